Source: an optimization exercise on an open RTL-to-GDS flow (aim: a short achievable clock period and few clock cycles per item). Production flows keep margins and buffers that such runs may drop. In this exercise RTL edits were held to simulation tests only and were not proved equivalent to the original. The runs stand in the order in which they began. Some may have run side by side, so a run need not build on the results above it, and the first need not be the original design. Not every run is shown, and edits may drop behaviour that the tests do not exercise.

==> flow/design.v <==
`timescale 1ns/1ps
package md_lr_pkg;
  localparam int GSIZE1D = 4;                      
  localparam int NNN1D   = 2;                      
  localparam int NNN3D   = NNN1D * NNN1D * NNN1D;  
  localparam int GADDRW  = 2;                      
  localparam int BADDRW  = 3;                      
  localparam int MAXNUMP = 16;                     
  localparam int PADDRW  = 4;                      
  localparam int QW      = 8;                      
  localparam int GELEW   = 16;                     
  localparam int FW      = 18;                     
  typedef struct packed {
    logic        [GADDRW-1:0] z;
    logic        [GADDRW-1:0] y;
    logic        [GADDRW-1:0] x;
    logic signed [QW-1:0]     q;                   
  } particle_t;
  typedef logic signed [GELEW-1:0] grid_elem_t;
  typedef struct packed {
    logic signed [FW-1:0] fz;
    logic signed [FW-1:0] fy;
    logic signed [FW-1:0] fx;
  } force_t;
  function automatic logic [BADDRW-1:0] bank_of(
    input logic [GADDRW-1:0] x,
    input logic [GADDRW-1:0] y,
    input logic [GADDRW-1:0] z
  );
    bank_of = {z[0], y[0], x[0]};
  endfunction
  function automatic logic [BADDRW-1:0] bank_addr_of(
    input logic [GADDRW-1:0] x,
    input logic [GADDRW-1:0] y,
    input logic [GADDRW-1:0] z
  );
    bank_addr_of = {z[GADDRW-1], y[GADDRW-1], x[GADDRW-1]};
  endfunction
  function automatic logic [GADDRW-1:0] neighbour_coord(
    input logic [GADDRW-1:0] c,
    input logic              off
  );
    neighbour_coord = c + {{(GADDRW-1){1'b0}}, off};      
  endfunction
endpackage
`timescale 1ns/1ps
module bank_ram #(
  parameter int  DEPTH   = 8,
  parameter int  WIDTH   = 8
) (
  input  logic                     clk,
  input  logic                     en,
  input  logic                     we,
  input  logic [$clog2(DEPTH)-1:0] addr,
  input  logic [WIDTH-1:0]         wdata,
  output logic [WIDTH-1:0]         rdata
);
  logic [WIDTH-1:0] mem [0:DEPTH-1];                  
  always_ff @(posedge clk) begin
    if (en) begin
      if (we) begin
        mem[addr] <= wdata;             
      end
      rdata <= mem[addr];               
    end
  end
endmodule
`timescale 1ns/1ps
module clustered_grid_mem (
  input  logic                                             clk,
  input  logic                                             rst,
  input  logic                                             clr,
  input  logic [md_lr_pkg::BADDRW-1:0]                     clr_addr,
  input  logic [md_lr_pkg::GADDRW-1:0]                     base_x,
  input  logic [md_lr_pkg::GADDRW-1:0]                     base_y,
  input  logic [md_lr_pkg::GADDRW-1:0]                     base_z,
  input  logic                                             rd_en,
  input  logic                                             wr_en,
  input  md_lr_pkg::grid_elem_t [md_lr_pkg::NNN3D-1:0]     wdata,
  output md_lr_pkg::grid_elem_t [md_lr_pkg::NNN3D-1:0]     rdata
);
  logic [md_lr_pkg::BADDRW-1:0] base_bank;         
  logic [md_lr_pkg::BADDRW-1:0] base_bank_d;       
  md_lr_pkg::grid_elem_t        bank_q [md_lr_pkg::NNN3D];  
  assign base_bank = md_lr_pkg::bank_of(base_x, base_y, base_z);
  always_ff @(posedge clk) begin
    if (rst) begin
      base_bank_d <= '0;
    end else if (rd_en) begin
      base_bank_d <= base_bank;
    end
  end
  for (genvar b = 0; b < md_lr_pkg::NNN3D; b++) begin : g_bank
    logic [md_lr_pkg::BADDRW-1:0] nbr;             
    logic [md_lr_pkg::GADDRW-1:0] nx;
    logic [md_lr_pkg::GADDRW-1:0] ny;
    logic [md_lr_pkg::GADDRW-1:0] nz;
    logic [md_lr_pkg::BADDRW-1:0] addr;
    md_lr_pkg::grid_elem_t        bank_wdata;
    assign nbr = md_lr_pkg::BADDRW'(b) ^ base_bank;  
    assign nx  = md_lr_pkg::neighbour_coord(base_x, nbr[0]);
    assign ny  = md_lr_pkg::neighbour_coord(base_y, nbr[1]);
    assign nz  = md_lr_pkg::neighbour_coord(base_z, nbr[2]);
    assign addr       = clr ? clr_addr : md_lr_pkg::bank_addr_of(nx, ny, nz);  
    assign bank_wdata = clr ? '0 : wdata[nbr];
    bank_ram #(
      .DEPTH   (2 ** md_lr_pkg::BADDRW),
      .WIDTH   (md_lr_pkg::GELEW)
    ) u_bank (
      .clk   (clk),
      .en    (clr | rd_en | wr_en),
      .we    (clr | wr_en),
      .addr  (addr),
      .wdata (bank_wdata),
      .rdata (bank_q[b])
    );
  end
  for (genvar n = 0; n < md_lr_pkg::NNN3D; n++) begin : g_unperm
    assign rdata[n] = bank_q[md_lr_pkg::BADDRW'(n) ^ base_bank_d];
  end
endmodule
`timescale 1ns/1ps
module charge_spreader (
  input  logic                                         clk,
  input  logic                                         rst,
  input  logic                                         accept,
  input  md_lr_pkg::particle_t                         particle,
  output logic                                         busy,
  output logic [md_lr_pkg::GADDRW-1:0]                 gm_x,
  output logic [md_lr_pkg::GADDRW-1:0]                 gm_y,
  output logic [md_lr_pkg::GADDRW-1:0]                 gm_z,
  output logic                                         gm_rd,
  output logic                                         gm_wr,
  output md_lr_pkg::grid_elem_t [md_lr_pkg::NNN3D-1:0] gm_wdata,
  input  md_lr_pkg::grid_elem_t [md_lr_pkg::NNN3D-1:0] gm_rdata
);
  logic       rd_q;                     
  logic       wr_q;                     
  md_lr_pkg::particle_t  part_q;                   
  md_lr_pkg::grid_elem_t q_ext;                    
  always_ff @(posedge clk) begin
    if (rst) begin
      rd_q <= 1'b0;
      wr_q <= 1'b0;
    end else begin
      rd_q <= accept;                   
      wr_q <= rd_q;                     
    end
  end
  always_ff @(posedge clk) begin
    if (accept) begin
      part_q <= particle;               
    end
  end
  assign busy = rd_q | wr_q;
  assign gm_x  = part_q.x;
  assign gm_y  = part_q.y;
  assign gm_z  = part_q.z;
  assign gm_rd = rd_q;
  assign gm_wr = wr_q;
  assign q_ext = {{(md_lr_pkg::GELEW-md_lr_pkg::QW){part_q.q[md_lr_pkg::QW-1]}}, part_q.q};  
  for (genvar n = 0; n < md_lr_pkg::NNN3D; n++) begin : g_acc
    assign gm_wdata[n] = gm_rdata[n] + q_ext;
  end
endmodule
`timescale 1ns/1ps
module force_gather (
  input  logic                                         clk,
  input  logic                                         rst,
  input  logic                                         start,
  input  logic [md_lr_pkg::PADDRW-1:0]                 last_addr,
  output logic                                         pm_en,
  output logic [md_lr_pkg::PADDRW-1:0]                 pm_addr,
  input  md_lr_pkg::particle_t                         pm_rdata,
  output logic [md_lr_pkg::GADDRW-1:0]                 gm_x,
  output logic [md_lr_pkg::GADDRW-1:0]                 gm_y,
  output logic [md_lr_pkg::GADDRW-1:0]                 gm_z,
  output logic                                         gm_rd,
  input  md_lr_pkg::grid_elem_t [md_lr_pkg::NNN3D-1:0] gm_rdata,
  input  logic                                         fready,
  output logic                                         fvalid,
  output logic [md_lr_pkg::PADDRW-1:0]                 faddr,
  output logic                                         flast,
  output md_lr_pkg::force_t                            fdata,
  output logic                                         done
);
  logic              stall;             
  logic              issue;             
  logic              running;           
  logic [md_lr_pkg::PADDRW-1:0] cnt;
  logic              cnt_last;          
  logic              s1_valid;          
  logic              s1_last;
  logic [md_lr_pkg::PADDRW-1:0] s1_addr;
  logic              s2_valid;          
  logic              s2_last;
  logic [md_lr_pkg::PADDRW-1:0] s2_addr;
  logic signed [md_lr_pkg::FW-1:0] sum_x;
  logic signed [md_lr_pkg::FW-1:0] sum_y;
  logic signed [md_lr_pkg::FW-1:0] sum_z;
  assign stall    = fvalid & ~fready;
  assign issue    = running & ~stall;
  assign cnt_last = (cnt == last_addr);
  assign pm_en   = issue;
  assign pm_addr = cnt;
  assign gm_x  = pm_rdata.x;
  assign gm_y  = pm_rdata.y;
  assign gm_z  = pm_rdata.z;
  assign gm_rd = s1_valid & ~stall;     
  always_comb begin
    logic signed [md_lr_pkg::FW-1:0] elem;
    sum_x = '0;
    sum_y = '0;
    sum_z = '0;
    for (int n = 0; n < md_lr_pkg::NNN3D; n++) begin
      elem = {{(md_lr_pkg::FW-md_lr_pkg::GELEW){gm_rdata[n][md_lr_pkg::GELEW-1]}}, gm_rdata[n]};
      sum_x = n[0] ? sum_x + elem : sum_x - elem;  
      sum_y = n[1] ? sum_y + elem : sum_y - elem;
      sum_z = n[2] ? sum_z + elem : sum_z - elem;
    end
  end
  always_ff @(posedge clk) begin
    if (rst) begin
      running  <= 1'b0;
      cnt      <= '0;
      s1_valid <= 1'b0;
      s1_last  <= 1'b0;
      s2_valid <= 1'b0;
      s2_last  <= 1'b0;
      fvalid   <= 1'b0;
      flast    <= 1'b0;
    end else begin
      if (start) begin
        running <= 1'b1;
        cnt     <= '0;
      end else if (issue) begin
        cnt <= cnt + 1'b1;
        if (cnt_last) begin
          running <= 1'b0;              
        end
      end
      if (!stall) begin
        s1_valid <= issue;
        s1_last  <= issue & cnt_last;
        s2_valid <= s1_valid;
        s2_last  <= s1_last;
        fvalid   <= s2_valid;
        flast    <= s2_valid & s2_last;
      end
    end
  end
  always_ff @(posedge clk) begin
    if (!stall) begin
      s1_addr  <= cnt;
      s2_addr  <= s1_addr;
      faddr    <= s2_addr;
      fdata.fx <= sum_x;
      fdata.fy <= sum_y;
      fdata.fz <= sum_z;
    end
  end
  assign done = fvalid & fready & flast;  
endmodule
`timescale 1ns/1ps
module md_lr_seqr (
  input  logic                         clk,
  input  logic                         rst,
  input  logic                         pvalid,
  input  logic [md_lr_pkg::PADDRW-1:0] paddr,
  input  logic                         plast,
  output logic                         pready,
  output logic                         accept,
  input  logic                         spread_busy,
  output logic                         gather_start,
  output logic [md_lr_pkg::PADDRW-1:0] last_addr,
  input  logic                         gather_done,
  output logic                         gm_clr,
  output logic [md_lr_pkg::BADDRW-1:0] gm_clr_addr,
  output logic                         gather_phase
);
  typedef enum logic [1:0] {
    PH_CLEAR,                           
    PH_LOAD,                            
    PH_DRAIN,                           
    PH_GATHER                           
  } phase_t;
  phase_t            phase;
  logic [md_lr_pkg::BADDRW-1:0] clr_cnt;           
  assign pready       = (phase == PH_LOAD) & ~spread_busy;
  assign accept       = pvalid & pready;
  assign gather_start = (phase == PH_DRAIN) & ~spread_busy;  
  assign gather_phase = (phase == PH_GATHER);
  assign gm_clr       = (phase == PH_CLEAR);
  assign gm_clr_addr  = clr_cnt;
  always_ff @(posedge clk) begin
    if (rst) begin
      phase   <= PH_CLEAR;              
      clr_cnt <= '0;
    end else begin
      case (phase)
        PH_CLEAR: begin
          clr_cnt <= clr_cnt + 1'b1;    
          if (clr_cnt == '1) begin
            phase <= PH_LOAD;
          end
        end
        PH_LOAD: begin
          if (accept && plast) begin
            phase <= PH_DRAIN;
          end
        end
        PH_DRAIN: begin
          if (!spread_busy) begin
            phase <= PH_GATHER;
          end
        end
        default: begin
          if (gather_done) begin
            phase <= PH_CLEAR;
          end
        end
      endcase
    end
  end
  always_ff @(posedge clk) begin
    if (accept && plast) begin
      last_addr <= paddr;               
    end
  end
endmodule
`timescale 1ns/1ps
module md_lr_top (
  input  logic                         clk,
  input  logic                         rst,
  output logic                         pready,
  input  logic                         pvalid,
  input  logic [md_lr_pkg::PADDRW-1:0] paddr,
  input  md_lr_pkg::particle_t         pwdata,
  input  logic                         plast,
  input  logic                         fready,
  output logic                         fvalid,
  output logic [md_lr_pkg::PADDRW-1:0] faddr,
  output logic                         flast,
  output md_lr_pkg::force_t            fdata
);
  logic              accept;
  logic              spread_busy;
  logic              gather_start;
  logic [md_lr_pkg::PADDRW-1:0] last_addr;
  logic              gather_done;
  logic              gm_clr;
  logic [md_lr_pkg::BADDRW-1:0] gm_clr_addr;
  logic              gather_phase;
  logic              pm_en;
  logic [md_lr_pkg::PADDRW-1:0] pm_addr;
  md_lr_pkg::particle_t         pm_rdata;
  logic [md_lr_pkg::GADDRW-1:0]             sp_x;
  logic [md_lr_pkg::GADDRW-1:0]             sp_y;
  logic [md_lr_pkg::GADDRW-1:0]             sp_z;
  logic                          sp_rd;
  logic                          sp_wr;
  md_lr_pkg::grid_elem_t [md_lr_pkg::NNN3D-1:0]        sp_wdata;
  logic [md_lr_pkg::GADDRW-1:0]             ga_x;
  logic [md_lr_pkg::GADDRW-1:0]             ga_y;
  logic [md_lr_pkg::GADDRW-1:0]             ga_z;
  logic                          ga_rd;
  logic [md_lr_pkg::GADDRW-1:0]             gm_x;
  logic [md_lr_pkg::GADDRW-1:0]             gm_y;
  logic [md_lr_pkg::GADDRW-1:0]             gm_z;
  logic                          gm_rd;
  logic                          gm_wr;
  md_lr_pkg::grid_elem_t [md_lr_pkg::NNN3D-1:0]        gm_rdata;
  bank_ram #(
    .DEPTH   (md_lr_pkg::MAXNUMP),
    .WIDTH   (3 * md_lr_pkg::GADDRW + md_lr_pkg::QW)
  ) u_particle_mem (
    .clk   (clk),
    .en    (accept | pm_en),
    .we    (accept),                     
    .addr  (accept ? paddr : pm_addr),
    .wdata (pwdata),
    .rdata (pm_rdata)
  );
  md_lr_seqr u_seqr (
    .clk          (clk),
    .rst          (rst),
    .pvalid       (pvalid),
    .paddr        (paddr),
    .plast        (plast),
    .pready       (pready),
    .accept       (accept),
    .spread_busy  (spread_busy),
    .gather_start (gather_start),
    .last_addr    (last_addr),
    .gather_done  (gather_done),
    .gm_clr       (gm_clr),
    .gm_clr_addr  (gm_clr_addr),
    .gather_phase (gather_phase)
  );
  charge_spreader u_spreader (
    .clk      (clk),
    .rst      (rst),
    .accept   (accept),
    .particle (pwdata),
    .busy     (spread_busy),
    .gm_x     (sp_x),
    .gm_y     (sp_y),
    .gm_z     (sp_z),
    .gm_rd    (sp_rd),
    .gm_wr    (sp_wr),
    .gm_wdata (sp_wdata),
    .gm_rdata (gm_rdata)
  );
  assign gm_x  = gather_phase ? ga_x : sp_x;
  assign gm_y  = gather_phase ? ga_y : sp_y;
  assign gm_z  = gather_phase ? ga_z : sp_z;
  assign gm_rd = gather_phase ? ga_rd : sp_rd;
  assign gm_wr = ~gather_phase & sp_wr;  
  clustered_grid_mem u_grid_mem (
    .clk      (clk),
    .rst      (rst),
    .clr      (gm_clr),
    .clr_addr (gm_clr_addr),
    .base_x   (gm_x),
    .base_y   (gm_y),
    .base_z   (gm_z),
    .rd_en    (gm_rd),
    .wr_en    (gm_wr),
    .wdata    (sp_wdata),
    .rdata    (gm_rdata)
  );
  force_gather u_gather (
    .clk       (clk),
    .rst       (rst),
    .start     (gather_start),
    .last_addr (last_addr),
    .pm_en     (pm_en),
    .pm_addr   (pm_addr),
    .pm_rdata  (pm_rdata),
    .gm_x      (ga_x),
    .gm_y      (ga_y),
    .gm_z      (ga_z),
    .gm_rd     (ga_rd),
    .gm_rdata  (gm_rdata),
    .fready    (fready),
    .fvalid    (fvalid),
    .faddr     (faddr),
    .flast     (flast),
    .fdata     (fdata),
    .done      (gather_done)
  );
endmodule
==> flow/run.sh <==
#!/bin/bash
# synth_recipe.tcl (not shown) runs the flow's synth.tcl, then flattens the netlist and writes it again
# the make line also repeats each setting of config.mk as NAME=value (left out here)
make -C /OpenROAD-flow-scripts/flow DESIGN_CONFIG=/design/flow/config.mk WORK_HOME=/design/flow/orfs CLKGATE_MAP_FILE= SYNTH_SCRIPT=/design/flow/synth_recipe.tcl finish
==> flow/config.mk <==
export PLATFORM = sky130hd
export DESIGN_NAME = md_lr_top
export DESIGN_NICKNAME = md_lr_top
export VERILOG_FILES = /design/flow/design.v
export SDC_FILE = /design/flow/constraint.sdc
export NUM_CORES = 4
export LEC_CHECK = 0
export CAP_MARGIN = 20
export CORE_MARGIN = 2
export CORE_UTILIZATION = 40
export SLEW_MARGIN = 20
==> flow/constraint.sdc <==
create_clock -name core_clock -period 10.0 [get_ports {clk}]
set_input_delay 2.0000 -clock core_clock [delete_from_list [all_inputs] [get_ports {clk}]]
set_output_delay 2.0000 -clock core_clock [all_outputs]
set_load 0.01 [all_outputs]
==> results.yml, run 1 <==
status:
  status: "no timing/DRC/antenna violations"
synth:
  async_reset_ff_share_pct: 0
  synth.ff_latch_count: 1359
  dominantRegCellSynth: "edfxtp_1"
  synth_nets: 6503
  synth_edf_count: 1338
  syn_area_sq_mm: 0.0769
  synth.distinct_cells: 90
  yosys-top-cells-count: "edfxtp_1 (1338), nand2_1 (566), inv_1 (457)"
  yosysWarnings: 7
  synth_largest_area_cell: "edfxtp_1"
  synthTopCellsByArea: "edfxtp_1 (52%), mux4_2 (6.9%), fa_1 (6.7%)"
  synth.top_cell.area_share_pct: 52.2
  syn-instance-count: 5983
  yosysMostFrequentCell: "edfxtp_1"
  syn_avg_cell_area_sq_um: 12.9
  ys_seq_area_share_pct: 52.8
placement:
  finalWeightedCongestion: 0.995
  io_buffers: 83
  place_hpwl_um: 194000
route:
  vias_per_cell: 5.89
  route.antenna.remaining_nets: 0
  vias: 51300
  routedWlPerCell_um: 30.1
  drt_pass1_iterations: 6
  route.detailed.drc: 0
  dr.first_iter.drc_count: 6038
  wl_um: 262000
floorplan:
  num_rows: 160
  die-area_sq_mm: 0.196
  start_util_pct: 40.4
  core_sq_mm: 0.191
  die_x_um: 443
  die_h_um: 443
  io_pins: 84
global_route:
  grt_max_degree: 131
  antenna_found_initial: 17
  grt_pass1_vias: 49500
  grt_usage_pct: 26.4
  grt_overflow: 0
  grt_pass1_wl_um: 369000
clock_network:
  cts_hold_buffers: 0
  cts-buffers-inserted: 144
  clk_latency_ns: 0.83
  cts-htree-levels: 4
  clockBufferDepth: 3
  cts_tree: "built"
  post_cts_buffers: 0
  root_buffer: "clkbuf_16"
  cts.sinks: 1359
  cts-resized-gates: 0
  clk_pin_slew_ns: 0.07
layout:
  fill_cells: 17100
  nNetsFinal: 6595
  regArea_sq_mm: 0.0406
  syn2layout_area_growth_pct: 12.0
  multi_input_area_sq_mm: 0.0336
  post_route_cells_drive_above_1_share_pct: 13.1
sta:
  finalSetupViolCount: 0
  setup_tns_ns: 0
  rsz0062_at_grt: "false"
  period_share_pct: 89.6
  relSlewSlack_pct: 15.5
  fin_skew_ns: 0.0643
  worst_pin_slew_ns: 1.25
  finalCriticalPeriod_ns: 8.96
  hold_violations: 0
  slew_violations: 0
  fmax_mhz: 112
setup_path:
  regToRegSetupSlack_ns: 1.04
  required_ns: 10.55
  end_kind: "flop"
  ff2ff_path_depth: 28
  endpoint: "u_gather.fdata[35]$_DFFE_PN_"
  timing.rr.end: "u_gather.fdata[35]$_DFFE_PN_"
  critPathMaxFanout: 58
  worstSetupStartpointType: "flop"
  cp.arrival_ns: 9.51
  crit_type: "reg -> reg"
  worstReg2RegStart: "u_grid_mem.base_bank_d[0]$_SDFFE_PP0P_"
  cpMostUsedCell: "fa_1"
  crit_slowest_cell: "dfxtp_4"
  critPathMaxStageDelay_ns: 0.79
  crit_path_start: "u_grid_mem.base_bank_d[0]$_SDFFE_PP0P_"
min_path:
  hold_class: "reg -> reg"
job:
  cap_viol_max_count: 0
## per-stage QoR
step / std cells / area (sq um) / setup WS [ns] / utilization (%) / hold WS, ns
6_report: 8710 / 86100 / 1.04 / 45.2 / 0.418
3_5_place_dp: 8439 / 81400 / 1.05 / 42.7 / 0.405
2_1_floorplan: 5983 / 76900 / 1.00 / - / 0.400
4_1_cts: 8699 / 86100 / 1.07 / 45.2 / 0.420
3_3_place_gp: 8437 / 81400 / 1.19 / 42.7 / 0.406
5_1_grt: 8705 / 86100 / 0.598 / 45.2 / 0.423
## worst min path at each step
stage | startpoint | end | slack, ns | depth (start not counted)
floorplan | u_gather.s2_addr[0]$_DFFE_PN_ | u_gather.faddr[0]$_DFFE_PN_ | 0.40 | 0
global placement | u_gather.s1_addr[1]$_DFFE_PN_ | u_gather.s2_addr[1]$_DFFE_PN_ | 0.41 | 0
detailed placement | u_gather.s1_addr[1]$_DFFE_PN_ | u_gather.s2_addr[1]$_DFFE_PN_ | 0.41 | 0
CTS | u_gather.s2_addr[3]$_DFFE_PN_ | u_gather.faddr[3]$_DFFE_PN_ | 0.42 | 0
global route | u_gather.s2_addr[0]$_DFFE_PN_ | u_gather.faddr[0]$_DFFE_PN_ | 0.42 | 0
finish | u_gather.s2_addr[3]$_DFFE_PN_ | u_gather.faddr[3]$_DFFE_PN_ | 0.42 | 0
## registers in the layout (all words and copies together) (netlist names), 2 cells and up
signal and cells:
u_grid_mem.g_bank.u_bank.mem 1024, u_grid_mem.g_bank.u_bank.rdata 128, u_particle_mem.mem 96, u_gather.fdata 54, u_spreader.part_q 14, u_particle_mem.rdata 6
u_gather.cnt 4, u_gather.faddr 4, u_gather.s1_addr 4, u_gather.s2_addr 4, u_seqr.last_addr 4, u_grid_mem.base_bank_d 3
u_seqr.clr_cnt 3, u_seqr.phase 2
## final cells by class
cell class              count  share of cell area (%)
flip-flops and latches   1359                    47.1
repair buffers            271                    2.69
well taps                2511                    3.65
clock inverters            77                    1.01
diodes                     10                  0.0291
clock buffers             183                    4.41
inverters                 461                    2.01
multi-input cells        3838                    39.1
## critical path, delay by kind of cell, from the launching register on
family          cells  cell delay [ns]
buf+inv             3             0.22
simple gates        1             0.50
flops               1             0.79
compound gates     12             2.92
xor+xnor            5             1.02
fa+ha+maj           7             3.23
## logic make-up after synthesis
| logic type | share of synthesized area [%] |
|---|---|
| flops | 52.8 |
| simple gates | 7.29 |
| compound gates | 9.93 |
| buf+inv | 3.92 |
| mux | 13.0 |
| fa+ha+maj | 10.6 |
| xor+xnor | 2.47 |
## cell usage in the layout (no fill, tap or decap), drive strengths merged, types with 188 or more instances in the layout
cell type	n
edfxtp	1338
nand2	567
inv	463
nor2	380
mux2i	373
a21oi	352
fa	257
ha	240
mux4	236
buf	188
## routing by layer
layer | routed length (um) | GRT usage (%)
met1 | 112000 | 37.0
met2 | 117000 | 40.4
met3 | 20800 | 4.90
met4 | 12600 | 10.9
met5 | 50 | 0
Testbench counts, summed over its fixed seeds: cycles 6,008, items 1,214.
Power of run 1 is not shown: default switching activity piles up to over one toggle a cycle in this logic, so the estimate is an artifact.
==> run 2, diff against run 1 <==
==> flow/design.v (replaced) <==
`timescale 1ns/1ps
package md_lr_pkg;
  localparam int GSIZE1D = 4;                      
  localparam int NNN1D   = 2;                      
  localparam int NNN3D   = NNN1D * NNN1D * NNN1D;  
  localparam int GADDRW  = 2;                      
  localparam int BADDRW  = 3;                      
  localparam int MAXNUMP = 16;                     
  localparam int PADDRW  = 4;                      
  localparam int QW      = 8;                      
  localparam int GELEW   = 16;                     
  localparam int FW      = 18;                     
  localparam int NSLOT   = 4;                      
  localparam int SLOTW   = 2;
  localparam int GW      = 12;                     
  localparam int OFIFO   = 8;                      
  typedef struct packed {
    logic        [GADDRW-1:0] z;
    logic        [GADDRW-1:0] y;
    logic        [GADDRW-1:0] x;
    logic signed [QW-1:0]     q;                   
  } particle_t;
  typedef logic signed [GELEW-1:0] grid_elem_t;
  typedef struct packed {
    logic signed [FW-1:0] fz;
    logic signed [FW-1:0] fy;
    logic signed [FW-1:0] fx;
  } force_t;
  function automatic logic [BADDRW-1:0] bank_of(
    input logic [GADDRW-1:0] x,
    input logic [GADDRW-1:0] y,
    input logic [GADDRW-1:0] z
  );
    bank_of = {z[0], y[0], x[0]};
  endfunction
  function automatic logic [BADDRW-1:0] bank_addr_of(
    input logic [GADDRW-1:0] x,
    input logic [GADDRW-1:0] y,
    input logic [GADDRW-1:0] z
  );
    bank_addr_of = {z[GADDRW-1], y[GADDRW-1], x[GADDRW-1]};
  endfunction
  function automatic logic [GADDRW-1:0] neighbour_coord(
    input logic [GADDRW-1:0] c,
    input logic              off
  );
    neighbour_coord = c + {{(GADDRW-1){1'b0}}, off};      
  endfunction
  function automatic logic [GSIZE1D-1:0] blk_mask(
    input logic [GADDRW-1:0] a
  );
    for (int c = 0; c < GSIZE1D; c++) begin
      blk_mask[c] = (a == c[GADDRW-1:0]) | (neighbour_coord(a, 1'b1) == c[GADDRW-1:0]);
    end
  endfunction
endpackage
`timescale 1ns/1ps
module bank_ram #(
  parameter int W    = 8,
  parameter int SELW = 3
) (
  input  logic [(2**SELW)*W-1:0] din,
  input  logic [SELW-1:0]        sel,
  output logic [W-1:0]           dout
);
  logic [SELW:0][(2**SELW)*W-1:0] lvl;    
  assign lvl[0] = din;
  for (genvar l = 1; l <= SELW; l++) begin : g_lvl
    for (genvar i = 0; i < 2 ** (SELW - l); i++) begin : g_m
      assign lvl[l][i*W +: W] = sel[l-1] ? lvl[l-1][(2*i+1)*W +: W] : lvl[l-1][2*i*W +: W];
    end
    if (2 ** (SELW - l) * W < (2 ** SELW) * W) begin : g_pad
      assign lvl[l][(2**SELW)*W-1:(2**(SELW-l))*W] = '0;
    end
  end
  assign dout = lvl[SELW][W-1:0];
endmodule
`timescale 1ns/1ps
module md_lr_top (
  input  logic                         clk,
  input  logic                         rst,
  output logic                         pready,
  input  logic                         pvalid,
  input  logic [md_lr_pkg::PADDRW-1:0] paddr,
  input  md_lr_pkg::particle_t         pwdata,
  input  logic                         plast,
  input  logic                         fready,
  output logic                         fvalid,
  output logic [md_lr_pkg::PADDRW-1:0] faddr,
  output logic                         flast,
  output md_lr_pkg::force_t            fdata
);
  localparam int NSLOT = md_lr_pkg::NSLOT;
  localparam int SW    = md_lr_pkg::SLOTW;
  localparam int GW    = md_lr_pkg::GW;
  logic          pready_q;
  logic          accept;
  logic          first_q;                 
  logic [SW-1:0] alloc_ptr;               
  logic [SW-1:0] cur_slot;                
  logic [SW:0]   used;                    
  logic [SW:0]   used_nxt;
  logic          free_slot;               
  assign pready = pready_q;
  assign accept = pvalid & pready_q;
  assign used_nxt = used + {{SW{1'b0}}, accept & first_q} - {{SW{1'b0}}, free_slot};
  always_ff @(posedge clk) begin
    if (rst) begin
      pready_q  <= 1'b1;
      first_q   <= 1'b1;
      alloc_ptr <= '0;
      used      <= '0;
    end else begin
      if (accept) begin
        first_q <= plast;
      end
      if (accept & first_q) begin
        alloc_ptr <= alloc_ptr + 1'b1;
      end
      used     <= used_nxt;
      pready_q <= (accept ? ~plast : ~first_q) | (used_nxt != NSLOT[SW:0]);
    end
  end
  always_ff @(posedge clk) begin
    if (accept & first_q) begin
      cur_slot <= alloc_ptr;
    end
  end
  logic                     in_v;
  logic                     in_first;
  logic                     in_last;
  logic [3:0]               in_idx;
  md_lr_pkg::particle_t     in_p;
  always_ff @(posedge clk) begin
    if (rst) begin
      in_v <= 1'b0;
    end else begin
      in_v <= accept;
    end
  end
  always_ff @(posedge clk) begin
    in_first <= first_q;
    in_last  <= plast;
    in_idx   <= paddr;
    in_p     <= pwdata;
  end
  logic [7:0][7:0][GW-1:0] sgrid;
  logic [3:0]           mx, my, mz;       
  logic signed [GW-1:0] q_ext;
  logic                 sfull;            
  logic [SW-1:0]        snap_slot;
  assign mx    = md_lr_pkg::blk_mask(in_p.x);
  assign my    = md_lr_pkg::blk_mask(in_p.y);
  assign mz    = md_lr_pkg::blk_mask(in_p.z);
  assign q_ext = {{(GW-md_lr_pkg::QW){in_p.q[md_lr_pkg::QW-1]}}, in_p.q};
  always_ff @(posedge clk) begin
    if (in_v) begin
      for (int c = 0; c < 64; c++) begin
        sgrid[{c[4], c[2], c[0]}][{c[5], c[3], c[1]}] <=
          (in_first ? '0 : sgrid[{c[4], c[2], c[0]}][{c[5], c[3], c[1]}]) +
          ((mx[c[1:0]] & my[c[3:2]] & mz[c[5:4]]) ? q_ext : '0);
      end
    end
  end
  always_ff @(posedge clk) begin
    if (rst) begin
      sfull <= 1'b0;
    end else begin
      sfull <= in_v & in_last;
    end
  end
  always_ff @(posedge clk) begin
    if (in_v & in_last) begin
      snap_slot <= cur_slot;
    end
  end
  logic [NSLOT-1:0][7:0][7:0][GW-1:0] slot_grid;
  logic [NSLOT-1:0][15:0][5:0] slot_pos;
  logic [3:0]           slot_nlast [NSLOT];
  logic [NSLOT-1:0]     slot_full;
  logic [NSLOT-1:0]     slot_set;
  logic [NSLOT-1:0]     slot_clr;
  for (genvar s = 0; s < NSLOT; s++) begin : g_set
    assign slot_set[s] = sfull & (snap_slot == SW'(s));
  end
  always_ff @(posedge clk) begin
    for (int s = 0; s < NSLOT; s++) begin
      if (slot_set[s]) begin
        slot_grid[s] <= sgrid;
      end
    end
    for (int s = 0; s < NSLOT; s++) begin
      for (int i = 0; i < 16; i++) begin
        if (in_v & (cur_slot == SW'(s)) & (in_idx == i[3:0])) begin
          slot_pos[s][i] <= {in_p.z, in_p.y, in_p.x};
        end
      end
      if (in_v & in_last & (cur_slot == SW'(s))) begin
        slot_nlast[s] <= in_idx;
      end
    end
  end
  always_ff @(posedge clk) begin
    if (rst) begin
      slot_full <= '0;
    end else begin
      slot_full <= (slot_full | slot_set) & ~slot_clr;
    end
  end
  localparam int OCAP = md_lr_pkg::OFIFO + 1;   
  logic [SW-1:0] rd_slot;
  logic [3:0]    g_idx;
  logic          g_rdy;
  logic          g_last;
  logic          issue;
  logic [4:0]    outst;                   
  logic          take;
  logic [5:0]    g_pos;
  assign g_rdy  = slot_full[rd_slot] | (sfull & (snap_slot == rd_slot));
  assign issue  = g_rdy & (outst < 5'(OCAP));
  assign g_last = (g_idx == slot_nlast[rd_slot]);
  bank_ram #(.W(6), .SELW(SW + 4)) u_pos_mux (
    .din  (slot_pos),
    .sel  ({rd_slot, g_idx}),
    .dout (g_pos)
  );
  assign free_slot = issue & g_last;
  for (genvar s = 0; s < NSLOT; s++) begin : g_clr
    assign slot_clr[s] = free_slot & (rd_slot == SW'(s));
  end
  always_ff @(posedge clk) begin
    if (rst) begin
      rd_slot <= '0;
      g_idx   <= '0;
      outst   <= '0;
    end else begin
      if (issue) begin
        if (g_last) begin
          g_idx   <= '0;
          rd_slot <= rd_slot + 1'b1;
        end else begin
          g_idx <= g_idx + 1'b1;
        end
      end
      outst <= outst + {4'd0, issue} - {4'd0, take};
    end
  end
  logic          r1_v, r1_last;
  logic [3:0]    r1_idx;
  logic [SW-1:0] r1_slot;
  logic [1:0]    r1_hx, r1_hy, r1_hz;     
  logic          r1_x0, r1_y0, r1_z0;
  always_ff @(posedge clk) begin
    if (rst) begin
      r1_v <= 1'b0;
    end else begin
      r1_v <= issue;
    end
  end
  always_ff @(posedge clk) begin
    r1_last <= g_last;
    r1_idx  <= g_idx;
    r1_slot <= rd_slot;
    r1_hx   <= {g_pos[1], g_pos[1] ^ g_pos[0]};
    r1_hy   <= {g_pos[3], g_pos[3] ^ g_pos[2]};
    r1_hz   <= {g_pos[5], g_pos[5] ^ g_pos[4]};
    r1_x0   <= g_pos[0];
    r1_y0   <= g_pos[2];
    r1_z0   <= g_pos[4];
  end
  logic                 r2_v, r2_last;
  logic [3:0]           r2_idx;
  logic                 r2_x0, r2_y0, r2_z0;
  logic signed [GW-1:0] r2_b [8];
  for (genvar b = 0; b < 8; b++) begin : g_rd
    logic [2:0] a;
    assign a = {r1_hz[b / 4], r1_hy[(b / 2) % 2], r1_hx[b % 2]};
    logic [NSLOT*8*GW-1:0] cand;           
    logic [GW-1:0]         rd;
    for (genvar s = 0; s < NSLOT; s++) begin : g_c
      assign cand[s*8*GW +: 8*GW] = slot_grid[s][b];
    end
    bank_ram #(.W(GW), .SELW(SW + 3)) u_mux (
      .din  (cand),
      .sel  ({r1_slot, a}),
      .dout (rd)
    );
    always_ff @(posedge clk) begin
      r2_b[b] <= rd;
    end
  end
  always_ff @(posedge clk) begin
    if (rst) begin
      r2_v <= 1'b0;
    end else begin
      r2_v <= r1_v;
    end
  end
  always_ff @(posedge clk) begin
    r2_last <= r1_last;
    r2_idx  <= r1_idx;
    r2_x0   <= r1_x0;
    r2_y0   <= r1_y0;
    r2_z0   <= r1_z0;
  end
  logic                   r3_v, r3_last;
  logic [3:0]             r3_idx;
  logic                   r3_y0, r3_z0;
  logic signed [GW:0]     r3_u [4];
  logic signed [GW:0]     r3_s [4];
  for (genvar p = 0; p < 4; p++) begin : g_s3
    logic signed [GW:0] b0, b1;
    assign b0 = {r2_b[2 * p][GW-1], r2_b[2 * p]};
    assign b1 = {r2_b[2 * p + 1][GW-1], r2_b[2 * p + 1]};
    always_ff @(posedge clk) begin
      r3_u[p] <= r2_x0 ? (b0 - b1) : (b1 - b0);
      r3_s[p] <= b0 + b1;
    end
  end
  always_ff @(posedge clk) begin
    if (rst) begin
      r3_v <= 1'b0;
    end else begin
      r3_v <= r2_v;
    end
  end
  always_ff @(posedge clk) begin
    r3_last <= r2_last;
    r3_idx  <= r2_idx;
    r3_y0   <= r2_y0;
    r3_z0   <= r2_z0;
  end
  logic               r4_v, r4_last;
  logic [3:0]         r4_idx;
  logic               r4_y0, r4_z0;
  logic signed [GW+1:0] r4_x0s, r4_x1s;   
  logic signed [GW+1:0] r4_yp, r4_yn;     
  logic signed [GW+1:0] r4_zp, r4_zn;     
  function automatic logic signed [GW+1:0] add2(input logic signed [GW:0] a,
                                                input logic signed [GW:0] b);
    add2 = {a[GW], a} + {b[GW], b};
  endfunction
  always_ff @(posedge clk) begin
    r4_x0s <= add2(r3_u[0], r3_u[1]);
    r4_x1s <= add2(r3_u[2], r3_u[3]);
    r4_yp  <= add2(r3_s[1], r3_s[3]);
    r4_yn  <= add2(r3_s[0], r3_s[2]);
    r4_zp  <= add2(r3_s[2], r3_s[3]);
    r4_zn  <= add2(r3_s[0], r3_s[1]);
    r4_last <= r3_last;
    r4_idx  <= r3_idx;
    r4_y0   <= r3_y0;
    r4_z0   <= r3_z0;
  end
  always_ff @(posedge clk) begin
    if (rst) begin
      r4_v <= 1'b0;
    end else begin
      r4_v <= r3_v;
    end
  end
  localparam int RW = GW + 3;
  logic          r5_v, r5_last;
  logic [3:0]    r5_idx;
  logic signed [RW-1:0] r5_fx, r5_fy, r5_fz;
  function automatic logic signed [RW-1:0] sub2(input logic signed [GW+1:0] a,
                                                input logic signed [GW+1:0] b);
    sub2 = {a[GW+1], a} - {b[GW+1], b};
  endfunction
  always_ff @(posedge clk) begin
    r5_fx   <= {r4_x0s[GW+1], r4_x0s} + {r4_x1s[GW+1], r4_x1s};
    r5_fy   <= r4_y0 ? sub2(r4_yn, r4_yp) : sub2(r4_yp, r4_yn);
    r5_fz   <= r4_z0 ? sub2(r4_zn, r4_zp) : sub2(r4_zp, r4_zn);
    r5_last <= r4_last;
    r5_idx  <= r4_idx;
  end
  always_ff @(posedge clk) begin
    if (rst) begin
      r5_v <= 1'b0;
    end else begin
      r5_v <= r4_v;
    end
  end
  localparam int OD  = md_lr_pkg::OFIFO;
  localparam int ODW = $clog2(OD);
  localparam int EW  = 3 * RW + 5;
  logic [EW-1:0]  ofifo [OD];
  logic [ODW-1:0] owp, orp;
  logic [ODW:0]   ocnt;
  logic           oempty;
  logic           oload;
  logic           opush;
  logic           opop;
  logic [EW-1:0]  r5_e;
  logic [EW-1:0]  onext;
  logic           fvalid_q;
  logic [EW-1:0]  out_q;
  assign r5_e   = {r5_last, r5_idx, r5_fz, r5_fy, r5_fx};
  assign oempty = (ocnt == '0);
  assign oload  = ~fvalid_q | fready;
  assign take   = fvalid_q & fready;
  assign opop   = oload & ~oempty;
  assign opush  = r5_v & ~(oload & oempty);
  assign onext  = oempty ? r5_e : ofifo[orp];
  always_ff @(posedge clk) begin
    if (rst) begin
      owp      <= '0;
      orp      <= '0;
      ocnt     <= '0;
      fvalid_q <= 1'b0;
    end else begin
      if (opush) owp <= owp + 1'b1;
      if (opop)  orp <= orp + 1'b1;
      ocnt <= ocnt + {{ODW{1'b0}}, opush} - {{ODW{1'b0}}, opop};
      if (oload) fvalid_q <= ~oempty | r5_v;
    end
  end
  always_ff @(posedge clk) begin
    if (opush) ofifo[owp] <= r5_e;
    if (oload) out_q <= onext;
  end
  assign fvalid   = fvalid_q;
  assign flast    = out_q[EW-1];
  assign faddr    = out_q[EW-2 -: 4];
  assign fdata.fx = {{(md_lr_pkg::FW-RW){out_q[RW-1]}}, out_q[RW-1:0]};
  assign fdata.fy = {{(md_lr_pkg::FW-RW){out_q[2*RW-1]}}, out_q[2*RW-1:RW]};
  assign fdata.fz = {{(md_lr_pkg::FW-RW){out_q[3*RW-1]}}, out_q[3*RW-1:2*RW]};
endmodule
==> run 2 against run 1 <==
  * Maximum frequency rose by 53%
  * Critical path depth fell by 13
  * Routed wire length increased by 110%
  * Count of clock-buffer cells in the layout rose by 513
  * Register-to-register slack improved by 3.1 ns
  * Sequential cell count up 3754
  * Hold slack got worse by 0.11 ns
==> results.yml, run 2 <==
status:
  status: "no timing/DRC/antenna violations"
synth:
  synth.ff_latch_count: 5113
  syn_avg_cell_area_sq_um: 16.4
  yosysMostFrequentCell: "edfxtp_1"
  ys_seq_area_share_pct: 64.9
  synth.top_cell.area_share_pct: 61.2
  async_reset_ff_share_pct: 0
  synth.distinct_cells: 79
  yosys-top-cells-count: "edfxtp_1 (4685), mux4_2 (1143), ha_1 (1028)"
  synth_edf_count: 4685
  synth_largest_area_cell: "edfxtp_1"
  syn-instance-count: 14000
  yosysWarnings: 5
  synth_nets: 15100
  dominantRegCellSynth: "edfxtp_1"
  syn_area_sq_mm: 0.230
  synthTopCellsByArea: "edfxtp_1 (61%), mux4_2 (11%), ha_1 (5.6%)"
clock_network:
  clk_pin_slew_ns: 0.06
  cts-htree-levels: 6
  cts-buffers-inserted: 559
  cts_hold_buffers: 0
  root_buffer: "clkbuf_16"
  cts_tree: "built"
  clk_latency_ns: 1.11
  cts-resized-gates: 0
  post_cts_buffers: 0
  clockBufferDepth: 4
  cts.sinks: 5113
setup_path:
  cp_num_buf_inv: 4
  critPathMaxStageDelay_ns: 0.89
  critPathMaxFanout: 67
  cp_top_family: "simple AND/OR/NAND/NOR gates"
  crit_type: "reg -> reg"
  end_kind: "flop"
  cp.arrival_ns: 6.73
  path_cells: "buf_4, inv_1, ha_2, buf_4, inv_1, nor3_1, and2_1, ha_1, a21o_1, a21oi_1, nor2b_1, o21a_1, o41ai_2, or4b_2, o211ai_1"
  worstSetupStartpointType: "flop"
  crit_slowest_cell: "nor3_1"
  required_ns: 10.88
placement:
  finalWeightedCongestion: 0.821
  place_hpwl_um: 352000
  io_buffers: 83
floorplan:
  die-area_sq_mm: 0.581
  start_util_pct: 40.1
  num_rows: 278
  die_h_um: 762
  die_x_um: 762
  io_pins: 84
  core_sq_mm: 0.573
sta:
  slew_violations: 0
  relSlewSlack_pct: 23.1
  period_share_pct: 58.5
  finalSetupViolCount: 0
  fmax_mhz: 171
  fin_skew_ns: 0.0821
  worst_pin_slew_ns: 1.15
  finalCriticalPeriod_ns: 5.85
  hold_violations: 0
  setup_tns_ns: 0
  rsz0062_at_grt: "false"
route:
  vias_per_cell: 5.41
  route.antenna.remaining_nets: 0
  vias: 121000
  route.detailed.drc: 0
  wl_um: 539000
  dr.first_iter.drc_count: 10200
  drt_pass1_iterations: 5
  routedWlPerCell_um: 24.2
global_route:
  grt_pass1_vias: 121000
  grt_max_degree: 158
  grt_overflow: 0
  grt_usage_pct: 18.2
  antenna_found_initial: 33
  grt_pass1_wl_um: 803000
job:
  cap_viol_max_count: 0
min_path:
  hold_class: "reg -> reg"
layout:
  fill_cells: 49100
  regArea_sq_mm: 0.149
  layout_commonest_cell: "edfxtp_1"
  multi_input_area_sq_mm: 0.0769
  syn2layout_area_growth_pct: 12.2
  post_route_cells_drive_above_1_share_pct: 16.2
  utilization_pct: 45.0
  max_flop_register: "slot_grid"
  largest_reg_flops: 3072
  final_cell_mix: "edfxtp_1 (4685), mux4_2 (1143), ha_1 (1027)"
  nNetsFinal: 15400
==> run 2: cell count changes after synthesis, sizes merged, moves of 167 or more <==
cell | before | now
xnor2 | 154 | 660
and2 | 20 | 520
o21a | 52 | 224
nand2 | 567 | 286
nor2b | 66 | 891
nor2 | 380 | 809
mux2i | 373 | 128
edfxtp | 1338 | 4685
ha | 240 | 1028
fa | 257 | 90
dfxtp | 21 | 428
mux4 | 236 | 1143
==> run 2: per-layer routing <==
layer | share of wire (%) | vias to the layer above | track usage [%] | wire length (um)
li1 | - | 54500 | - | -
met1 | 45 | 62400 | 26.4 | 244000
met2 | 48 | 2973 | 29.7 | 257000
met3 | 5.0 | 691 | 1.96 | 27100
met4 | 2.1 | 2 | 4.17 | 11200
met5 | 0.0024 | - | 0 | 13
==> run 2: path summary, 6_finish.rpt <==
kind,startpoint,to,slack [ns],cells after the start
setup / recovery,in_p[10]$_DFF_P_,sgrid[418]$_DFFE_PP_,4.15,15
hold / removal,r4_idx[2]$_DFF_P_,r5_idx[2]$_DFF_P_,0.31,0
setup reg to reg,in_p[10]$_DFF_P_,sgrid[418]$_DFFE_PP_,4.15,15
hold reg to reg,r4_idx[2]$_DFF_P_,r5_idx[2]$_DFF_P_,0.31,0
==> run 2: logic make-up after synthesis <==
kind of cell	Yosys count	share of synthesized area (%)
AO/OA/AOI/OAI	1552	4.50
XOR/XNOR	828	3.15
adder cells (fa/ha/maj)	1118	6.38
buffers and inverters	943	1.67
flip-flops	5113	64.9
multiplexers	1392	12.3
AND/OR/NAND/NOR	3041	7.03
==> run 2: layout make-up <==
cell class	instances	area share, %
sequential	5113	57.9
clock inverter	322	1.26
clock buffer	696	5.75
inverter	432	0.629
timing repair buffer	238	0.933
antenna	15	0.0146
multi-input combinational	7931	29.8
tap	7560	3.67
==> run 2: per-stage QoR <==
stage               hold WS (ns)  area (sq um)  instances  setup slack, ns
global route               0.323        258000      22300             3.78
detailed placement         0.312        240000      21300             4.19
CTS                        0.309        258000      22300             4.13
global placement           0.312        240000      21300             4.17
finish                     0.307        258000      22300             4.15
floorplan                  0.310        230000      14000           -10.46
Testbench counts for the RTL of run 2, summed over its fixed seeds: cycles 1,403, items 1,214.
Power of run 2 is not shown: the default activity estimate is doubtful for this run.
==> run 3, diff against run 2 <==
==> flow/design.v (replaced) <==
`timescale 1ns/1ps
package md_lr_pkg;
  localparam int GSIZE1D = 4;                      
  localparam int NNN1D   = 2;                      
  localparam int NNN3D   = NNN1D * NNN1D * NNN1D;  
  localparam int GADDRW  = 2;                      
  localparam int BADDRW  = 3;                      
  localparam int MAXNUMP = 16;                     
  localparam int PADDRW  = 4;                      
  localparam int QW      = 8;                      
  localparam int GELEW   = 16;                     
  localparam int FW      = 18;                     
  localparam int NSLOT   = 4;                      
  localparam int SLOTW   = 2;
  localparam int TW      = QW + 3;                 
  localparam int RW      = 15;                     
  localparam int OFIFO   = 4;                      
  typedef struct packed {
    logic        [GADDRW-1:0] z;
    logic        [GADDRW-1:0] y;
    logic        [GADDRW-1:0] x;
    logic signed [QW-1:0]     q;                   
  } particle_t;
  typedef logic signed [GELEW-1:0] grid_elem_t;
  typedef struct packed {
    logic signed [FW-1:0] fz;
    logic signed [FW-1:0] fy;
    logic signed [FW-1:0] fx;
  } force_t;
  function automatic logic [BADDRW-1:0] bank_of(
    input logic [GADDRW-1:0] x,
    input logic [GADDRW-1:0] y,
    input logic [GADDRW-1:0] z
  );
    bank_of = {z[0], y[0], x[0]};
  endfunction
  function automatic logic [BADDRW-1:0] bank_addr_of(
    input logic [GADDRW-1:0] x,
    input logic [GADDRW-1:0] y,
    input logic [GADDRW-1:0] z
  );
    bank_addr_of = {z[GADDRW-1], y[GADDRW-1], x[GADDRW-1]};
  endfunction
  function automatic logic [GADDRW-1:0] neighbour_coord(
    input logic [GADDRW-1:0] c,
    input logic              off
  );
    neighbour_coord = c + {{(GADDRW-1){1'b0}}, off};      
  endfunction
  function automatic logic signed [TW-1:0] pair_term(
    input logic signed [QW-1:0]     q,
    input logic        [GADDRW-1:0] da,
    input logic        [GADDRW-1:0] db,
    input logic        [GADDRW-1:0] dc
  );
    logic signed [TW-1:0] mag;
    logic signed [TW-1:0] qx;
    logic                 zero;
    qx   = {{(TW-QW){q[QW-1]}}, q};
    zero = ~da[0] | (db == 2'd2) | (dc == 2'd2);
    case ({db == 2'd0, dc == 2'd0})
      2'b00:   mag = qx;
      2'b11:   mag = qx <<< 2;
      default: mag = qx <<< 1;
    endcase
    if (zero) begin
      pair_term = '0;
    end else if (~da[1]) begin
      pair_term = -mag;                             
    end else begin
      pair_term = mag;                              
    end
  endfunction
endpackage
`timescale 1ns/1ps
module bank_ram #(
  parameter int W    = 8,
  parameter int SELW = 3
) (
  input  logic [(2**SELW)*W-1:0] din,
  input  logic [SELW-1:0]        sel,
  output logic [W-1:0]           dout
);
  logic [SELW:0][(2**SELW)*W-1:0] lvl;    
  assign lvl[0] = din;
  for (genvar l = 1; l <= SELW; l++) begin : g_lvl
    for (genvar i = 0; i < 2 ** (SELW - l); i++) begin : g_m
      assign lvl[l][i*W +: W] = sel[l-1] ? lvl[l-1][(2*i+1)*W +: W] : lvl[l-1][2*i*W +: W];
    end
    if (2 ** (SELW - l) * W < (2 ** SELW) * W) begin : g_pad
      assign lvl[l][(2**SELW)*W-1:(2**(SELW-l))*W] = '0;
    end
  end
  assign dout = lvl[SELW][W-1:0];
endmodule
`timescale 1ns/1ps
module force_gather #(
  parameter int W = 15
) (
  input  logic [W-1:0] a,
  input  logic [W-1:0] b,
  input  logic [W-1:0] c,
  input  logic         cin,
  output logic [W-1:0] s,
  output logic [W-1:0] cy
);
  assign s  = a ^ b ^ c;
  assign cy = {((a[W-2:0] & b[W-2:0]) | (a[W-2:0] & c[W-2:0]) | (b[W-2:0] & c[W-2:0])), cin};
endmodule
`timescale 1ns/1ps
module md_lr_top (
  input  logic                         clk,
  input  logic                         rst,
  output logic                         pready,
  input  logic                         pvalid,
  input  logic [md_lr_pkg::PADDRW-1:0] paddr,
  input  md_lr_pkg::particle_t         pwdata,
  input  logic                         plast,
  input  logic                         fready,
  output logic                         fvalid,
  output logic [md_lr_pkg::PADDRW-1:0] faddr,
  output logic                         flast,
  output md_lr_pkg::force_t            fdata
);
  localparam int NSLOT = md_lr_pkg::NSLOT;
  localparam int SW    = md_lr_pkg::SLOTW;
  localparam int QW    = md_lr_pkg::QW;
  localparam int TW    = md_lr_pkg::TW;
  localparam int RW    = md_lr_pkg::RW;
  localparam int PW    = 3 * md_lr_pkg::GADDRW + QW;
  logic          pready_q;
  logic          accept;
  logic          first_q;                 
  logic [SW-1:0] alloc_ptr;               
  logic [SW-1:0] cur_slot;                
  logic [SW:0]   used;                    
  logic [SW:0]   used_nxt;
  logic          free_slot;               
  assign pready   = pready_q;
  assign accept   = pvalid & pready_q;
  logic          free_q;                  
  assign used_nxt = used + {{SW{1'b0}}, accept & first_q} - {{SW{1'b0}}, free_q};
  always_ff @(posedge clk) begin
    if (rst) begin
      pready_q  <= 1'b1;
      first_q   <= 1'b1;
      free_q    <= 1'b0;
      alloc_ptr <= '0;
      used      <= '0;
    end else begin
      if (accept) begin
        first_q <= plast;
      end
      if (accept & first_q) begin
        alloc_ptr <= alloc_ptr + 1'b1;
      end
      free_q   <= free_slot;
      used     <= used_nxt;
      pready_q <= (accept ? ~plast : ~first_q) | (used_nxt != NSLOT[SW:0]);
    end
  end
  always_ff @(posedge clk) begin
    if (accept & first_q) begin
      cur_slot <= alloc_ptr;
    end
  end
  logic                 in_v;
  logic                 in_first;
  logic                 in_last;
  logic [3:0]           in_idx;
  md_lr_pkg::particle_t in_p;
  always_ff @(posedge clk) begin
    if (rst) begin
      in_v <= 1'b0;
    end else begin
      in_v <= accept;
    end
  end
  always_ff @(posedge clk) begin
    in_first <= first_q;
    in_last  <= plast;
    in_idx   <= paddr;
    in_p     <= pwdata;
  end
  logic [NSLOT-1:0][15:0][PW-1:0] slot_p;    
  logic [3:0]           slot_nlast [NSLOT];
  logic [NSLOT-1:0]     slot_full;
  logic [NSLOT-1:0]     slot_set;
  logic [NSLOT-1:0]     slot_clr;
  for (genvar s = 0; s < NSLOT; s++) begin : g_set
    assign slot_set[s] = in_v & in_last & (cur_slot == SW'(s));
  end
  always_ff @(posedge clk) begin
    for (int s = 0; s < NSLOT; s++) begin
      if (in_v & (cur_slot == SW'(s))) begin
        for (int j = 0; j < 16; j++) begin
          if (in_idx == j[3:0]) begin
            slot_p[s][j] <= in_p;
          end else if (in_first) begin
            slot_p[s][j][QW-1:0] <= '0;
          end
        end
        if (in_last) begin
          slot_nlast[s] <= in_idx;
        end
      end
    end
  end
  always_ff @(posedge clk) begin
    if (rst) begin
      slot_full <= '0;
    end else begin
      slot_full <= (slot_full | slot_set) & ~slot_clr;
    end
  end
  localparam int OCAP = md_lr_pkg::OFIFO + 1;   
  logic [SW-1:0]        ld_ptr;
  logic                 byp;
  logic                 ld_rdy;
  logic                 gr_load;
  logic                 gr_v;             
  logic [PW-1:0]        gr [16];          
  logic [3:0]           gr_nlast;
  logic [3:0]           g_idx;
  logic                 g_last;
  logic                 issue;
  logic [4:0]           outst;            
  logic                 take;
  logic [5:0]           g_pos;            
  assign byp       = in_v & in_last & (cur_slot == ld_ptr);
  assign ld_rdy    = slot_full[ld_ptr] | byp;
  assign g_last    = (g_idx == gr_nlast);
  assign issue     = gr_v & (outst < 5'(OCAP));
  assign gr_load   = ld_rdy & (~gr_v | (issue & g_last));
  assign free_slot = gr_load;
  for (genvar s = 0; s < NSLOT; s++) begin : g_clr
    assign slot_clr[s] = gr_load & (ld_ptr == SW'(s));
  end
  logic [PW-1:0]        gr_new [16];
  always_comb begin
    for (int j = 0; j < 16; j++) begin
      gr_new[j] = slot_p[ld_ptr][j];
      if (byp) begin
        if (in_idx == j[3:0]) begin
          gr_new[j] = in_p;
        end else if (in_first) begin
          gr_new[j][QW-1:0] = '0;
        end
      end
    end
  end
  always_ff @(posedge clk) begin
    if (gr_load) begin
      for (int j = 0; j < 16; j++) begin
        gr[j] <= gr_new[j];
      end
      gr_nlast <= byp ? in_idx : slot_nlast[ld_ptr];
    end
  end
  always_ff @(posedge clk) begin
    if (rst) begin
      ld_ptr <= '0;
      gr_v   <= 1'b0;
      g_idx  <= '0;
      outst  <= '0;
    end else begin
      if (gr_load) begin
        ld_ptr <= ld_ptr + 1'b1;
      end
      if (gr_load) begin
        gr_v <= 1'b1;
      end else if (issue & g_last) begin
        gr_v <= 1'b0;
      end
      if (issue) begin
        g_idx <= g_last ? 4'd0 : g_idx + 1'b1;
      end
      outst <= outst + {4'd0, issue} - {4'd0, take};
    end
  end
  logic [3:0]           g_idx1;           
  logic [5:0]           p0_new;
  assign p0_new = (byp & (in_idx == 4'd0)) ? {in_p.z, in_p.y, in_p.x}
                                           : slot_p[ld_ptr][0][PW-1:QW];
  always_ff @(posedge clk) begin
    if (gr_load) begin
      g_pos <= p0_new;
    end else if (issue & ~g_last) begin
      g_pos <= gr[g_idx1][PW-1:QW];
    end
  end
  always_ff @(posedge clk) begin
    if (rst) begin
      g_idx1 <= 4'd1;
    end else if (issue) begin
      g_idx1 <= g_last ? 4'd1 : g_idx1 + 1'b1;
    end
  end
  localparam int NCOMP = 3;
  logic                 r1_v, r1_last;
  logic [3:0]           r1_idx;
  logic [QW-1:0]        r1_q    [16];
  logic [1:0]           r1_code [NCOMP][16];   
  logic                 r1_neg  [NCOMP][16];   
  always_ff @(posedge clk) begin
    if (rst) begin
      r1_v <= 1'b0;
    end else begin
      r1_v <= issue;
    end
  end
  for (genvar j = 0; j < 16; j++) begin : g_kern
    logic [NCOMP-1:0] od, e0, e2, d1;
    for (genvar a = 0; a < NCOMP; a++) begin : g_ax
      logic [1:0] ci, cj;
      logic       hx;
      assign ci    = g_pos[2*a +: 2];
      assign cj    = gr[j][QW+2*a +: 2];
      assign hx    = ci[1] ^ cj[1];
      assign od[a] = ci[0] ^ cj[0];
      assign e0[a] = ~od[a] & ~hx;
      assign e2[a] = ~od[a] & hx;
      assign d1[a] = od[a] & ~(hx ^ cj[0]);       
    end
    for (genvar c = 0; c < NCOMP; c++) begin : g_c
      localparam int B = (c + 1) % NCOMP;
      localparam int C = (c + 2) % NCOMP;
      logic zero;
      assign zero = ~od[c] | e2[B] | e2[C];
      always_ff @(posedge clk) begin
        r1_code[c][j] <= zero ? 2'd0 : {e0[B] | e0[C], ~(e0[B] ^ e0[C])};
        r1_neg[c][j]  <= ~zero & d1[c];
      end
    end
    always_ff @(posedge clk) begin
      r1_q[j] <= gr[j][QW-1:0];
    end
  end
  always_ff @(posedge clk) begin
    r1_last <= g_last;
    r1_idx  <= g_idx;
  end
  logic                 r2_v, r2_last;
  logic [3:0]           r2_idx;
  logic [RW-1:0]        r2_cs  [NCOMP][4];
  logic [1:0]           r2_neg [NCOMP];      
  for (genvar c = 0; c < NCOMP; c++) begin : g_red2
    logic [RW-1:0] term [16];
    logic [RW-1:0] l1 [11];
    logic [RW-1:0] l2 [8];
    logic [RW-1:0] l3 [6];
    logic [RW-1:0] l4 [4];
    for (genvar j = 0; j < 16; j++) begin : g_t
      logic [RW-1:0] qx, m;
      assign qx = {{(RW-QW){r1_q[j][QW-1]}}, r1_q[j]};
      always_comb begin
        case (r1_code[c][j])
          2'd0:    m = '0;
          2'd1:    m = qx;
          2'd2:    m = qx << 1;
          default: m = qx << 2;
        endcase
      end
      assign term[j] = r1_neg[c][j] ? ~m : m;
    end
    for (genvar k = 0; k < 5; k++) begin : g_l1
      force_gather #(.W(RW)) u_csa (
        .a (term[3*k]), .b (term[3*k+1]), .c (term[3*k+2]), .cin (r1_neg[c][k]),
        .s (l1[2*k]), .cy (l1[2*k+1])
      );
    end
    assign l1[10] = term[15];
    for (genvar k = 0; k < 3; k++) begin : g_l2
      force_gather #(.W(RW)) u_csa (
        .a (l1[3*k]), .b (l1[3*k+1]), .c (l1[3*k+2]), .cin (r1_neg[c][5+k]),
        .s (l2[2*k]), .cy (l2[2*k+1])
      );
    end
    force_gather #(.W(RW)) u_csa2 (
      .a (l1[9]), .b (l1[10]), .c ({{(RW-1){1'b0}}, r1_neg[c][15]}), .cin (r1_neg[c][8]),
      .s (l2[6]), .cy (l2[7])
    );
    for (genvar k = 0; k < 2; k++) begin : g_l3
      force_gather #(.W(RW)) u_csa (
        .a (l2[3*k]), .b (l2[3*k+1]), .c (l2[3*k+2]), .cin (r1_neg[c][9+k]),
        .s (l3[2*k]), .cy (l3[2*k+1])
      );
    end
    assign l3[4] = l2[6];
    assign l3[5] = l2[7];
    for (genvar k = 0; k < 2; k++) begin : g_l4
      force_gather #(.W(RW)) u_csa (
        .a (l3[3*k]), .b (l3[3*k+1]), .c (l3[3*k+2]), .cin (r1_neg[c][11+k]),
        .s (l4[2*k]), .cy (l4[2*k+1])
      );
    end
    always_ff @(posedge clk) begin
      for (int k = 0; k < 4; k++) begin
        r2_cs[c][k] <= l4[k];
      end
      r2_neg[c] <= {r1_neg[c][14], r1_neg[c][13]};
    end
  end
  always_ff @(posedge clk) begin
    r2_last <= r1_last;
    r2_idx  <= r1_idx;
  end
  always_ff @(posedge clk) begin
    if (rst) begin
      r2_v <= 1'b0;
    end else begin
      r2_v <= r1_v;
    end
  end
  logic [RW-1:0] fsum [NCOMP];
  for (genvar c = 0; c < NCOMP; c++) begin : g_red3
    logic [RW-1:0] l5 [3];
    logic [RW-1:0] l6 [2];
    force_gather #(.W(RW)) u_csa5 (
      .a (r2_cs[c][0]), .b (r2_cs[c][1]), .c (r2_cs[c][2]), .cin (r2_neg[c][0]),
      .s (l5[0]), .cy (l5[1])
    );
    assign l5[2] = r2_cs[c][3];
    force_gather #(.W(RW)) u_csa6 (
      .a (l5[0]), .b (l5[1]), .c (l5[2]), .cin (r2_neg[c][1]),
      .s (l6[0]), .cy (l6[1])
    );
    assign fsum[c] = l6[0] + l6[1];
  end
  logic                 r3_v, r3_last;
  logic [3:0]           r3_idx;
  logic [RW-1:0]        r3_f [NCOMP];
  always_ff @(posedge clk) begin
    for (int c = 0; c < NCOMP; c++) begin
      r3_f[c] <= fsum[c];
    end
    r3_last <= r2_last;
    r3_idx  <= r2_idx;
  end
  always_ff @(posedge clk) begin
    if (rst) begin
      r3_v <= 1'b0;
    end else begin
      r3_v <= r2_v;
    end
  end
  localparam int OD  = md_lr_pkg::OFIFO;
  localparam int ODW = $clog2(OD);
  localparam int EW  = 3 * RW + 5;
  logic [EW-1:0]  ofifo [OD];
  logic [ODW-1:0] owp, orp;
  logic [ODW:0]   ocnt;
  logic           oempty;
  logic           oload;
  logic           opush;
  logic           opop;
  logic [EW-1:0]  r3_e;
  logic [EW-1:0]  onext;
  logic           fvalid_q;
  logic [EW-1:0]  out_q;
  assign r3_e   = {r3_last, r3_idx, r3_f[2], r3_f[1], r3_f[0]};
  assign oempty = (ocnt == '0);
  assign oload  = ~fvalid_q | fready;
  assign take   = fvalid_q & fready;
  assign opop   = oload & ~oempty;
  assign opush  = r3_v & ~(oload & oempty);
  assign onext  = oempty ? r3_e : ofifo[orp];
  always_ff @(posedge clk) begin
    if (rst) begin
      owp      <= '0;
      orp      <= '0;
      ocnt     <= '0;
      fvalid_q <= 1'b0;
    end else begin
      if (opush) owp <= owp + 1'b1;
      if (opop)  orp <= orp + 1'b1;
      ocnt <= ocnt + {{ODW{1'b0}}, opush} - {{ODW{1'b0}}, opop};
      if (oload) fvalid_q <= ~oempty | r3_v;
    end
  end
  always_ff @(posedge clk) begin
    if (opush) ofifo[owp] <= r3_e;
    if (oload) out_q <= onext;
  end
  assign fvalid   = fvalid_q;
  assign flast    = out_q[EW-1];
  assign faddr    = out_q[EW-2 -: 4];
  assign fdata.fx = {{(md_lr_pkg::FW-RW){out_q[RW-1]}}, out_q[RW-1:0]};
  assign fdata.fy = {{(md_lr_pkg::FW-RW){out_q[2*RW-1]}}, out_q[2*RW-1:RW]};
  assign fdata.fz = {{(md_lr_pkg::FW-RW){out_q[3*RW-1]}}, out_q[3*RW-1:2*RW]};
endmodule
==> flow/flow/run.sh (new file) <==
#!/bin/bash
# The standard layout, with repair_timing asked to leave setup slack
# beyond the design's clock period, so that it works on every path longer
# than the target. The SDC and every other setting stay the standard flow's.
set -euo pipefail
bash standard.sh SETUP_SLACK_MARGIN=6.8 finish > standard_make.log 2>&1
==> flow/standard.sh (new file) <==
#!/bin/bash
# synth_recipe.tcl (not shown) runs the flow's synth.tcl, then flattens the netlist and writes it again
# the make line also repeats each setting of config.mk as NAME=value (left out here)
make -C /OpenROAD-flow-scripts/flow DESIGN_CONFIG=/design/flow/config.mk WORK_HOME=/design/flow/orfs CLKGATE_MAP_FILE= SYNTH_SCRIPT=/design/flow/synth_recipe.tcl "${@:-finish}"
removed: flow/run.sh
==> run 3 against run 2 <==
  * Non-clock buffer count increased by 520
  * Critical path type unchanged
  * Routed wire length is 9.2% higher
  * Maximum frequency increased by 62%
  * First-iteration DRC count is 50% higher
==> results.yml, run 3 <==
route:
  wl_met2_um: 249000
  route.met3.wl_um: 82900
  dr.first_iter.drc_count: 15300
  m1WireLength_um: 198000
  drt_pass1_iterations: 8
  routedWlPerCell_um: 41.6
  highest_layer: "met5"
  route.antenna.remaining_nets: 0
  wl_um: 588000
  route.detailed.drc: 0
  vias_per_cell: 6.73
  vias: 95300
setup_path:
  timing.rr.end: "r2_cs[4][4]$_DFF_P_"
  cpMostUsedCell: "fa_2"
  worstReg2RegStart: "r1_code[24][0]$_SDFF_PN0_"
  crit_type: "reg -> reg"
  ff2ff_path_depth: 11
  cp.arrival_ns: 4.48
  path_cells: "buf_12, nor2b_4, buf_12, buf_6, a22oi_2, xnor2_2, fa_2, fa_2, fa_2, inv_2, fa_2"
  cp_num_buf_inv: 4
  end_kind: "flop"
  worstSetupStartpointType: "flop"
  cp_top_family: "adder cells"
  critPathMaxStageDelay_ns: 0.68
  regToRegSetupSlack_ns: 6.38
  required_ns: 10.86
  crit_slowest_cell: "fa_2"
  critPathMaxFanout: 5
sta:
  relSlewSlack_pct: 12.8
  finalCriticalPeriod_ns: 3.62
  worst_pin_slew_ns: 1.31
  hold_violations: 0
  period_share_pct: 36.2
  setup_tns_ns: 0
  rsz0062_at_grt: "true"
  slew_violations: 0
  fin_skew_ns: 0.117
  finalSetupViolCount: 0
  fmax_mhz: 276
synth:
  synth_nets: 10400
  dominantRegCellSynth: "edfxtp_1"
  ys_seq_area_share_pct: 43.9
  synth.top_cell.area_share_pct: 34.6
  yosysMostFrequentCell: "edfxtp_1"
  yosys-top-cells-count: "edfxtp_1 (1398), mux4_2 (705), nand2_1 (604)"
  async_reset_ff_share_pct: 0
  synth.ff_latch_count: 1960
  synth_largest_area_cell: "edfxtp_1"
  synthTopCellsByArea: "edfxtp_1 (35%), mux4_2 (13%), dfxtp_1 (9.3%)"
  synth.distinct_cells: 96
  yosysWarnings: 54
  synth_edf_count: 1398
  syn_area_sq_mm: 0.121
  syn-instance-count: 9730
  syn_avg_cell_area_sq_um: 12.5
placement:
  io_buffers: 83
  place_hpwl_um: 390000
  finalWeightedCongestion: 1.05
clock_network:
  clk_latency_ns: 0.98
  root_buffer: "clkbuf_16"
  cts-htree-levels: 4
  cts_tree: "built"
  cts-buffers-inserted: 225
  cts.sinks: 1960
  clockBufferDepth: 4
  clk_pin_slew_ns: 0.07
layout:
  fill_cells: 26300
  post_route_cells_drive_above_1_share_pct: 35.4
  regArea_sq_mm: 0.0539
  multi_input_area_sq_mm: 0.0673
  syn2layout_area_growth_pct: 20.3
  max_flop_register: "slot_p"
  layout_commonest_cell: "edfxtp_1"
  final_cell_mix: "edfxtp_1 (1398), mux4_2 (705), nand2_1 (555)"
  nNetsFinal: 10600
  largest_reg_flops: 896
min_path:
  min_delay_path_depth: 0
  min_to: "r3_idx[1]$_DFF_P_"
  min-delay-start: "r2_idx[1]$_DFF_P_"
  hold_class: "reg -> reg"
global_route:
  antenna_found_initial: 84
  grt_overflow: 0
  grt_usage_pct: 36.7
  grt_pass1_wl_um: 771000
  grt_max_degree: 100
  grt_pass1_vias: 90100
floorplan:
  die-area_sq_mm: 0.307
  die_h_um: 555
  num_rows: 202
  die_x_um: 555
  core_sq_mm: 0.302
  start_util_pct: 40.1
  io_pins: 84
status:
  status: "no timing/DRC/antenna violations"
job:
  cap_viol_max_count: 0
## run 3: changes by cell type in the layout (fill, tap and decap cells not counted), moves of 327 or more
cell      delta
and2_1     -391
edfxtp_1  -3287
ha_1       -893
mux4_2     -438
nor2_1     -327
nor2b_1    -831
xnor2_1    -333
## run 3: worst register-to-register path, delay by kind of cell, from the launching register on
family | cells | cell delay, ns
AOI/OAI and AO/OA | 1 | 0.21
DFF | 1 | 0.36
xor gates and xnor gates | 1 | 0.15
adders and majority gates | 4 | 2.29
buffers and inverters | 4 | 0.41
and+or+nand+nor | 1 | 0.14
## run 3: cell type report
cell class              instances  share of cell area, %
repair inverters                3                 0.0180
clock inverters               141                   1.10
flip-flops and latches       1960                   37.0
clock buffers                 281                   4.23
well taps                    3978                   3.41
repair buffers                758                   6.49
multi-input cells            6392                   46.1
inverters                     566                   1.51
diodes                         71                  0.122
## run 3: cells by family (layout without fill, tap and decap cells)
kind of cell	after synthesis	count (layout)	synth area share, %
AOI/OAI and AO/OA	1684	1684	9.05
muxes	1519	1520	20.2
DFF	1960	1960	43.9
xor gates and xnor gates	673	673	4.89
and+or+nand+nor	1866	1876	7.16
other	0	71	0
adders and majority gates	639	639	9.58
buffers and inverters	1389	1749	5.21
## run 3: how the worst max path moves through the flow
| stage | from | to | slack, ns | cells after the start |
|---|---|---|---|---|
| 3_5_place_dp | ld_ptr[0]$_SDFFE_PP0P_ | gr[9][1]$_DFFE_PP_ | 4.49 | 8 |
| 2_1_floorplan | fready | ocnt[2]$_SDFF_PP0_ | 6.14 | 13 |
| 4_1_cts | out_q[46]$_DFFE_PP_ | faddr[1] | 6.37 | 1 |
| 5_1_grt | r1_code[24][0]$_SDFF_PN0_ | r2_cs[4][4]$_DFF_P_ | 6.36 | 11 |
| 3_3_place_gp | ld_ptr[0]$_SDFFE_PP0P_ | gr[9][1]$_DFFE_PP_ | 4.61 | 8 |
| 6_report | r1_code[24][0]$_SDFF_PN0_ | r2_cs[4][4]$_DFF_P_ | 6.38 | 11 |
## run 3: through the flow
stage / std cells / cell area [sq um] / util [%] / hold WS [ns] / setup WS [ns]
after detailed placement: 13200 / 126000 / 41.6 / 0.312 / 4.49
final: 14200 / 146000 / 48.2 / 0.325 / 6.38
after global routing: 14100 / 146000 / 48.2 / 0.330 / 6.36
after global placement: 13200 / 125000 / 41.5 / 0.311 / 4.61
after CTS: 13900 / 142000 / 46.9 / 0.325 / 6.37
after floorplan: 9730 / 122000 / - / 0.310 / 6.14
## run 3: timing repair
item | in CTS | in global routing
setup buffers | 229 | 133
resized for setup | 1615 | 618
pin swaps | 339 | 334
setup endpoints to repair | 1127 | 584
hold buffers | 0 | 0
gates cloned | 81 | 25
## run 3: layer usage
layer,up-vias,track usage [%]
met5,-,0.938
met4,55,28.2
met3,2574,15.3
met2,8265,53.7
met1,48000,42.5
li1,36400,-
Testbench counts for the RTL of run 3, summed over its fixed seeds: cycles 1,382, items 1,214.
Power of run 3 is not shown: the default activity estimate is doubtful for this run.
==> run 4, diff against run 3 <==
--- a/flow/config.mk
+++ b/flow/config.mk
@@ -8,4 +8,4 @@
 export CAP_MARGIN = 20
 export CORE_MARGIN = 2
-export CORE_UTILIZATION = 40
+export CORE_UTILIZATION = 70
 export SLEW_MARGIN = 20
==> run 4 against run 3 <==
  * The flow now stops in global routing
  * Synthesized area is the same
  * Synthesized cell count did not move
==> results.yml, run 4 <==
global_route:
  grt_max_degree: 68
  grt_usage_pct: 71.2
  grt_overflow: 7
placement:
  place_inst: 11500
  place_hpwl_um: 346000
  io_buffers: 83
  finalWeightedCongestion: 1.16
clock_network:
  cts_hold_buffers: 0
  cts-buffers-inserted: 199
  clockBufferDepth: 3
  cts.sinks: 1960
  cts-htree-levels: 4
  root_buffer: "clkbuf_16"
synth:
  synth.distinct_cells: 96
  yosysMostFrequentCell: "edfxtp_1"
  yosysWarnings: 54
  syn_area_sq_mm: 0.121
  synth_edf_count: 1398
  ys_seq_area_share_pct: 43.9
  yosys-top-cells-count: "edfxtp_1 (1398), mux4_2 (705), nand2_1 (604)"
  synth_largest_area_cell: "edfxtp_1"
  dominantRegCellSynth: "edfxtp_1"
  synth.top_cell.area_share_pct: 34.6
  async_reset_ff_share_pct: 0
  synthTopCellsByArea: "edfxtp_1 (35%), mux4_2 (13%), dfxtp_1 (9.3%)"
  syn_avg_cell_area_sq_um: 12.5
  synth_nets: 10400
  synth.ff_latch_count: 1960
  syn-instance-count: 9730
sta:
  worstEndpointGrtRepair: "r3_f[1][14]$_DFF_P_/D"
  worst-ep-kind: "register input"
floorplan:
  num_rows: 152
  start_util_pct: 70.5
  die_x_um: 420
  io_pins: 84
  die_h_um: 420
status:
  status: "did not finish"
  tool.error: "[ERROR GRT-0232] Routing congestion too high. Check the congestion heatmap in the GUI."
  failing_step: "global routing"
run 4: worst max-delay path by stage:
stage,from,end,slack [ns],cells after the start
after detailed placement,ld_ptr[0]$_SDFFE_PP0P_,gr[15][2]$_DFFE_PP_,3.75,8
after global placement,ld_ptr[0]$_SDFFE_PP0P_,gr[15][2]$_DFFE_PP_,3.85,8
after CTS,out_q[14]$_DFFE_PP_,fdata[14],6.34,2
after floorplan,fready,ocnt[2]$_SDFF_PP0_,6.14,13
run 4: logic make-up after synthesis:
group / Yosys count / synth area share, %
AOI/OAI and AO/OA: 1684 / 9.05
buffers and inverters: 1389 / 5.21
xor gates and xnor gates: 673 / 4.89
adders and majority gates: 639 / 9.58
DFF: 1960 / 43.9
and+or+nand+nor: 1866 / 7.16
muxes: 1519 / 20.2
run 4: what timing repair did:
action / in CTS
gates cloned: 60
setup buffers: 240
pin swaps: 379
resized for setup: 1566
endpoints found under the setup margin: 1152
run 4: layer usage:
layer | track usage, % | GRT overflow
met1 | 72.1 | 0
met2 | 87.3 | 2
met5 | 32.4 | 0
met3 | 56.3 | 0
met4 | 67.7 | 5
run 4: metrics by stage:
step / hold slack, ns / worst slack, ns / instance area, sq um / util, %
CTS: 0.328 / 6.34 / 137000 / 79.9
detailed placement: 0.312 / 3.75 / 123000 / 71.6
global placement: 0.310 / 3.85 / 123000 / 71.6
floorplan: 0.310 / 6.14 / 122000 / -
==> run 5, diff against run 4 <==
--- a/flow/design.v
+++ b/flow/design.v
@@ -167,4 +167,5 @@
   logic                 in_v;
   logic                 in_first;
+  logic                 in_gone;          
   logic                 in_last;
   logic [3:0]           in_idx;
@@ -179,4 +180,5 @@
   always_ff @(posedge clk) begin
     in_first <= first_q;
+    in_gone  <= pbyp & gr_load;
     in_last  <= plast;
     in_idx   <= paddr;
@@ -189,5 +191,5 @@
   logic [NSLOT-1:0]     slot_clr;
   for (genvar s = 0; s < NSLOT; s++) begin : g_set
-    assign slot_set[s] = in_v & in_last & (cur_slot == SW'(s));
+    assign slot_set[s] = in_v & in_last & ~in_gone & (cur_slot == SW'(s));
   end
   always_ff @(posedge clk) begin
@@ -197,6 +199,4 @@
           if (in_idx == j[3:0]) begin
             slot_p[s][j] <= in_p;
-          end else if (in_first) begin
-            slot_p[s][j][QW-1:0] <= '0;
           end
         end
@@ -217,4 +217,8 @@
   logic [SW-1:0]        ld_ptr;
   logic                 byp;
+  logic                 pbyp;
+  logic [SW-1:0]        port_slot;        
+  logic                 in_same;          
+  logic [3:0]           nl_new;
   logic                 ld_rdy;
   logic                 gr_load;
@@ -228,6 +232,10 @@
   logic                 take;
   logic [5:0]           g_pos;            
-  assign byp       = in_v & in_last & (cur_slot == ld_ptr);
-  assign ld_rdy    = slot_full[ld_ptr] | byp;
+  assign port_slot = first_q ? alloc_ptr : cur_slot;
+  assign pbyp      = accept & plast & (port_slot == ld_ptr);
+  assign in_same   = in_v & ((pbyp & ~first_q) | byp);
+  assign byp       = in_v & in_last & ~in_gone & (cur_slot == ld_ptr);
+  assign ld_rdy    = slot_full[ld_ptr] | byp | pbyp;
+  assign nl_new    = pbyp ? paddr : byp ? in_idx : slot_nlast[ld_ptr];
   assign g_last    = (g_idx == gr_nlast);
   assign issue     = gr_v & (outst < 5'(OCAP));
@@ -241,10 +249,12 @@
     for (int j = 0; j < 16; j++) begin
       gr_new[j] = slot_p[ld_ptr][j];
-      if (byp) begin
-        if (in_idx == j[3:0]) begin
-          gr_new[j] = in_p;
-        end else if (in_first) begin
-          gr_new[j][QW-1:0] = '0;
-        end
+      if (j[3:0] > nl_new) begin
+        gr_new[j][QW-1:0] = '0;
+      end
+      if (in_same & (in_idx == j[3:0])) begin
+        gr_new[j] = in_p;
+      end
+      if (pbyp & (paddr == j[3:0])) begin
+        gr_new[j] = pwdata;
       end
     end
@@ -255,5 +265,5 @@
         gr[j] <= gr_new[j];
       end
-      gr_nlast <= byp ? in_idx : slot_nlast[ld_ptr];
+      gr_nlast <= nl_new;
     end
   end
@@ -281,6 +291,7 @@
   logic [3:0]           g_idx1;           
   logic [5:0]           p0_new;
-  assign p0_new = (byp & (in_idx == 4'd0)) ? {in_p.z, in_p.y, in_p.x}
-                                           : slot_p[ld_ptr][0][PW-1:QW];
+  assign p0_new = (pbyp & (paddr == 4'd0))    ? {pwdata.z, pwdata.y, pwdata.x} :
+                  (in_same & (in_idx == 4'd0)) ? {in_p.z, in_p.y, in_p.x}
+                                               : slot_p[ld_ptr][0][PW-1:QW];
   always_ff @(posedge clk) begin
     if (gr_load) begin
==> run 5 against run 4 <==
  * The flow again stops in global routing
  * Synthesized cell count fell by 2.0%
  * Synthesized area rose by 1.4%
==> results.yml, run 5 <==
placement:
  io_buffers: 83
  finalWeightedCongestion: 1.14
  place_hpwl_um: 349000
synth:
  yosysWarnings: 54
  syn_avg_cell_area_sq_um: 12.9
  async_reset_ff_share_pct: 0
  synth.top_cell.area_share_pct: 34.2
  dominantRegCellSynth: "edfxtp_1"
  yosysMostFrequentCell: "edfxtp_1"
  yosys-top-cells-count: "edfxtp_1 (1398), mux4_2 (924), nand2_1 (603)"
  synthTopCellsByArea: "edfxtp_1 (34%), mux4_2 (17%), dfxtp_1 (9.2%)"
  synth.ff_latch_count: 1960
  synth.distinct_cells: 98
  synth_largest_area_cell: "edfxtp_1"
  syn-instance-count: 9531
  syn_area_sq_mm: 0.123
  synth_edf_count: 1398
  synth_nets: 10200
  ys_seq_area_share_pct: 43.3
floorplan:
  io_pins: 84
  num_rows: 153
  start_util_pct: 70.5
  die_x_um: 423
  die_h_um: 423
clock_network:
  clockBufferDepth: 3
  root_buffer: "clkbuf_16"
  cts-htree-levels: 4
  cts.sinks: 1960
  cts-buffers-inserted: 199
global_route:
  grt_pass1_wl_um: 1050000
  grt_usage_pct: 83.2
  grt_overflow: 737
  grt_max_degree: 67
  grt_pass1_vias: 124000
status:
  tool.error: "[ERROR GRT-0116] Global routing finished with congestion. Check the congestion regions in the DRC Viewer."
  status: "did not finish"
  failing_step: "global routing"
## run 5: repair_timing
| item | in CTS |
|---|---|
| gates resized for setup | 2206 |
| hold buffers | 0 |
| setup endpoints to repair | 915 |
| setup buffers | 508 |
| pin swaps | 563 |
| cloned | 144 |
## run 5: worst min-delay path by stage
| stage | slack (ns) | to | from | depth (start not counted) |
|---|---|---|---|---|
| after floorplan | 0.31 | r2_idx[0]$_DFF_P_ | r1_idx[0]$_DFF_P_ | 0 |
| after global placement | 0.31 | r3_idx[1]$_DFF_P_ | r2_idx[1]$_DFF_P_ | 0 |
| after detailed placement | 0.31 | r3_idx[0]$_DFF_P_ | r2_idx[0]$_DFF_P_ | 0 |
| after CTS | 0.33 | r2_idx[3]$_DFF_P_ | r1_idx[3]$_DFF_P_ | 0 |
## run 5: cells by family after synthesis
| group | synth area share (%) |
|---|---|
| flip-flops | 43.3 |
| AND/OR/NAND/NOR | 6.51 |
| AO/OA/AOI/OAI | 8.55 |
| multiplexers | 22.6 |
| buffers and inverters | 4.83 |
| XOR/XNOR | 4.79 |
| adder cells (fa/ha/maj) | 9.45 |
## run 5: routing by layer
metal	GRT overflow	global-route usage, %
met4	267	80.8
met5	9	52.4
met1	64	83.5
met2	303	94.4
met3	94	73.3
## run 5: stage by stage
step	setup slack, ns	area (sq um)	std cells
CTS	6.13	148000	12300
floorplan	5.58	125000	9531
global placement	4.07	126000	11300
detailed placement	4.05	126000	11300
Testbench counts for the RTL of run 5, summed over its fixed seeds: cycles 1,374, items 1,214.
==> run 6, diff against run 5 <==
--- a/flow/design.v
+++ b/flow/design.v
@@ -15,5 +15,5 @@
   localparam int TW      = QW + 3;                 
   localparam int RW      = 15;                     
-  localparam int OFIFO   = 4;                      
+  localparam int OFIFO   = 6;                      
   typedef struct packed {
     logic        [GADDRW-1:0] z;
@@ -166,5 +166,4 @@
   end
   logic                 in_v;
-  logic                 in_first;
   logic                 in_gone;          
   logic                 in_last;
@@ -179,5 +178,4 @@
   end
   always_ff @(posedge clk) begin
-    in_first <= first_q;
     in_gone  <= pbyp & gr_load;
     in_last  <= plast;
@@ -214,6 +212,7 @@
     end
   end
-  localparam int OCAP = md_lr_pkg::OFIFO + 1;   
+  localparam int OCAP = md_lr_pkg::OFIFO;       
   logic [SW-1:0]        ld_ptr;
+  logic [SW-1:0]        ld_ptr_c [4];     
   logic                 byp;
   logic                 pbyp;
@@ -248,5 +247,5 @@
   always_comb begin
     for (int j = 0; j < 16; j++) begin
-      gr_new[j] = slot_p[ld_ptr][j];
+      gr_new[j] = slot_p[ld_ptr_c[j / 4]][j];
       if (j[3:0] > nl_new) begin
         gr_new[j][QW-1:0] = '0;
@@ -271,4 +270,7 @@
     if (rst) begin
       ld_ptr <= '0;
+      for (int k = 0; k < 4; k++) begin
+        ld_ptr_c[k] <= '0;
+      end
       gr_v   <= 1'b0;
       g_idx  <= '0;
@@ -277,4 +279,7 @@
       if (gr_load) begin
         ld_ptr <= ld_ptr + 1'b1;
+        for (int k = 0; k < 4; k++) begin
+          ld_ptr_c[k] <= ld_ptr_c[k] + 1'b1;
+        end
       end
       if (gr_load) begin
@@ -311,6 +316,6 @@
   logic                 r1_v, r1_last;
   logic [3:0]           r1_idx;
-  logic [QW-1:0]        r1_q    [16];
-  logic [1:0]           r1_code [NCOMP][16];   
+  localparam int TW1 = QW + 3;              
+  logic [TW1-1:0]       r1_t    [NCOMP][16];   
   logic                 r1_neg  [NCOMP][16];   
   always_ff @(posedge clk) begin
@@ -337,14 +342,24 @@
       localparam int B = (c + 1) % NCOMP;
       localparam int C = (c + 2) % NCOMP;
-      logic zero;
+      logic           zero, neg;
+      logic [1:0]     code;
+      logic [TW1-1:0] qx, m;
       assign zero = ~od[c] | e2[B] | e2[C];
+      assign neg  = ~zero & d1[c];
+      assign code = zero ? 2'd0 : {e0[B] | e0[C], ~(e0[B] ^ e0[C])};
+      assign qx   = {{(TW1-QW){gr[j][QW-1]}}, gr[j][QW-1:0]};
+      always_comb begin
+        case (code)
+          2'd0:    m = '0;
+          2'd1:    m = qx;
+          2'd2:    m = qx << 1;
+          default: m = qx << 2;
+        endcase
+      end
       always_ff @(posedge clk) begin
-        r1_code[c][j] <= zero ? 2'd0 : {e0[B] | e0[C], ~(e0[B] ^ e0[C])};
-        r1_neg[c][j]  <= ~zero & d1[c];
+        r1_t[c][j]   <= neg ? ~m : m;
+        r1_neg[c][j] <= neg;
       end
     end
-    always_ff @(posedge clk) begin
-      r1_q[j] <= gr[j][QW-1:0];
-    end
   end
   always_ff @(posedge clk) begin
@@ -363,15 +378,5 @@
     logic [RW-1:0] l4 [4];
     for (genvar j = 0; j < 16; j++) begin : g_t
-      logic [RW-1:0] qx, m;
-      assign qx = {{(RW-QW){r1_q[j][QW-1]}}, r1_q[j]};
-      always_comb begin
-        case (r1_code[c][j])
-          2'd0:    m = '0;
-          2'd1:    m = qx;
-          2'd2:    m = qx << 1;
-          default: m = qx << 2;
-        endcase
-      end
-      assign term[j] = r1_neg[c][j] ? ~m : m;
+      assign term[j] = {{(RW-TW1){r1_t[c][j][TW1-1]}}, r1_t[c][j]};
     end
     for (genvar k = 0; k < 5; k++) begin : g_l1
@@ -424,5 +429,8 @@
     end
   end
-  logic [RW-1:0] fsum [NCOMP];
+  logic                 r3_v, r3_last;
+  logic [3:0]           r3_idx;
+  logic [RW-1:0]        r3_s [NCOMP];
+  logic [RW-1:0]        r3_c [NCOMP];
   for (genvar c = 0; c < NCOMP; c++) begin : g_red3
     logic [RW-1:0] l5 [3];
@@ -437,13 +445,10 @@
       .s (l6[0]), .cy (l6[1])
     );
-    assign fsum[c] = l6[0] + l6[1];
+    always_ff @(posedge clk) begin
+      r3_s[c] <= l6[0];
+      r3_c[c] <= l6[1];
+    end
   end
-  logic                 r3_v, r3_last;
-  logic [3:0]           r3_idx;
-  logic [RW-1:0]        r3_f [NCOMP];
   always_ff @(posedge clk) begin
-    for (int c = 0; c < NCOMP; c++) begin
-      r3_f[c] <= fsum[c];
-    end
     r3_last <= r2_last;
     r3_idx  <= r2_idx;
@@ -456,41 +461,60 @@
     end
   end
+  logic                 r4_v, r4_last;
+  logic [3:0]           r4_idx;
+  logic [RW-1:0]        r4_f [NCOMP];
+  always_ff @(posedge clk) begin
+    for (int c = 0; c < NCOMP; c++) begin
+      r4_f[c] <= r3_s[c] + r3_c[c];
+    end
+    r4_last <= r3_last;
+    r4_idx  <= r3_idx;
+  end
+  always_ff @(posedge clk) begin
+    if (rst) begin
+      r4_v <= 1'b0;
+    end else begin
+      r4_v <= r3_v;
+    end
+  end
   localparam int OD  = md_lr_pkg::OFIFO;
   localparam int ODW = $clog2(OD);
   localparam int EW  = 3 * RW + 5;
   logic [EW-1:0]  ofifo [OD];
-  logic [ODW-1:0] owp, orp;
-  logic [ODW:0]   ocnt;
-  logic           oempty;
-  logic           oload;
-  logic           opush;
-  logic           opop;
-  logic [EW-1:0]  r3_e;
-  logic [EW-1:0]  onext;
+  logic [ODW-1:0] owp, orp, orp1;         
+  logic [ODW:0]   ocnt;                   
+  logic [ODW:0]   ocnt_nxt;
+  logic [EW-1:0]  r4_e;
   logic           fvalid_q;
   logic [EW-1:0]  out_q;
-  assign r3_e   = {r3_last, r3_idx, r3_f[2], r3_f[1], r3_f[0]};
-  assign oempty = (ocnt == '0);
-  assign oload  = ~fvalid_q | fready;
-  assign take   = fvalid_q & fready;
-  assign opop   = oload & ~oempty;
-  assign opush  = r3_v & ~(oload & oempty);
-  assign onext  = oempty ? r3_e : ofifo[orp];
+  logic [EW-1:0]  head0, head1;           
+  function automatic logic [ODW-1:0] oinc(input logic [ODW-1:0] a);
+    oinc = (a == ODW'(OD - 1)) ? '0 : a + 1'b1;
+  endfunction
+  assign r4_e     = {r4_last, r4_idx, r4_f[2], r4_f[1], r4_f[0]};
+  assign take     = fvalid_q & fready;
+  assign ocnt_nxt = ocnt + {{ODW{1'b0}}, r4_v} - {{ODW{1'b0}}, take};
+  assign head0    = (r4_v & (owp == orp))  ? r4_e : ofifo[orp];
+  assign head1    = (r4_v & (owp == orp1)) ? r4_e : ofifo[orp1];
   always_ff @(posedge clk) begin
     if (rst) begin
       owp      <= '0;
       orp      <= '0;
+      orp1     <= ODW'(1);
       ocnt     <= '0;
       fvalid_q <= 1'b0;
     end else begin
-      if (opush) owp <= owp + 1'b1;
-      if (opop)  orp <= orp + 1'b1;
-      ocnt <= ocnt + {{ODW{1'b0}}, opush} - {{ODW{1'b0}}, opop};
-      if (oload) fvalid_q <= ~oempty | r3_v;
+      if (r4_v) owp <= oinc(owp);
+      if (take) begin
+        orp  <= orp1;
+        orp1 <= oinc(orp1);
+      end
+      ocnt     <= ocnt_nxt;
+      fvalid_q <= (ocnt_nxt != '0);
     end
   end
   always_ff @(posedge clk) begin
-    if (opush) ofifo[owp] <= r3_e;
-    if (oload) out_q <= onext;
+    if (r4_v) ofifo[owp] <= r4_e;
+    out_q <= take ? head1 : head0;
   end
   assign fvalid   = fvalid_q;
--- a/flow/config.mk
+++ b/flow/config.mk
@@ -8,4 +8,4 @@
 export CAP_MARGIN = 20
 export CORE_MARGIN = 2
-export CORE_UTILIZATION = 70
+export CORE_UTILIZATION = 40
 export SLEW_MARGIN = 20
==> run 6 against run 5 <==
  * Synthesized cell count is 18% higher
  * Synthesized area rose by 14%
  * The run now finishes clean
==> results.yml, run 6 <==
sta:
  relSlewSlack_pct: 10.5
  finalCriticalPeriod_ns: 3.67
  timing.hold.ws_ns: 0.323
  rsz0062_at_grt: "true"
  setup_tns_ns: 0
  hold_violations: 0
  worst_pin_slew_ns: 1.34
  slew_violations: 0
  period_share_pct: 36.7
  fin_skew_ns: 0.0769
  finalSetupViolCount: 0
  fin_ws_ns: 6.33
  fmax_mhz: 273
route:
  vias: 107000
  routedWlPerCell_um: 38.9
  dr.first_iter.drc_count: 16500
  vias_per_cell: 6.56
  drt_pass1_iterations: 11
  route.antenna.remaining_nets: 0
  wl_um: 637000
  route.detailed.drc: 0
floorplan:
  die_x_um: 597
  die-area_sq_mm: 0.356
  die_h_um: 597
  core_sq_mm: 0.350
  start_util_pct: 40.2
  io_pins: 84
  num_rows: 217
placement:
  place_hpwl_um: 415000
  finalWeightedCongestion: 1.06
  io_buffers: 83
  place_inst: 15300
  place_ws_ns: 3.95
layout:
  final_cell_mix: "edfxtp_1 (1448), mux4_2 (1138), nand2_1 (1040)"
  largest_reg_flops: 896
  nNetsFinal: 12200
  finalNonFillerCells: 16400
  layout_commonest_cell: "edfxtp_1"
  syn2layout_area_growth_pct: 19.8
  post_route_cells_drive_above_1_share_pct: 27.7
  max_flop_register: "slot_p"
global_route:
  antenna_found_initial: 43
  grt_pass1_wl_um: 851000
  grt_max_degree: 97
  grt_usage_pct: 34.7
  grt_overflow: 0
  grt_pass1_vias: 102000
synth:
  syn_area_sq_mm: 0.141
  synthTopCellsByArea: "edfxtp_1 (31%), mux4_2 (18%), dfxtp_1 (14%)"
  synth.distinct_cells: 100
  synth.ff_latch_count: 2430
  syn_avg_cell_area_sq_um: 12.5
  yosysWarnings: 56
  synth_nets: 11900
  dominantRegCellSynth: "edfxtp_1"
  synth_largest_area_cell: "edfxtp_1"
  syn-instance-count: 11200
  yosysMostFrequentCell: "edfxtp_1"
  synth.top_cell.area_share_pct: 30.9
  ys_seq_area_share_pct: 44.9
  synth_edf_count: 1448
  yosys-top-cells-count: "edfxtp_1 (1448), mux4_2 (1138), nand2_1 (1079)"
  async_reset_ff_share_pct: 0
clock_network:
  clk_pin_slew_ns: 0.06
  clk_latency_ns: 0.95
  cts-htree-levels: 5
  clockBufferDepth: 4
  cts.sinks: 2430
  cts_tree: "built"
  cts-buffers-inserted: 282
  root_buffer: "clkbuf_16"
setup_path:
  critPathMaxFanout: 14
  ff2ff_path_depth: 4
  end_kind: "flop"
  regToRegSetupSlack_ns: 6.33
  crit_type: "reg -> reg"
  required_ns: 10.57
  worstReg2RegStart: "in_idx[0]$_DFF_P_"
  worstSetupStartpointType: "flop"
  cp.arrival_ns: 4.24
  timing.rr.end: "slot_p[731]$_DFFE_PP_"
min_path:
  min-delay-start: "r1_idx[1]$_DFF_P_"
  hold_class: "reg -> reg"
  min_to: "r2_idx[1]$_DFF_P_"
  min_delay_path_depth: 0
status:
  status: "no timing/DRC/antenna violations"
job:
  cap_viol_max_count: 0
[run 6: logic make-up after synthesis]
group                      share of synthesized area [%]
muxes                                               22.6
buffers and inverters                               4.44
DFF                                                 44.9
xor gates and xnor gates                            4.17
AOI/OAI and AO/OA                                   7.22
and+or+nand+nor                                     8.19
adders and majority gates                           8.48
[run 6: worst max-delay path by stage]
stage / end / slack [ns] / from
floorplan: ofifo[2][0]$_DFFE_PP_ / 5.86 / owp[1]$_SDFFE_PP0P_
global placement: gr[1][12]$_DFFE_PP_ / 4.01 / pvalid
detailed placement: gr[1][12]$_DFFE_PP_ / 3.95 / pvalid
CTS: fdata[32] / 6.44 / out_q[29]$_DFF_P_
global route: gr[12][7]$_DFFE_PP_ / 6.46 / ld_ptr_c[3][0]$_SDFFE_PP0P_
finish: slot_p[731]$_DFFE_PP_ / 6.33 / in_idx[0]$_DFF_P_
[run 6: final cells by class]
| class | count | area, sq um |
|---|---|---|
| clock inverters | 118 | 1340 |
| fillers | 30200 | 181000 |
| clock buffers | 382 | 8130 |
| multi-input cells | 7218 | 75500 |
| inverters | 677 | 2600 |
| well taps | 4599 | 5750 |
| repair inverters | 4 | 46.3 |
| diodes | 29 | 72.6 |
| repair buffers | 921 | 11700 |
| flip-flops and latches | 2430 | 63300 |
[run 6: timing repair]
item,4_1_cts,5_1_grt
setup buffers,301,168
hold buffers,0,0
resized for setup,900,302
pin swaps,123,131
gates cloned,78,20
setup endpoints to repair,803,525
[run 6: per-layer routing]
metal | GRT usage (%) | part of all wire [%] | up-vias
li1 | - | - | 42000
met1 | 40.1 | 33 | 53500
met2 | 51.5 | 43 | 9234
met3 | 13.8 | 14 | 2636
met4 | 26.2 | 9.7 | 42
met5 | 2.16 | 0.20 | -
[run 6: worst max-delay path, stage by stage, from the launching register on]
cell	delay (ns)
dfxtp_1	0.56
nor2_2	0.74
nand2_1	0.82
nor2_2	0.69
buf_4	0.46
[run 6: metrics by stage]
step	util (%)	cell area (sq um)
after floorplan	-	142000
after global placement	42.2	148000
after detailed placement	42.2	148000
after CTS	47.1	165000
after global routing	48.1	168000
final	48.2	168000
Testbench counts for the RTL of run 6, summed over its fixed seeds: cycles 1,382, items 1,214.
Power of run 6 is not shown: the default activity estimate is doubtful for this run.
==> run 7, diff against run 6 <==
--- a/flow/design.v
+++ b/flow/design.v
@@ -220,4 +220,22 @@
   logic                 in_same;          
   logic [3:0]           nl_new;
+  logic [3:0]           ld_nlast;         
+  logic [PW-1:0]        ld_part [16];     
+  always_comb begin
+    ld_nlast = slot_nlast[0];
+    for (int s = 1; s < NSLOT; s++) begin
+      if (ld_ptr == SW'(s)) begin
+        ld_nlast = slot_nlast[s];
+      end
+    end
+    for (int j = 0; j < 16; j++) begin
+      ld_part[j] = slot_p[0][j];
+      for (int s = 1; s < NSLOT; s++) begin
+        if (ld_ptr_c[j / 4] == SW'(s)) begin
+          ld_part[j] = slot_p[s][j];
+        end
+      end
+    end
+  end
   logic                 ld_rdy;
   logic                 gr_load;
@@ -236,5 +254,5 @@
   assign byp       = in_v & in_last & ~in_gone & (cur_slot == ld_ptr);
   assign ld_rdy    = slot_full[ld_ptr] | byp | pbyp;
-  assign nl_new    = pbyp ? paddr : byp ? in_idx : slot_nlast[ld_ptr];
+  assign nl_new    = pbyp ? paddr : byp ? in_idx : ld_nlast;
   assign g_last    = (g_idx == gr_nlast);
   assign issue     = gr_v & (outst < 5'(OCAP));
@@ -247,5 +265,5 @@
   always_comb begin
     for (int j = 0; j < 16; j++) begin
-      gr_new[j] = slot_p[ld_ptr_c[j / 4]][j];
+      gr_new[j] = ld_part[j];
       if (j[3:0] > nl_new) begin
         gr_new[j][QW-1:0] = '0;
@@ -298,5 +316,5 @@
   assign p0_new = (pbyp & (paddr == 4'd0))    ? {pwdata.z, pwdata.y, pwdata.x} :
                   (in_same & (in_idx == 4'd0)) ? {in_p.z, in_p.y, in_p.x}
-                                               : slot_p[ld_ptr][0][PW-1:QW];
+                                               : ld_part[0][PW-1:QW];
   always_ff @(posedge clk) begin
     if (gr_load) begin
==> run 7 against run 6 <==
  * Synthesized area down 18%
  * Core utilization decreased by 2.5 points
  * Routed wire length is 44% lower
  * Global-route usage shrank 11 points
  * Via count shrank 29%
  * Hold slack is essentially flat
  * Non-clock buffer count shrank 639
  * Die area decreased by 18%
  * Critical endpoint is now fdata[32]
  * Largest cell class is now flip-flops and latches
==> results.yml, run 7 <==
floorplan:
  start_util_pct: 40.2
  die-area_sq_mm: 0.293
  die_x_um: 542
  io_pins: 84
  core_sq_mm: 0.288
  die_h_um: 542
  num_rows: 197
route:
  vias: 75800
  vias_per_cell: 5.40
  highest_layer: "met5"
  dr.first_iter.drc_count: 7721
  route.detailed.drc: 0
  wl_um: 358000
  m1WireLength_um: 154000
  drt_pass1_iterations: 9
  wl_met2_um: 161000
  route.antenna.remaining_nets: 0
  route.met3.wl_um: 26800
  routedWlPerCell_um: 25.5
synth:
  syn_area_sq_mm: 0.116
  synth.distinct_cells: 76
  async_reset_ff_share_pct: 0
  ys_seq_area_share_pct: 54.6
  syn_avg_cell_area_sq_um: 11.5
  synthTopCellsByArea: "edfxtp_1 (38%), dfxtp_1 (17%), fa_1 (8.5%)"
  yosys-top-cells-count: "edfxtp_1 (1448), nand2_1 (1243), dfxtp_1 (982)"
  synth_edf_count: 1448
  synth.ff_latch_count: 2430
  synth.top_cell.area_share_pct: 37.6
  yosysWarnings: 58
  dominantRegCellSynth: "edfxtp_1"
  syn-instance-count: 10100
  yosysMostFrequentCell: "edfxtp_1"
  synth_largest_area_cell: "edfxtp_1"
  synth_nets: 10700
clock_network:
  cts-htree-levels: 5
  clk_latency_ns: 0.91
  cts_hold_buffers: 0
  clk_pin_slew_ns: 0.05
  cts.sinks: 2430
  cts-buffers-inserted: 272
  cts_tree: "built"
  clockBufferDepth: 4
  root_buffer: "clkbuf_16"
setup_path:
  cp.depth: 1
  worstSetupStartpointType: "flop"
  end_kind: "output pin"
  regToRegSetupSlack_ns: 6.82
  path_cells: "buf_6"
  ff2ff_path_depth: 9
  crit_path_start: "out_q[29]$_DFF_P_"
  crit_slowest_cell: "dfxtp_4"
  cp.arrival_ns: 1.38
  crit_type: "reg -> out"
  cp_top_family: "flip-flops"
  critPathMaxStageDelay_ns: 0.39
  timing.rr.end: "gr[15][1]$_DFFE_PP_"
  critPathMaxFanout: 4
  worstReg2RegStart: "first_q$_SDFFE_PP1N_"
  required_ns: 8.00
  cp_num_buf_inv: 1
  endpoint: "fdata[32]"
global_route:
  grt_usage_pct: 23.8
  grt_overflow: 0
  grt_pass1_wl_um: 511000
  grt_pass1_vias: 72900
  antenna_found_initial: 17
  grt_max_degree: 113
placement:
  place_hpwl_um: 253000
  finalWeightedCongestion: 0.943
  io_buffers: 83
sta:
  worst_pin_slew_ns: 1.13
  fin_skew_ns: 0.0785
  period_share_pct: 33.8
  fmax_mhz: 296
  finalCriticalPeriod_ns: 3.38
  finalSetupViolCount: 0
  hold_violations: 0
  rsz0062_at_grt: "true"
  timing.hold.ws_ns: 0.324
  relSlewSlack_pct: 24.4
  slew_violations: 0
  setup_tns_ns: 0
layout:
  final_cell_mix: "edfxtp_1 (1448), nand2_1 (1238), dfxtp_1 (920)"
  nNetsFinal: 10700
  layout_commonest_cell: "edfxtp_1"
  post_route_cells_drive_above_1_share_pct: 10.6
  largest_reg_flops: 896
  fill_cells: 26100
  regArea_sq_mm: 0.0633
  syn2layout_area_growth_pct: 13.6
  multi_input_area_sq_mm: 0.0492
  max_flop_register: "slot_p"
status:
  status: "no timing/DRC/antenna violations"
min_path:
  hold_class: "reg -> reg"
job:
  cap_viol_max_count: 0
==> run 7: final cells by class <==
| cell class | instances | area share [%] |
|---|---|---|
| clock buffer | 375 | 5.95 |
| sequential | 2430 | 48.1 |
| clock inverter | 117 | 0.991 |
| tap | 3781 | 3.60 |
| timing repair inverter | 3 | 0.0200 |
| timing repair buffer | 282 | 2.01 |
| antenna | 9 | 0.0171 |
| inverter | 631 | 1.83 |
| multi-input combinational | 6408 | 37.4 |
==> run 7: cell families (layout without fill, tap and decap cells) <==
logic type               after synthesis  in the layout  share of synthesized area (%)
AO/OA/AOI/OAI                       1656           1656                           8.43
buffers and inverters               1227           1408                           4.06
adder cells (fa/ha/maj)              647            647                           10.2
AND/OR/NAND/NOR                     2775           2781                           10.8
XOR/XNOR                             641            641                           4.85
flip-flops                          2430           2430                           54.6
multiplexers                         683            683                           7.03
other                                  0              9                              0
==> run 7: how the worst min path moves through the flow <==
stage | startpoint | end | slack, ns | cells past startpoint
floorplan | r1_neg[44]$_DFF_P_ | r2_cs[11][0]$_DFF_P_ | 0.31 | 0
global placement | r3_idx[0]$_DFF_P_ | r4_idx[0]$_DFF_P_ | 0.31 | 0
detailed placement | r3_idx[2]$_DFF_P_ | r4_idx[2]$_DFF_P_ | 0.31 | 0
finish | r1_neg[27]$_DFF_P_ | r2_cs[5][0]$_DFF_P_ | 0.32 | 0
global route | r2_last$_DFF_P_ | r3_last$_DFF_P_ | 0.33 | 0
CTS | r3_idx[2]$_DFF_P_ | r4_idx[2]$_DFF_P_ | 0.33 | 0
==> run 7: per-layer routing <==
metal | up-vias | track usage, %
li1 | 34700 | -
met1 | 37500 | 33.6
met2 | 2974 | 36.8
met3 | 625 | 3.48
met4 | 8 | 9.69
met5 | - | 0
==> run 7: repair_timing <==
item | 4_1_cts | 5_1_grt
setup buffers | 43 | 22
setup endpoints to repair | 611 | 242
cloned | 11 | 2
resized for setup | 406 | 93
pin swaps | 19 | 22
==> run 7: metrics by stage <==
stage	area, sq um	std cells	utilization (%)	setup WS (ns)
after detailed placement	121000	13500	41.9	3.91
after global placement	121000	13500	41.9	3.97
after floorplan	116000	10100	-	5.86
final	131000	14000	45.7	6.62
after CTS	131000	14000	45.4	6.55
after global routing	131000	14000	45.6	6.57
Testbench counts for the RTL of run 7, summed over its fixed seeds: cycles 1,382, items 1,214.
Power of run 7 is not shown: the default activity estimate is doubtful for this run.
==> run 8, diff against run 7 <==
--- a/flow/config.mk
+++ b/flow/config.mk
@@ -8,4 +8,4 @@
 export CAP_MARGIN = 20
 export CORE_MARGIN = 2
-export CORE_UTILIZATION = 40
+export CORE_UTILIZATION = 50
 export SLEW_MARGIN = 20
==> run 8 against run 7 <==
  * Still clean on timing, DRC and antenna
  * Die area fell by 20%
  * Via count grew 0.20%
  * Critical path depth is the same
  * Non-clock buffer count fell by 11
  * Setup slack worse by 0.096 ns
  * Register-to-register slack got worse by 0.02 ns
  * Routed wire length decreased by 1.5%
  * Synthesized cell count did not move
  * Critical endpoint is now fdata[35]
  * Largest cell class unchanged
==> results.yml, run 8 <==
sta:
  rsz0062_at_grt: "true"
  setup_tns_ns: 0
  finalSetupViolCount: 0
  hold_violations: 0
  period_share_pct: 34.7
  finalCriticalPeriod_ns: 3.47
  worst_pin_slew_ns: 1.15
  fmax_mhz: 288
  slew_violations: 0
  relSlewSlack_pct: 23.2
  fin_skew_ns: 0.0781
  timing.hold.ws_ns: 0.311
layout:
  multi_input_area_sq_mm: 0.0491
  layout_commonest_cell: "edfxtp_1"
  final_cell_mix: "edfxtp_1 (1448), nand2_1 (1238), dfxtp_1 (930)"
  regArea_sq_mm: 0.0633
  max_flop_register: "slot_p"
  fill_cells: 19300
  nNetsFinal: 10700
  syn2layout_area_growth_pct: 12.3
  fin_area_sq_mm: 0.130
  largest_reg_flops: 896
  post_route_cells_drive_above_1_share_pct: 10.1
global_route:
  grt_pass1_vias: 72800
  grt_overflow: 0
  grt_pass1_wl_um: 504000
  grt_usage_pct: 29.5
  antenna_found_initial: 14
  grt_max_degree: 113
clock_network:
  cts-buffers-inserted: 281
  cts.sinks: 2430
  root_buffer: "clkbuf_16"
  cts_hold_buffers: 0
  cts-htree-levels: 5
  clk_latency_ns: 0.96
  clk_pin_slew_ns: 0.06
  cts_tree: "built"
  clockBufferDepth: 4
status:
  status: "no timing/DRC/antenna violations"
route:
  dr.first_iter.drc_count: 8150
  vias: 76000
  vias_per_cell: 5.73
  routedWlPerCell_um: 26.6
  route.detailed.drc: 0
  route.antenna.remaining_nets: 0
  wl_um: 352000
  drt_pass1_iterations: 7
floorplan:
  io_pins: 84
  die-area_sq_mm: 0.235
  start_util_pct: 50.3
  die_h_um: 485
  core_sq_mm: 0.230
  die_x_um: 485
  num_rows: 176
setup_path:
  cp.arrival_ns: 1.47
  critPathMaxStageDelay_ns: 0.39
  cp_top_family: "flip-flops"
  crit_type: "reg -> out"
  critPathMaxFanout: 4
  required_ns: 8.00
  worstSetupStartpointType: "flop"
  path_cells: "buf_2"
  end_kind: "output pin"
  crit_slowest_cell: "dfxtp_4"
  cp_num_buf_inv: 1
synth:
  ys_seq_area_share_pct: 54.6
  syn-instance-count: 10100
  dominantRegCellSynth: "edfxtp_1"
  synth.top_cell.area_share_pct: 37.6
  synth_nets: 10700
  async_reset_ff_share_pct: 0
  yosysMostFrequentCell: "edfxtp_1"
  synth.ff_latch_count: 2430
  yosys-top-cells-count: "edfxtp_1 (1448), nand2_1 (1243), dfxtp_1 (982)"
  syn_area_sq_mm: 0.116
  synth_largest_area_cell: "edfxtp_1"
  synth_edf_count: 1448
  synthTopCellsByArea: "edfxtp_1 (38%), dfxtp_1 (17%), fa_1 (8.5%)"
  syn_avg_cell_area_sq_um: 11.5
  yosysWarnings: 58
  synth.distinct_cells: 76
placement:
  io_buffers: 83
  place_hpwl_um: 250000
  finalWeightedCongestion: 0.982
  place_area_sq_mm: 0.120
job:
  cap_viol_max_count: 0
min_path:
  hold_class: "reg -> reg"
run 8: cell types whose count changed in the layout (fill, tap and decap cells not counted), sizes merged, moves of 3 or more:
| cell | delta |
|---|---|
| buf | -12 |
| clkinvlp | -6 |
| inv | -6 |
| clkbuf | -5 |
| bufinv | +4 |
| clkdlybuf4s50 | +4 |
| clkinv | +3 |
run 8: cell type report:
class,count,share of cell area (%)
Tap cell,3026,2.91
Clock buffer,371,5.95
Clock inverter,112,0.939
Multi-Input combinational cell,6409,37.8
Sequential cell,2430,48.7
Antenna cell,8,0.0154
Timing Repair inverter,3,0.0202
Inverter,631,1.85
Timing Repair Buffer,271,1.80
run 8: worst paths after layout:
kind | startpoint | end | slack (ns) | cells after the start
hold / removal | r1_idx[2]$_DFF_P_ | r2_idx[2]$_DFF_P_ | 0.31 | 0
hold reg to reg | r1_idx[2]$_DFF_P_ | r2_idx[2]$_DFF_P_ | 0.31 | 0
setup reg to reg | gr[15][11]$_DFFE_PP_ | r1_t[15][7]$_DFF_P_ | 6.80 | 8
setup / recovery | out_q[29]$_DFF_P_ | fdata[35] | 6.53 | 1
run 8: what timing repair did:
item / CTS / global route
gates cloned: 11 / 2
setup endpoints to repair: 542 / 282
pin swaps: 17 / 13
resized for setup: 380 / 66
setup buffers: 24 / 19
run 8: cells by family after synthesis:
kind of cell / count (synthesis) / synth area share, %
multiplexers: 683 / 7.03
AO/OA/AOI/OAI: 1656 / 8.43
buffers and inverters: 1227 / 4.06
adder cells (fa/ha/maj): 647 / 10.2
flip-flops: 2430 / 54.6
AND/OR/NAND/NOR: 2775 / 10.8
XOR/XNOR: 641 / 4.85
run 8: per-layer routing:
metal | wire [um] | vias up | global-route usage (%)
met5 | 66 | - | 0
met3 | 27400 | 648 | 4.77
met2 | 158000 | 2999 | 45.4
met4 | 14600 | 10 | 11.2
li1 | - | 34700 | -
met1 | 152000 | 37700 | 42.2
run 8: per-stage QoR:
step                      setup slack (ns)  std cells  utilization, %
after floorplan                       5.86      10100               -
after global placement                4.41      12700            52.1
after detailed placement              4.32      12700            52.1
after CTS                             6.46      13200            56.3
after global routing                  6.48      13300            56.5
final                                 6.53      13300            56.5
Power of run 8 is not shown: the default activity estimate is doubtful for this run.
==> run 9, diff against run 8 <==
--- a/flow/config.mk
+++ b/flow/config.mk
@@ -8,4 +8,4 @@
 export CAP_MARGIN = 20
 export CORE_MARGIN = 2
-export CORE_UTILIZATION = 50
+export CORE_UTILIZATION = 58
 export SLEW_MARGIN = 20
==> run 9 against run 8 <==
  * Die area is 14% lower
  * Count of clock-buffer cells in the layout shrank 15
  * Register-to-register slack better by 0.05 ns
  * Maximum frequency up 1.1%
  * Clock skew down 0.020 ns
  * Non-clock buffer count increased by 22
  * Critical path type unchanged
  * Critical endpoint is now fdata[53]
==> results.yml, run 9 <==
setup_path:
  path_cells: "buf_6"
  crit_type: "reg -> out"
  cp.arrival_ns: 1.44
  regToRegSetupSlack_ns: 6.85
  crit_slowest_cell: "dfxtp_4"
  end_kind: "output pin"
  required_ns: 8.00
  worstSetupStartpointType: "flop"
  critPathMaxFanout: 4
  critPathMaxStageDelay_ns: 0.39
  cp_top_family: "flip-flops"
  cp_num_buf_inv: 1
global_route:
  top_usage_layer: "met2"
  grt_pass1_vias: 72600
  grt.met3_usage_pct: 5.69
  use_met2_pct: 51.9
  grt_usage_pct: 34.3
  grt_overflow: 0
  grt_max_degree: 113
  antenna_found_initial: 18
  grt_pass1_wl_um: 505000
  met1_usage_pct: 49.7
synth:
  yosys-top-cells-count: "edfxtp_1 (1448), nand2_1 (1243), dfxtp_1 (982)"
  synth_edf_count: 1448
  synth.ff_latch_count: 2430
  synth.top_cell.area_share_pct: 37.6
  yosysMostFrequentCell: "edfxtp_1"
  synthTopCellsByArea: "edfxtp_1 (38%), dfxtp_1 (17%), fa_1 (8.5%)"
  syn_avg_cell_area_sq_um: 11.5
  dominantRegCellSynth: "edfxtp_1"
  synth_largest_area_cell: "edfxtp_1"
  async_reset_ff_share_pct: 0
  syn-instance-count: 10100
  syn_area_sq_mm: 0.116
  ys_seq_area_share_pct: 54.6
  yosysWarnings: 58
  synth_nets: 10700
  synth.distinct_cells: 76
clock_network:
  cts_tree: "built"
  cts_hold_buffers: 0
  cts.sinks: 2430
  root_buffer: "clkbuf_16"
  clockBufferDepth: 4
  cts-htree-levels: 5
  clk_latency_ns: 0.93
  cts-buffers-inserted: 275
  clk_pin_slew_ns: 0.06
sta:
  slew_violations: 0
  setup_tns_ns: 0
  fin_ws_ns: 6.56
  fin_skew_ns: 0.0581
  finalSetupViolCount: 0
  relSlewSlack_pct: 21.4
  worst_pin_slew_ns: 1.18
  period_share_pct: 34.4
  timing.hold.ws_ns: 0.312
  finalCriticalPeriod_ns: 3.44
  rsz0062_at_grt: "true"
  fmax_mhz: 291
  hold_violations: 0
route:
  route.antenna.remaining_nets: 0
  route.detailed.drc: 0
  vias: 76700
  drt_pass1_iterations: 6
  routedWlPerCell_um: 27.4
  dr.first_iter.drc_count: 9233
  vias_per_cell: 5.95
  wl_um: 353000
floorplan:
  num_rows: 163
  die_h_um: 451
  die_x_um: 451
  start_util_pct: 58.5
  die-area_sq_mm: 0.203
  io_pins: 84
  core_sq_mm: 0.198
layout:
  largest_reg_flops: 896
  layout_commonest_cell: "edfxtp_1"
  post_route_cells_drive_above_1_share_pct: 9.94
  syn2layout_area_growth_pct: 11.7
  nNetsFinal: 10700
  final_cell_mix: "edfxtp_1 (1448), nand2_1 (1238), dfxtp_1 (936)"
  fin_area_sq_mm: 0.129
  max_flop_register: "slot_p"
placement:
  place_ws_ns: 4.47
  io_buffers: 83
  place_area_sq_mm: 0.119
  place_hpwl_um: 250000
  finalWeightedCongestion: 0.970
job:
  cap_viol_max_count: 0
min_path:
  hold_class: "reg -> reg"
status:
  status: "no timing/DRC/antenna violations"
## run 9: cell counts after synthesis
Identical to the previous run, type by type.
## run 9: logic make-up (layout without fill, tap and decap cells)
family / after synthesis / in the layout / synth area share (%)
AND/OR/NAND/NOR: 2775 / 2783 / 10.8
other: 0 / 6 / 0
multiplexers: 683 / 683 / 7.03
buffers and inverters: 1227 / 1389 / 4.06
adder cells (fa/ha/maj): 647 / 647 / 10.2
XOR/XNOR: 641 / 641 / 4.85
flip-flops: 2430 / 2430 / 54.6
AO/OA/AOI/OAI: 1656 / 1656 / 8.43
## run 9: area by class of cell
cell class / instances / area [sq um]
diodes: 6 / 15.0
well taps: 2640 / 3300
inverters: 631 / 2390
clock buffers: 356 / 7450
fillers: 15100 / 68700
repair inverters: 2 / 17.5
flip-flops and latches: 2430 / 63300
multi-input cells: 6410 / 49200
repair buffers: 293 / 2550
clock inverters: 107 / 1010
## run 9: metal layers
layer / vias to the layer above / wire (um)
met2: 3521 / 158000
met3: 691 / 30800
met5: - / 41
met4: 6 / 15800
li1: 34600 / -
met1: 37800 / 149000
## run 9: path summary, 6_finish.rpt
check,from,endpoint,depth (start not counted)
max reg2reg,g_pos[1]$_DFFE_PP_,r1_t[23][5]$_DFF_P_,8
max,out_q[44]$_DFF_P_,fdata[53],1
min,r1_neg[30]$_DFF_P_,r2_neg[1][1]$_DFF_P_,0
min reg2reg,r1_neg[30]$_DFF_P_,r2_neg[1][1]$_DFF_P_,0
## run 9: what timing repair did
| item | 4_1_cts | 5_1_grt |
|---|---|---|
| cloned | 12 | 1 |
| setup buffers | 51 | 15 |
| pin swaps | 21 | 13 |
| resized for setup | 373 | 73 |
| setup endpoints to repair | 635 | 248 |
## run 9: stage by stage
step	cells	utilization [%]
floorplan	10100	-
global placement	12300	60.3
detailed placement	12300	60.4
CTS	12900	65.0
global route	12900	65.3
finish	12900	65.3
Power of run 9 is not shown: the default activity estimate is doubtful for this run.
==> run 10, diff against run 9 <==
--- a/flow/design.v
+++ b/flow/design.v
@@ -15,5 +15,5 @@
   localparam int TW      = QW + 3;                 
   localparam int RW      = 15;                     
-  localparam int OFIFO   = 6;                      
+  localparam int OFIFO   = 5;                      
   typedef struct packed {
     logic        [GADDRW-1:0] z;
@@ -479,20 +479,7 @@
     end
   end
-  logic                 r4_v, r4_last;
-  logic [3:0]           r4_idx;
-  logic [RW-1:0]        r4_f [NCOMP];
-  always_ff @(posedge clk) begin
-    for (int c = 0; c < NCOMP; c++) begin
-      r4_f[c] <= r3_s[c] + r3_c[c];
-    end
-    r4_last <= r3_last;
-    r4_idx  <= r3_idx;
-  end
-  always_ff @(posedge clk) begin
-    if (rst) begin
-      r4_v <= 1'b0;
-    end else begin
-      r4_v <= r3_v;
-    end
+  logic [RW-1:0]        fsum [NCOMP];
+  for (genvar c = 0; c < NCOMP; c++) begin : g_cpa
+    assign fsum[c] = r3_s[c] + r3_c[c];
   end
   localparam int OD  = md_lr_pkg::OFIFO;
@@ -503,5 +490,5 @@
   logic [ODW:0]   ocnt;                   
   logic [ODW:0]   ocnt_nxt;
-  logic [EW-1:0]  r4_e;
+  logic [EW-1:0]  r3_e;
   logic           fvalid_q;
   logic [EW-1:0]  out_q;
@@ -510,9 +497,9 @@
     oinc = (a == ODW'(OD - 1)) ? '0 : a + 1'b1;
   endfunction
-  assign r4_e     = {r4_last, r4_idx, r4_f[2], r4_f[1], r4_f[0]};
+  assign r3_e     = {r3_last, r3_idx, fsum[2], fsum[1], fsum[0]};
   assign take     = fvalid_q & fready;
-  assign ocnt_nxt = ocnt + {{ODW{1'b0}}, r4_v} - {{ODW{1'b0}}, take};
-  assign head0    = (r4_v & (owp == orp))  ? r4_e : ofifo[orp];
-  assign head1    = (r4_v & (owp == orp1)) ? r4_e : ofifo[orp1];
+  assign ocnt_nxt = ocnt + {{ODW{1'b0}}, r3_v} - {{ODW{1'b0}}, take};
+  assign head0    = (r3_v & (owp == orp))  ? r3_e : ofifo[orp];
+  assign head1    = (r3_v & (owp == orp1)) ? r3_e : ofifo[orp1];
   always_ff @(posedge clk) begin
     if (rst) begin
@@ -523,5 +510,5 @@
       fvalid_q <= 1'b0;
     end else begin
-      if (r4_v) owp <= oinc(owp);
+      if (r3_v) owp <= oinc(owp);
       if (take) begin
         orp  <= orp1;
@@ -533,5 +520,5 @@
   end
   always_ff @(posedge clk) begin
-    if (r4_v) ofifo[owp] <= r4_e;
+    if (r3_v) ofifo[owp] <= r3_e;
     out_q <= take ? head1 : head0;
   end
--- a/flow/config.mk
+++ b/flow/config.mk
@@ -8,4 +8,4 @@
 export CAP_MARGIN = 20
 export CORE_MARGIN = 2
-export CORE_UTILIZATION = 58
+export CORE_UTILIZATION = 40
 export SLEW_MARGIN = 20
==> run 10 against run 9 <==
  * Still clean on timing, DRC and antenna
  * Setup slack gained 0.048 ns
  * Register-to-register slack got worse by 0.08 ns
  * Global-route usage is 11 points lower
  * Synthesized cell count decreased by 2.5%
  * Final area decreased by 1.4%
  * Cell count is 6.3% higher
  * Highest routed layer unchanged
==> results.yml, run 10 <==
synth:
  synth.top_cell.area_share_pct: 37.3
  ys_seq_area_share_pct: 53.9
  synth.ff_latch_count: 2329
  async_reset_ff_share_pct: 0
  yosysMostFrequentCell: "edfxtp_1"
  syn-instance-count: 9808
  synth_largest_area_cell: "edfxtp_1"
  syn_area_sq_mm: 0.112
  synth_nets: 10500
  yosysWarnings: 58
  synth.distinct_cells: 81
  dominantRegCellSynth: "edfxtp_1"
  yosys-top-cells-count: "edfxtp_1 (1398), nand2_1 (1222), dfxtp_1 (931)"
  synthTopCellsByArea: "edfxtp_1 (37%), dfxtp_1 (17%), fa_1 (8.8%)"
  synth_edf_count: 1398
  syn_avg_cell_area_sq_um: 11.5
sta:
  slew_violations: 0
  worst_pin_slew_ns: 1.13
  finalSetupViolCount: 0
  hold_violations: 0
  fin_skew_ns: 0.105
  finalCriticalPeriod_ns: 3.39
  period_share_pct: 33.9
  rsz0062_at_grt: "true"
  setup_tns_ns: 0
  relSlewSlack_pct: 24.4
  fmax_mhz: 295
setup_path:
  cp_top_family: "flip-flops"
  crit_type: "reg -> out"
  path_cells: "buf_6"
  critPathMaxStageDelay_ns: 0.39
  regToRegSetupSlack_ns: 6.77
  crit_slowest_cell: "dfxtp_4"
  end_kind: "output pin"
  worstReg2RegStart: "in_idx[2]$_DFF_P_"
  timing.rr.end: "slot_p[763]$_DFFE_PP_"
  worstSetupStartpointType: "flop"
  cp_num_buf_inv: 1
  endpoint: "fdata[32]"
  critPathMaxFanout: 4
  crit_path_start: "out_q[29]$_DFF_P_"
  required_ns: 8.00
  cp.arrival_ns: 1.39
  ff2ff_path_depth: 3
  cp.depth: 1
route:
  route.detailed.drc: 0
  wl_um: 349000
  dr.first_iter.drc_count: 8102
  drt_pass1_iterations: 6
  routedWlPerCell_um: 25.5
  vias_per_cell: 5.41
  route.antenna.remaining_nets: 0
  vias: 74000
floorplan:
  num_rows: 194
  core_sq_mm: 0.280
  io_pins: 84
  die-area_sq_mm: 0.285
  die_x_um: 534
  start_util_pct: 40.2
  die_h_um: 534
layout:
  final_cell_mix: "edfxtp_1 (1398), nand2_1 (1208), dfxtp_1 (867)"
  largest_reg_flops: 896
  layout_commonest_cell: "edfxtp_1"
  max_flop_register: "slot_p"
  post_route_cells_drive_above_1_share_pct: 10.9
  nNetsFinal: 10400
  syn2layout_area_growth_pct: 13.3
placement:
  finalWeightedCongestion: 0.982
  place_hpwl_um: 248000
  io_buffers: 83
min_path:
  min_delay_path_depth: 0
  min-delay-start: "r1_idx[0]$_DFF_P_"
  hold_class: "reg -> reg"
job:
  cap_viol_max_count: 0
global_route:
  grt_usage_pct: 23.8
  grt_pass1_wl_um: 497000
  antenna_found_initial: 19
  grt_overflow: 0
  grt_pass1_vias: 70200
  grt_max_degree: 113
clock_network:
  cts-htree-levels: 5
  clockBufferDepth: 4
  cts.sinks: 2329
  cts-buffers-inserted: 263
  root_buffer: "clkbuf_16"
  cts_tree: "built"
  cts_hold_buffers: 0
  clk_pin_slew_ns: 0.06
  clk_latency_ns: 0.93
status:
  status: "no timing/DRC/antenna violations"
[run 10: how the worst min path moves through the flow]
stage / slack (ns) / end
2_1_floorplan: 0.31 / r2_cs[11][0]$_DFF_P_
3_3_place_gp: 0.31 / r2_idx[0]$_DFF_P_
3_5_place_dp: 0.31 / r3_idx[1]$_DFF_P_
4_1_cts: 0.32 / r3_c[2][0]$_DFF_P_
5_1_grt: 0.33 / r3_c[2][0]$_DFF_P_
6_report: 0.32 / r2_idx[0]$_DFF_P_
[run 10: final cells by class]
| cell class | instances | area, sq um |
|---|---|---|
| clock inverter | 128 | 1580 |
| clock buffer | 337 | 7170 |
| inverter | 635 | 2420 |
| sequential | 2329 | 60800 |
| timing repair inverter | 5 | 43.8 |
| multi-input combinational | 6274 | 48400 |
| timing repair buffer | 244 | 2290 |
| tap | 3724 | 4660 |
| fill | 25400 | 152000 |
| antenna | 6 | 15.0 |
[run 10: cells by family after synthesis]
kind of cell,synth area share [%]
flops,53.9
xor+xnor,4.98
compound gates,8.40
buf+inv,4.20
fa+ha+maj,10.5
simple gates,10.6
mux,7.43
[run 10: stage by stage]
step           setup WS (ns)  cell area, sq um  cells  hold slack (ns)  util, %
2_1_floorplan           6.07            113000   9808            0.310        -
3_3_place_gp            4.22            117000  13200            0.314     41.9
3_5_place_dp            4.14            117000  13200            0.312     41.9
4_1_cts                 6.56            127000  13700            0.323     45.3
5_1_grt                 6.58            127000  13700            0.332     45.6
6_report                6.61            127000  13700            0.318     45.6
[run 10: per-layer routing]
metal | GRT usage [%] | part of all wire [%] | up-vias | routed length, um
li1 | - | - | 33700 | -
met3 | 3.25 | 7.3 | 656 | 25500
met4 | 9.77 | 4.6 | 10 | 15900
met2 | 37.0 | 45 | 3057 | 156000
met1 | 33.6 | 43 | 36600 | 152000
met5 | 0 | 0.021 | - | 73
[run 10: timing repair]
| item | 4_1_cts | 5_1_grt |
|---|---|---|
| gates cloned | 17 | 3 |
| pin swaps | 12 | 8 |
| gates resized for setup | 454 | 99 |
| endpoints found under the setup margin | 746 | 470 |
| setup buffers | 20 | 11 |
Testbench counts for the RTL of run 10, summed over its fixed seeds: cycles 1,374, items 1,214.
Power of run 10 is not shown: the default activity estimate is doubtful for this run.

## re-timing with driven ports
How much do the figures lean on ideal ports? The routed layouts below were timed once more, with nothing changed but the port constraints.
Step 1 assumes that a clkbuf_16 drives the clock port and a buf_2 every other input.
Step 2 also shifts input and output timing later by t, the mid clock arrival at the registers, as if the neighbouring blocks saw the same clock.
a / b / c = ideal / step 1 / step 2; a / b = the first two.
run	shift t [ns]	slack for setup (ns)	worst setup path after step 2
run 1	0.875	1.036 / 1.036 / 1.036	register to register
run 2	1.188	4.149 / 4.149 / 4.149	register to register
run 3	1.042	6.383 / 6.288 / 6.009	input to register
run 6	1.024	6.330 / 6.330 / 5.525	input to register
run 7	0.966	6.621 / 6.524 / 5.855	input to register
run 8	1.022	6.525 / 6.429 / 5.767	input to register
run 9	0.996	6.563 / 6.466 / 5.776	input to register
run 10	0.968	6.611 / 6.514 / 5.845	input to register
After both steps setup and hold are still met in every run listed. The setup slack of run 6, which loses most, moves by 0.000 ns with the drivers and by -0.805 ns with both steps.
